Context: an optimization exercise on an open-source flow, tuned for small area. The choices shown serve that exercise and are no tape-out recipe. Where RTL was checked, it was by simulation tests only, not by an equivalence proof against the original. Runs are listed by start time; runs that overlapped did not see each other's results, and the first one shown may already differ from the original design. The series may have gaps, and a smaller design here may also do less where the tests do not look. Function not checked in run 1: the RTL went through the layout flow alone. No activity file was given, so power comes from the tool's default toggle rates. The flow treats the clock pin as an ideal source, which a real chip does not have.

`design/flow/constraint.sdc`:
```
create_clock -name core_clock -period 11.0 [get_ports {clk}]
set_input_delay 2.2000 -clock core_clock [delete_from_list [all_inputs] [get_ports {clk}]]
set_output_delay 2.2000 -clock core_clock [all_outputs]
set_load 0.01 [all_outputs]
```
`design/flow/run.sh`:
```
#!/bin/bash
# synth_recipe.tcl (not shown) runs the flow's synth.tcl, then flattens the netlist and writes it again
# the make line also repeats each setting of config.mk as NAME=value (left out here)
make -C /OpenROAD-flow-scripts/flow DESIGN_CONFIG=/design/flow/config.mk WORK_HOME=/design/flow/orfs CLKGATE_MAP_FILE= SYNTH_SCRIPT=/design/flow/synth_recipe.tcl finish
```
`design/flow/design.v`:
```
package clock_divider_pkg;
  localparam int CDM_MIN_DIV           = 2;
  localparam int CDM_DUTY_HALF         = 0;
  localparam int CDM_DEFAULT_NUM_CH    = 4;
  localparam int CDM_DEFAULT_CH_IDX_W  = 2;
  localparam int CDM_DEFAULT_DIV_WIDTH = 24;
  localparam int CDM_DEFAULT_DIV       = 12000000;
endpackage
module clock_divider_ch
#(
  parameter int DIV_WIDTH   = clock_divider_pkg::CDM_DEFAULT_DIV_WIDTH,
  parameter int DEFAULT_DIV = clock_divider_pkg::CDM_DEFAULT_DIV
) (
  input  logic                 clk,
  input  logic                 rst,
  input  logic                 en,
  input  logic                 sync,
  input  logic                 cfg_we,
  input  logic [DIV_WIDTH-1:0] cfg_div,
  input  logic [DIV_WIDTH-1:0] cfg_high,
  output logic                 div_out,
  output logic                 tick,
  output logic                 pending
);
  localparam logic [DIV_WIDTH-1:0] ONE      = DIV_WIDTH'(1);
  localparam logic [DIV_WIDTH-1:0] RST_DEFF = (DEFAULT_DIV < clock_divider_pkg::CDM_MIN_DIV) ?
                                              DIV_WIDTH'(clock_divider_pkg::CDM_MIN_DIV) : DIV_WIDTH'(DEFAULT_DIV);
  function automatic logic [DIV_WIDTH-1:0] f_d_eff(input logic [DIV_WIDTH-1:0] d);
    if (d < DIV_WIDTH'(clock_divider_pkg::CDM_MIN_DIV)) f_d_eff = DIV_WIDTH'(clock_divider_pkg::CDM_MIN_DIV);
    else f_d_eff = d;
  endfunction
  function automatic logic [DIV_WIDTH-1:0] f_h_eff(input logic [DIV_WIDTH-1:0] d_eff,
                                                   input logic [DIV_WIDTH-1:0] h);
    if (h == DIV_WIDTH'(clock_divider_pkg::CDM_DUTY_HALF)) f_h_eff = d_eff >> 1;
    else if (h > d_eff - ONE) f_h_eff = d_eff - ONE;
    else f_h_eff = h;
  endfunction
  logic [DIV_WIDTH-1:0] r_d_act, r_h_act, r_sh_div, r_sh_high, r_cnt;
  logic                 r_div_out, r_tick, r_pending;
  logic [DIV_WIDTH-1:0] w_d_eff, w_h_eff, w_d_use, w_h_use, w_cnt_nxt;
  logic                 w_at_end, w_apply, w_sync, w_div_nxt, w_tick_nxt;
  assign w_sync = sync;
  assign w_d_eff  = f_d_eff(r_d_act);
  assign w_h_eff  = f_h_eff(w_d_eff, r_h_act);
  assign w_at_end = (r_cnt >= w_d_eff - ONE);
  assign w_apply  = r_pending & (w_at_end | w_sync);
  assign w_d_use  = w_apply ? f_d_eff(r_sh_div) : w_d_eff;
  assign w_h_use  = w_apply ? f_h_eff(w_d_use, r_sh_high) : w_h_eff;
  always_comb begin
    w_cnt_nxt  = w_d_use - ONE;
    w_div_nxt  = 1'b0;
    w_tick_nxt = 1'b0;
    if (en && !w_sync) begin
      w_cnt_nxt  = w_at_end ? '0 : r_cnt + ONE;
      w_div_nxt  = (w_cnt_nxt < w_h_use);
      w_tick_nxt = (w_cnt_nxt == w_d_use - ONE);
    end
  end
  always_ff @(posedge clk or posedge rst) begin
    if (rst) begin
      r_d_act   <= DIV_WIDTH'(DEFAULT_DIV);
      r_h_act   <= '0;
      r_sh_div  <= '0;
      r_sh_high <= '0;
      r_cnt     <= RST_DEFF - ONE;
      r_div_out <= 1'b0;
      r_tick    <= 1'b0;
      r_pending <= 1'b0;
    end else begin
      r_cnt     <= w_cnt_nxt;
      r_div_out <= w_div_nxt;
      r_tick    <= w_tick_nxt;
      if (w_apply) begin
        r_d_act <= r_sh_div;
        r_h_act <= r_sh_high;
      end
      if (cfg_we) begin
        r_sh_div  <= cfg_div;
        r_sh_high <= cfg_high;
        r_pending <= 1'b1;
      end else if (w_apply) begin
        r_pending <= 1'b0;
      end
    end
  end
  assign div_out = r_div_out;
  assign tick    = r_tick;
  assign pending = r_pending;
endmodule
module clock_divider_multi
#(
  parameter int NUM_CH      = clock_divider_pkg::CDM_DEFAULT_NUM_CH,
  parameter int CH_IDX_W    = clock_divider_pkg::CDM_DEFAULT_CH_IDX_W,
  parameter int DIV_WIDTH   = clock_divider_pkg::CDM_DEFAULT_DIV_WIDTH,
  parameter int DEFAULT_DIV = clock_divider_pkg::CDM_DEFAULT_DIV
) (
  input  logic                 clk,
  input  logic                 rst,
  input  logic [NUM_CH-1:0]    en,
  input  logic                 cfg_valid,
  output logic                 cfg_ready,
  input  logic [CH_IDX_W-1:0]  cfg_ch,
  input  logic [DIV_WIDTH-1:0] cfg_div,
  input  logic [DIV_WIDTH-1:0] cfg_high,
  input  logic                 sync_req,
  output logic                 sync_busy,
  output logic [NUM_CH-1:0]    div_out,
  output logic [NUM_CH-1:0]    tick,
  output logic [NUM_CH-1:0]    pending
);
  logic [31:0]       w_ch_ext;
  logic [NUM_CH-1:0] w_sel;
  logic [NUM_CH-1:0] w_we;
  assign w_ch_ext = 32'(cfg_ch);
  assign cfg_ready = ~|(w_sel & pending);
  assign sync_busy = sync_req;
  for (genvar g = 0; g < NUM_CH; g++) begin : g_ch
    assign w_sel[g] = (w_ch_ext == 32'(g));
    assign w_we[g]  = cfg_valid & w_sel[g] & ~pending[g];
    clock_divider_ch #(
      .DIV_WIDTH  (DIV_WIDTH),
      .DEFAULT_DIV(DEFAULT_DIV)
    ) u_ch (
      .clk     (clk),
      .rst     (rst),
      .en      (en[g]),
      .sync    (sync_req),
      .cfg_we  (w_we[g]),
      .cfg_div (cfg_div),
      .cfg_high(cfg_high),
      .div_out (div_out[g]),
      .tick    (tick[g]),
      .pending (pending[g])
    );
  end
endmodule
```
`design/flow/config.mk`:
```
export PLATFORM = sky130hd
export DESIGN_NAME = clock_divider_multi
export DESIGN_NICKNAME = clock_divider_multi
export VERILOG_FILES = /design/flow/design.v
export SDC_FILE = /design/flow/constraint.sdc
export NUM_CORES = 4
export LEC_CHECK = 0
export CAP_MARGIN = 20
export CORE_MARGIN = 2
export CORE_UTILIZATION = 40
export SLEW_MARGIN = 20
```
==> results.sh, run 1 <==
export IMPL_power_leakage_nw=19.8
export IMPL_period_share_pct=95.7
export IMPL_worstSetupPathType="flip-flop to flip-flop"
export IMPL_cts_tree="built"
export IMPL_async_reset_ff_share_pct=100
export IMPL_drc=0
export IMPL_hold_buffers=0
export IMPL_ff2ff_path_depth=42
export IMPL_clkSlewWorstSetupHoldPaths_ns=0.07
export IMPL_die_x_microns=327
export IMPL_final_max_slew_viol_count=0
export IMPL_power_per_cell_area_mw_per_mm2=381
export IMPL_startpoint_type="flip-flop"
export IMPL_clock_skew_ns=0.0198
export IMPL_n_fill_cell=10200
export IMPL_vias_per_cell=6.04
export IMPL_cts_max_path_buffers=3
export IMPL_hold_violations=0
export IMPL_synthToLayoutAreaGrowth_pct=12.3
export IMPL_layout_drive_gt1_share_pct=15.9
export IMPL_reg2reg_slack_ns=0.47
export IMPL_max_stage_delay_ns=0.69
export IMPL_die_area_sq_mm=0.107
export IMPL_relSlewSlack_pct=30.8
export IMPL_cts_num_sinks=492
export IMPL_seq_area_frac_synth_pct=29.9
export IMPL_mostFrequentLayoutCells="nand2_1, o21ai_0, dfrtp_1"
export IMPL_ys_types=105
export IMPL_final_cell_area_sq_mm=0.0468
export IMPL_stdcell_count=6350
export IMPL_finalPower_mw=17.8
export IMPL_rows=118
export IMPL_netlist_area_sq_mm=0.0417
export IMPL_syn_inst=4863
export IMPL_maxClockFrequency_mhz=95.0
export IMPL_min_path_type="flip-flop to flip-flop"
export IMPL_die_height_microns=327
export IMPL_setup_ws_ns=0.468
export IMPL_drv_cap=0
export IMPL_status="no timing/DRC/antenna violations"
export IMPL_synth_avg_cell_area_sq_um=8.57
export IMPL_ys_ff_latch=492
export IMPL_cp_arrival_ns=11.17
export IMPL_detail_route_wl_per_cell_microns=25.5
export IMPL_period_minus_slack_ns=10.53
export IMPL_routed_wl_microns=162000
export IMPL_cts_root_buf="clkbuf_16"
export IMPL_dp_cells=6219
export IMPL_io_buffers=71
export IMPL_postRouteAntennaNets=0
export IMPL_synth_edff_count=0
export IMPL_cp_common_cell="o21a_1"
export IMPL_clock_latency_ns=0.70
export IMPL_endpoint_kind="flip-flop"
export IMPL_antenna_found_initial=18
export IMPL_cp_max_fo=27
export IMPL_start_util_pct=40.3
export IMPL_crit_required_ns=11.63
export IMPL_layout_nets=5342
export IMPL_grt_pass1_wl_microns=240000
export IMPL_r2r_end="g_ch[1].u_ch.r_div_out$_DFF_PP0_"
export IMPL_r2r_start="g_ch[1].u_ch.r_d_act[2]$_DFFE_PP0N_"
export IMPL_vias=38400
export IMPL_endpoint="g_ch[1].u_ch.r_div_out$_DFF_PP0_"
export IMPL_dr_pass1_iters=6
export IMPL_final_common_cell="nand2_1"
export IMPL_tightest_slew_ns=1.04
export IMPL_drt_iter0_markers=3702
export IMPL_ios=72
export IMPL_cp_slowest_cell="or4_1"
export IMPL_core_area_sq_mm=0.103
export IMPL_grt_remaining_overflow=0
export IMPL_htree_levels=2
export IMPL_numCtsBuffers=61
export IMPL_fin_util_pct=45.2
export IMPL_track_usage_pct=29.6
export IMPL_ir_drop_v=0.000183
export IMPL_post_dp_cell_area_sq_mm=0.0445
export IMPL_gp_congestion=0.987
export IMPL_synth_nets=5293
export IMPL_pre_cts_ws_ns=0.227
export IMPL_grt_max_degree=158
export IMPL_dp_hpwl_microns=123000
export IMPL_startpoint="g_ch[1].u_ch.r_d_act[2]$_DFFE_PP0N_"
export IMPL_synth_ff_type="dfrtp_1"
export IMPL_ys_warn_count=1
export IMPL_setup_viol=0
export IMPL_grt_pass1_vias=36500
-- kinds of logic after synthesis --
logic type               share of synthesized area [%]
multiplexers                                      12.4
XOR/XNOR                                          6.72
AO/OA/AOI/OAI                                     16.0
buffers and inverters                             4.48
AND/OR/NAND/NOR                                   19.2
flip-flops                                        29.9
adder cells (fa/ha/maj)                           11.3
-- worst max-delay path, delay by kind of cell (launching register included) --
family / cells / cell delay (ns)
adder cells (fa/ha/maj): 3 / 0.90
XOR/XNOR: 1 / 0.30
AND/OR/NAND/NOR: 13 / 3.51
multiplexers: 1 / 0.43
flip-flops: 1 / 0.45
buffers and inverters: 2 / 0.66
AO/OA/AOI/OAI: 22 / 4.20
-- worst min path at each step --
stage                                         start                                    to  slack [ns]  depth (start not counted)
3_5_place_dp   g_ch[1].u_ch.r_d_act[11]$_DFFE_PP1N_  g_ch[1].u_ch.r_d_act[11]$_DFFE_PP1N_        0.48                          2
2_1_floorplan  g_ch[1].u_ch.r_d_act[23]$_DFFE_PP1N_  g_ch[1].u_ch.r_d_act[23]$_DFFE_PP1N_        0.45                          2
6_report       g_ch[1].u_ch.r_d_act[11]$_DFFE_PP1N_  g_ch[1].u_ch.r_d_act[11]$_DFFE_PP1N_        0.49                          2
4_1_cts        g_ch[1].u_ch.r_d_act[11]$_DFFE_PP1N_  g_ch[1].u_ch.r_d_act[11]$_DFFE_PP1N_        0.49                          2
5_1_grt        g_ch[1].u_ch.r_d_act[11]$_DFFE_PP1N_  g_ch[1].u_ch.r_d_act[11]$_DFFE_PP1N_        0.51                          2
3_3_place_gp    g_ch[0].u_ch.r_d_act[9]$_DFFE_PP1N_   g_ch[0].u_ch.r_d_act[9]$_DFFE_PP1N_        0.47                          2
-- synthesized netlist by cell type, drive strengths merged (16+ instances only) --
cell / count / area, sq um
and2: 23 / 144
mux2i: 157 / 1580
clkbuf: 179 / 673
o31ai: 19 / 161
nand2b: 36 / 225
or4: 30 / 233
and4: 16 / 140
ha: 372 / 4650
xnor2: 157 / 1380
nor4: 101 / 666
buf: 65 / 342
dfrtp: 384 / 9610
a211oi: 42 / 320
or2: 24 / 150
nand3: 107 / 536
a21o: 88 / 661
inv: 227 / 852
o21a: 34 / 255
o211ai: 61 / 458
or3: 64 / 400
mux2: 320 / 3610
o21ai: 426 / 2140
nand4: 95 / 594
nor2b: 60 / 375
dfstp: 108 / 2840
nor3: 95 / 480
a21oi: 224 / 1140
nand2: 601 / 2260
a21boi: 18 / 158
xor2: 156 / 1380
and3: 43 / 269
a31oi: 27 / 184
nor2: 327 / 1230
-- stage by stage --
step	hold slack (ns)	setup TNS, ns
floorplan	0.447	0
global placement	0.467	0
detailed placement	0.477	0
CTS	0.486	0
global route	0.512	-0.000235
finish	0.492	0
-- sequential cells by signal, indices dropped and copies added, names as in the netlist --
register             cells
g_ch.u_ch.r_tick         4
g_ch.u_ch.r_sh_div      96
g_ch.u_ch.r_d_act       96
g_ch.u_ch.r_sh_high     96
g_ch.u_ch.r_div_out      4
g_ch.u_ch.r_pending      4
g_ch.u_ch.r_h_act       96
g_ch.u_ch.r_cnt         96
-- report_power, final --
group / total [mW] / leakage [nW] / internal, mW / switching [mW]
sequential: 4.02 / 5.81 / 2.69 / 1.33
combinational: 11.6 / 13.0 / 4.83 / 6.82
clock: 2.18 / 1.03 / 1.26 / 0.913
-- area by class of cell --
| class | count | area [sq um] | area share [%] |
|---|---|---|---|
| clock inverters | 32 | 363 | 0.775 |
| well taps | 1380 | 1730 | 3.69 |
| multi-input cells | 3902 | 27600 | 59.0 |
| repair buffers | 228 | 2000 | 4.27 |
| clock buffers | 82 | 1770 | 3.77 |
| flip-flops and latches | 492 | 12400 | 26.6 |
| diodes | 7 | 17.5 | 0.0374 |
| inverters | 227 | 856 | 1.83 |
-- metal layers --
layer  wire, microns  up-vias  global-route usage [%]
met5              92        -                       0
met4            7550       14                    12.2
met3           13800      350                    5.40
met2           69600     1683                    45.2
met1           70500    18700                    41.2
li1                -    17600                       -
-- timing repair --
item	in CTS	in global routing
endpoints found under the setup margin	0	4
gates resized for setup	0	21
setup buffers	0	8
endpoints found under the hold margin	0	0
==> inputs of run 2 (changes only) <==
==> design/flow/design.v (replaced) <==
package clock_divider_pkg;
  localparam int CDM_MIN_DIV           = 2;
  localparam int CDM_DUTY_HALF         = 0;
  localparam int CDM_DEFAULT_NUM_CH    = 4;
  localparam int CDM_DEFAULT_CH_IDX_W  = 2;
  localparam int CDM_DEFAULT_DIV_WIDTH = 24;
  localparam int CDM_DEFAULT_DIV       = 12000000;
endpackage
module clock_divider_ch
#(
  parameter int DIV_WIDTH   = clock_divider_pkg::CDM_DEFAULT_DIV_WIDTH,
  parameter int DEFAULT_DIV = clock_divider_pkg::CDM_DEFAULT_DIV
) (
  input  logic                 clk,
  input  logic                 rst,
  input  logic                 en,
  input  logic                 sync,
  input  logic                 cfg_we,
  input  logic [DIV_WIDTH-1:0] cfg_h,
  input  logic [DIV_WIDTH-1:0] cfg_lm1,
  output logic                 div_out,
  output logic                 tick,
  output logic                 pending
);
  localparam int RST_DEFF = (DEFAULT_DIV < clock_divider_pkg::CDM_MIN_DIV) ?
                            clock_divider_pkg::CDM_MIN_DIV : DEFAULT_DIV;
  localparam logic [DIV_WIDTH-1:0] RST_H   = DIV_WIDTH'(RST_DEFF / 2);
  localparam logic [DIV_WIDTH-1:0] RST_LM1 = DIV_WIDTH'(RST_DEFF - RST_DEFF / 2 - 1);
  localparam logic [DIV_WIDTH-1:0] ONE     = DIV_WIDTH'(1);
  logic [DIV_WIDTH-1:0] r_h_act, r_l_act, r_sh_h, r_sh_l, r_cnt;
  logic                 r_div_out, r_tick, r_pending, r_park, r_first, r_dflt;
  logic [DIV_WIDTH-1:0] w_ld, w_dec, w_cnt_nxt;
  logic [DIV_WIDTH:0]   w_low0;
  logic                 w_hi_zero, w_is0, w_is1, w_is2, w_h1, w_l0, w_at_end, w_apply, w_run;
  logic                 w_sel_h, w_sel_l, w_div_nxt, w_tick_nxt;
  assign w_h1      = ~r_dflt & (r_h_act == ONE);
  assign w_l0      = ~r_dflt & (r_l_act == '0);
  always_comb begin
    w_low0[0] = 1'b1;
    for (int i = 0; i < DIV_WIDTH; i++) begin
      w_dec[i]    = r_cnt[i] ^ w_low0[i];
      w_low0[i+1] = w_low0[i] & ~r_cnt[i];
    end
  end
  assign w_hi_zero = ~|r_cnt[DIV_WIDTH-1:2];
  assign w_is0     = w_hi_zero & ~r_cnt[1] & ~r_cnt[0];
  assign w_is1     = w_hi_zero & ~r_cnt[1] &  r_cnt[0];
  assign w_is2     = w_hi_zero &  r_cnt[1] & ~r_cnt[0];
  assign w_at_end  = r_park | (~r_div_out & w_is0);
  assign w_apply   = r_pending & (w_at_end | sync);
  assign w_run     = en & ~sync;
  assign w_sel_h   = r_first & ~w_h1;
  assign w_sel_l   = r_first ? w_h1 : (r_div_out & w_is2);
  assign w_ld      = r_dflt ? (w_sel_h ? RST_H : RST_LM1) : (w_sel_h ? r_h_act : r_l_act);
  assign w_cnt_nxt = (w_sel_h | w_sel_l) ? w_ld : w_dec;
  always_comb begin
    w_div_nxt  = 1'b0;
    w_tick_nxt = 1'b0;
    if (w_run) begin
      if (w_at_end) begin
        w_div_nxt  = 1'b1;
      end else if (w_sel_l) begin
        w_tick_nxt = w_l0;
      end else begin
        w_div_nxt  = r_div_out;
        w_tick_nxt = ~r_div_out & w_is1;
      end
    end
  end
  always_ff @(posedge clk or posedge rst) begin
    if (rst) begin
      r_div_out <= 1'b0;
      r_tick    <= 1'b0;
      r_pending <= 1'b0;
      r_park    <= 1'b1;
      r_dflt    <= 1'b1;
    end else begin
      r_div_out <= w_div_nxt;
      r_tick    <= w_tick_nxt;
      r_park    <= ~w_run;
      if (w_apply) r_dflt <= 1'b0;
      if (cfg_we) r_pending <= 1'b1;
      else if (w_apply) r_pending <= 1'b0;
    end
  end
  always_ff @(posedge clk) begin
    r_cnt   <= w_cnt_nxt;
    r_first <= w_run & w_at_end;
    if (w_apply) begin
      r_h_act <= r_sh_h;
      r_l_act <= r_sh_l;
    end
    if (!r_pending) begin
      r_sh_h <= cfg_h;
      r_sh_l <= cfg_lm1;
    end
  end
  assign div_out = r_div_out;
  assign tick    = r_tick;
  assign pending = r_pending;
endmodule
module clock_divider_multi
#(
  parameter int NUM_CH      = clock_divider_pkg::CDM_DEFAULT_NUM_CH,
  parameter int CH_IDX_W    = clock_divider_pkg::CDM_DEFAULT_CH_IDX_W,
  parameter int DIV_WIDTH   = clock_divider_pkg::CDM_DEFAULT_DIV_WIDTH,
  parameter int DEFAULT_DIV = clock_divider_pkg::CDM_DEFAULT_DIV
) (
  input  logic                 clk,
  input  logic                 rst,
  input  logic [NUM_CH-1:0]    en,
  input  logic                 cfg_valid,
  output logic                 cfg_ready,
  input  logic [CH_IDX_W-1:0]  cfg_ch,
  input  logic [DIV_WIDTH-1:0] cfg_div,
  input  logic [DIV_WIDTH-1:0] cfg_high,
  input  logic                 sync_req,
  output logic                 sync_busy,
  output logic [NUM_CH-1:0]    div_out,
  output logic [NUM_CH-1:0]    tick,
  output logic [NUM_CH-1:0]    pending
);
  logic [31:0]          w_ch_ext;
  logic [NUM_CH-1:0]    w_sel;
  logic [NUM_CH-1:0]    w_we;
  logic                 w_sync;
  logic [DIV_WIDTH-1:0] w_d_eff, w_x, w_s, w_dm1, w_h, w_lm1;
  logic [DIV_WIDTH:0]   w_c, w_b;
  logic                 w_d_lt2, w_h_zero;
  assign w_d_lt2  = ~|cfg_div[DIV_WIDTH-1:1];
  assign w_d_eff  = w_d_lt2 ? DIV_WIDTH'(2) : cfg_div;
  assign w_h_zero = ~|cfg_high;
  assign w_x      = w_h_zero ? (w_d_eff >> 1) : cfg_high;
  always_comb begin
    w_c[0] = 1'b0;
    w_b[0] = 1'b1;
    for (int i = 0; i < DIV_WIDTH; i++) begin
      w_s[i]     = w_d_eff[i] ^ ~w_x[i] ^ w_c[i];
      w_c[i+1]   = (w_d_eff[i] & ~w_x[i]) | (w_c[i] & (w_d_eff[i] ^ ~w_x[i]));
      w_dm1[i]   = w_d_eff[i] ^ w_b[i];
      w_b[i+1]   = w_b[i] & ~w_d_eff[i];
    end
  end
  assign w_h   = w_c[DIV_WIDTH] ? w_x : w_dm1;
  assign w_lm1 = w_c[DIV_WIDTH] ? w_s : '0;
  assign w_ch_ext = 32'(cfg_ch);
  assign cfg_ready = ~|(w_sel & pending);
  assign sync_busy = sync_req;
  assign w_sync    = sync_req;
  for (genvar g = 0; g < NUM_CH; g++) begin : g_ch
    assign w_sel[g] = (w_ch_ext == 32'(g));
    assign w_we[g]  = cfg_valid & w_sel[g] & ~pending[g];
    clock_divider_ch #(
      .DIV_WIDTH  (DIV_WIDTH),
      .DEFAULT_DIV(DEFAULT_DIV)
    ) u_ch (
      .clk     (clk),
      .rst     (rst),
      .en      (en[g]),
      .sync    (w_sync),
      .cfg_we  (w_we[g]),
      .cfg_h   (w_h),
      .cfg_lm1 (w_lm1),
      .div_out (div_out[g]),
      .tick    (tick[g]),
      .pending (pending[g])
    );
  end
endmodule
==> run 2 against run 1 <==
The layout now fails its checks (setup timing). First-iteration DRC count shrank 60%. Combinational power shrank 95%. Sequential power shrank 37%. Synthesized area shrank 51%. Sequential share of layout area grew 30 points. Via count shrank 67%. Setup slack lost 0.87 ns. Utilization grew 3.6 points. Clock power shrank 19%. Global-route usage shrank 8.1 points.
==> results.sh, run 2 <==
export IMPL_max_stage_delay_ns=0.40
export IMPL_final_max_slew_viol_count=0
export IMPL_layout_drive_gt1_share_pct=23.4
export IMPL_seq_area_frac_synth_pct=68.2
export IMPL_setup_tns_final_ns=-65.59
export IMPL_wl_met3_microns=4620
export IMPL_die_area_sq_mm=0.0533
export IMPL_synth_avg_cell_area_sq_um=14.3
export IMPL_synth_area_leaders="edfxtp_1, dfxtp_1, ha_1"
export IMPL_synth_ff_type="edfxtp_1"
export IMPL_path_delay_family="adder cells"
export IMPL_setup_viol=192
export IMPL_io_buffers=71
export IMPL_worstSetupPathType="primary input to flip-flop"
export IMPL_drc=0
export IMPL_period_minus_slack_ns=11.40
export IMPL_ys_types=64
export IMPL_synth_nets=1632
export IMPL_dr_pass1_iters=7
export IMPL_synthToLayoutAreaGrowth_pct=21.2
export IMPL_whs_ns=0.419
export IMPL_relSlewSlack_pct=27.1
export IMPL_startpoint_type="primary input"
export IMPL_ys_warn_count=2
export IMPL_async_reset_ff_share_pct=3.97
export IMPL_track_usage_pct=21.5
export IMPL_cts_tree="built"
export IMPL_maxClockFrequency_mhz=87.7
export IMPL_yosysMostFrequentCell="edfxtp_1"
export IMPL_cts_num_sinks=504
export IMPL_grt_max_degree=52
export IMPL_drt_iter0_markers=1464
export IMPL_detail_route_wl_per_cell_microns=24.5
export IMPL_yosysTopAreaCellShare_pct=56.0
export IMPL_drv_cap=0
export IMPL_final_cell_area_sq_mm=0.0250
export IMPL_stdcell_count=2337
export IMPL_clkSlewWorstSetupHoldPaths_ns=0.06
export IMPL_reg2reg_slack_ns=5.85
export IMPL_cp_arrival_ns=11.72
export IMPL_top_layer="met4"
export IMPL_layout_nets=1809
export IMPL_numCtsBuffers=50
export IMPL_tightest_slew_ns=1.08
export IMPL_status="complete, but fails checks"
export IMPL_core_area_sq_mm=0.0511
export IMPL_cts_max_path_buffers=3
export IMPL_grt_remaining_overflow=0
export IMPL_critical_path_buf_inv_count=7
export IMPL_dp_cells=2196
export IMPL_endpoint_kind="flip-flop"
export IMPL_routed_wl_microns=57100
export IMPL_yosysTopAreaCell="edfxtp_1"
export IMPL_ir_drop_v=0.000123
export IMPL_final_common_cell="edfxtp_1"
export IMPL_grt_pass1_wl_microns=83400
export IMPL_gp_congestion=0.898
export IMPL_ios=72
export IMPL_die_height_microns=231
export IMPL_ys_ff_latch=504
export IMPL_clock_latency_ns=0.60
export IMPL_setup_ws_ns=-0.403
export IMPL_hold_buffers=0
export IMPL_power_leakage_nw=9.64
export IMPL_violations="setup timing"
export IMPL_htree_levels=2
export IMPL_vias=12700
export IMPL_grt_pass1_vias=12600
export IMPL_syn_inst=1440
export IMPL_netlist_area_sq_mm=0.0206
export IMPL_min_path_type="flip-flop to flip-flop"
export IMPL_crit_required_ns=11.31
export IMPL_vias_per_cell=5.43
export IMPL_yosys_top_cells_count="edfxtp_1, inv_1, ha_1, dfxtp_1, nor4_1"
export IMPL_post_dp_cell_area_sq_mm=0.0225
export IMPL_cp_common_cell="fa_2"
export IMPL_hold_violations=0
export IMPL_dp_hpwl_microns=42100
export IMPL_die_x_microns=231
export IMPL_clock_skew_ns=0.0190
export IMPL_power_per_cell_area_mw_per_mm2=194
export IMPL_rows=83
export IMPL_cp_max_fo=9
export IMPL_antenna_found_initial=4
export IMPL_wl_met1_microns=24500
export IMPL_mostFrequentLayoutCells="edfxtp_1, inv_1, buf_4"
export IMPL_pre_cts_ws_ns=-1.36
export IMPL_n_fill_cell=4438
export IMPL_postRouteAntennaNets=0
export IMPL_cp_slowest_cell="fa_2"
export IMPL_period_share_pct=104
export IMPL_rsz0062_at_grt="yes"
export IMPL_start_util_pct=40.3
export IMPL_cts_root_buf="clkbuf_16"
export IMPL_wl_met2_microns=26500
export IMPL_synth_edff_count=384
-- run 2: final cells by class --
type / count / area [sq um] / area share [%]
sequential: 504 / 14000 / 56.3
timing repair buffer: 196 / 1600 / 6.43
clock inverter: 40 / 423 / 1.69
antenna: 1 / 2.50 / 0.0100
inverter: 152 / 571 / 2.29
multi-input combinational: 713 / 6180 / 24.8
clock buffer: 51 / 1280 / 5.11
tap: 680 / 851 / 3.41
-- run 2: worst register-to-register path: stages (launching register included) --
cell and delay (ns):
dfxtp_1 0.41, inv_1 0.07, ha_1 0.18, ha_1 0.18
ha_1 0.19, ha_1 0.18, ha_1 0.18, ha_1 0.18
ha_1 0.18, ha_1 0.18, ha_1 0.18, ha_1 0.18
ha_1 0.20, ha_1 0.19, ha_1 0.18, ha_1 0.18
ha_1 0.20, ha_1 0.19, ha_1 0.19, ha_1 0.19
ha_1 0.18, ha_1 0.19, ha_1 0.18, ha_1 0.20
xnor2_1 0.14, nor2_1 0.06, a221o_1 0.26
-- run 2: final timing paths --
kind	endpoint	cells past startpoint	from
max	g_ch[0].u_ch.r_sh_h[17]$_DFFE_PN_	36	cfg_high[0]
min	g_ch[3].u_ch.r_h_act[4]$_DFFE_PP_	0	g_ch[3].u_ch.r_sh_h[4]$_DFFE_PN_
max reg2reg	g_ch[1].u_ch.r_cnt[23]$_DFF_P_	26	g_ch[1].u_ch.r_cnt[1]$_DFF_P_
min reg2reg	g_ch[3].u_ch.r_h_act[4]$_DFFE_PP_	0	g_ch[3].u_ch.r_sh_h[4]$_DFFE_PN_
max in group asynchronous	g_ch[1].u_ch.r_dflt$_DFFE_PP1P_	3	rst
min in group asynchronous	g_ch[2].u_ch.r_pending$_DFFE_PP0P_	3	rst
-- run 2: kinds of logic (layout without fill, tap and decap cells) --
kind of cell             Yosys count  in the layout  synth area share (%)
AND/OR/NAND/NOR                  316            316                  8.52
other                              0              1                     0
multiplexers                      43             43                  2.16
AO/OA/AOI/OAI                    215            215                  7.52
adder cells (fa/ha/maj)          134            134                  8.98
XOR/XNOR                           5              5                 0.213
buffers and inverters            223            439                  4.41
flip-flops                       504            504                  68.2
-- run 2: metrics by stage --
stage	total power, mW	util, %
global placement	3.05	44.1
floorplan	2.78	-
finish	4.84	48.8
detailed placement	3.06	44.1
CTS	4.83	48.0
global route	5.03	48.8
-- run 2: what timing repair did --
| action | 4_1_cts | 5_1_grt |
|---|---|---|
| pin swaps | 18 | 12 |
| setup buffers | 39 | 4 |
| resized for setup | 182 | 81 |
| endpoints found under the setup margin | 192 | 192 |
| gates cloned | 0 | 5 |
-- run 2: report_power, final --
group | switching, mW | internal, mW | leakage [nW]
sequential | 0.185 | 2.35 | 4.93
clock | 0.744 | 1.02 | 0.813
combinational | 0.289 | 0.253 | 3.90
-- run 2: layer usage --
layer / GRT usage, % / vias up
met1: 30.5 / 6233
met4: 5.54 / 0
met3: 3.52 / 74
li1: - / 5787
met2: 34.4 / 590
met5: 0 / -
==> inputs of run 3 (changes only) <==
--- a/design/flow/design.v
+++ b/design/flow/design.v
@@ -16,43 +16,52 @@
   input  logic                 en,
   input  logic                 sync,
   input  logic                 cfg_we,
-  input  logic [DIV_WIDTH-1:0] cfg_h,
-  input  logic [DIV_WIDTH-1:0] cfg_lm1,
+  input  logic [DIV_WIDTH-1:0] cfg_h_n,
+  input  logic [DIV_WIDTH-1:0] cfg_lm1_n,
   output logic                 div_out,
   output logic                 tick,
   output logic                 pending
 );
   localparam int RST_DEFF = (DEFAULT_DIV < clock_divider_pkg::CDM_MIN_DIV) ?
                             clock_divider_pkg::CDM_MIN_DIV : DEFAULT_DIV;
-  localparam logic [DIV_WIDTH-1:0] RST_H   = DIV_WIDTH'(RST_DEFF / 2);
-  localparam logic [DIV_WIDTH-1:0] RST_LM1 = DIV_WIDTH'(RST_DEFF - RST_DEFF / 2 - 1);
-  localparam logic [DIV_WIDTH-1:0] ONE     = DIV_WIDTH'(1);
+  localparam logic [DIV_WIDTH-1:0] RST_H     = DIV_WIDTH'(RST_DEFF / 2);
+  localparam logic [DIV_WIDTH-1:0] RST_LM1   = DIV_WIDTH'(RST_DEFF - RST_DEFF / 2 - 1);
+  localparam logic [DIV_WIDTH-1:0] ONE       = DIV_WIDTH'(1);
+  localparam logic [DIV_WIDTH-1:0] RST_H_N   = ~RST_H;
+  localparam logic [DIV_WIDTH-1:0] RST_LM1_N = ~RST_LM1;
+  localparam logic [DIV_WIDTH-1:0] ONE_N     = ~ONE;
   logic [DIV_WIDTH-1:0] r_h_act, r_l_act, r_sh_h, r_sh_l, r_cnt;
   logic                 r_div_out, r_tick, r_pending, r_park, r_first, r_dflt;
-  logic [DIV_WIDTH-1:0] w_ld, w_dec, w_cnt_nxt;
-  logic [DIV_WIDTH:0]   w_low0;
+  logic [DIV_WIDTH-1:0] w_dec, w_cnt_nxt;
+  logic [DIV_WIDTH:0]   w_c;
   logic                 w_hi_zero, w_is0, w_is1, w_is2, w_h1, w_l0, w_at_end, w_apply, w_run;
-  logic                 w_sel_h, w_sel_l, w_div_nxt, w_tick_nxt;
-  assign w_h1      = ~r_dflt & (r_h_act == ONE);
-  assign w_l0      = ~r_dflt & (r_l_act == '0);
+  logic                 w_sel_h, w_sel_l, w_s_h, w_s_l, w_s_kh, w_s_kl, w_s_dec, w_div_nxt, w_tick_nxt;
+  assign w_h1      = ~r_dflt & (r_h_act == ONE_N);
+  assign w_l0      = ~r_dflt & (&r_l_act);
   always_comb begin
-    w_low0[0] = 1'b1;
+    w_c[0] = 1'b1;
     for (int i = 0; i < DIV_WIDTH; i++) begin
-      w_dec[i]    = r_cnt[i] ^ w_low0[i];
-      w_low0[i+1] = w_low0[i] & ~r_cnt[i];
-    end
-  end
-  assign w_hi_zero = ~|r_cnt[DIV_WIDTH-1:2];
-  assign w_is0     = w_hi_zero & ~r_cnt[1] & ~r_cnt[0];
-  assign w_is1     = w_hi_zero & ~r_cnt[1] &  r_cnt[0];
-  assign w_is2     = w_hi_zero &  r_cnt[1] & ~r_cnt[0];
+      w_dec[i]  = r_cnt[i] ^ w_c[i];
+      w_c[i+1]  = w_c[i] & r_cnt[i];
+    end
+  end
+  assign w_hi_zero = &r_cnt[DIV_WIDTH-1:2];
+  assign w_is0     = w_hi_zero &  r_cnt[1] &  r_cnt[0];
+  assign w_is1     = w_hi_zero &  r_cnt[1] & ~r_cnt[0];
+  assign w_is2     = w_hi_zero & ~r_cnt[1] &  r_cnt[0];
   assign w_at_end  = r_park | (~r_div_out & w_is0);
   assign w_apply   = r_pending & (w_at_end | sync);
   assign w_run     = en & ~sync;
   assign w_sel_h   = r_first & ~w_h1;
   assign w_sel_l   = r_first ? w_h1 : (r_div_out & w_is2);
-  assign w_ld      = r_dflt ? (w_sel_h ? RST_H : RST_LM1) : (w_sel_h ? r_h_act : r_l_act);
-  assign w_cnt_nxt = (w_sel_h | w_sel_l) ? w_ld : w_dec;
+  assign w_s_h     = w_sel_h & ~r_dflt;
+  assign w_s_l     = w_sel_l & ~r_dflt;
+  assign w_s_kh    = w_sel_h & r_dflt;
+  assign w_s_kl    = w_sel_l & r_dflt;
+  assign w_s_dec   = ~(w_sel_h | w_sel_l);
+  assign w_cnt_nxt = ({DIV_WIDTH{w_s_h}}  & r_h_act)   | ({DIV_WIDTH{w_s_l}}  & r_l_act) |
+                     ({DIV_WIDTH{w_s_kh}} & RST_H_N)   | ({DIV_WIDTH{w_s_kl}} & RST_LM1_N) |
+                     ({DIV_WIDTH{w_s_dec}} & w_dec);
   always_comb begin
     w_div_nxt  = 1'b0;
     w_tick_nxt = 1'b0;
@@ -91,8 +100,8 @@
       r_l_act <= r_sh_l;
     end
     if (!r_pending) begin
-      r_sh_h <= cfg_h;
-      r_sh_l <= cfg_lm1;
+      r_sh_h <= cfg_h_n;
+      r_sh_l <= cfg_lm1_n;
     end
   end
   assign div_out = r_div_out;
@@ -131,15 +140,38 @@
   assign w_d_eff  = w_d_lt2 ? DIV_WIDTH'(2) : cfg_div;
   assign w_h_zero = ~|cfg_high;
   assign w_x      = w_h_zero ? (w_d_eff >> 1) : cfg_high;
+  localparam int BLK  = 4;
+  localparam int NBLK = (DIV_WIDTH + BLK - 1) / BLK;
+  logic [DIV_WIDTH-1:0] w_p, w_g;
+  logic [NBLK:0]        w_bc;
+  logic [NBLK-1:0]      w_bg, w_bp;
   always_comb begin
-    w_c[0] = 1'b0;
     w_b[0] = 1'b1;
     for (int i = 0; i < DIV_WIDTH; i++) begin
-      w_s[i]     = w_d_eff[i] ^ ~w_x[i] ^ w_c[i];
-      w_c[i+1]   = (w_d_eff[i] & ~w_x[i]) | (w_c[i] & (w_d_eff[i] ^ ~w_x[i]));
       w_dm1[i]   = w_d_eff[i] ^ w_b[i];
       w_b[i+1]   = w_b[i] & ~w_d_eff[i];
-    end
+      w_p[i]     = w_d_eff[i] ^ ~w_x[i];
+      w_g[i]     = w_d_eff[i] & ~w_x[i];
+    end
+    for (int k = 0; k < NBLK; k++) begin
+      w_bg[k] = 1'b0;
+      w_bp[k] = 1'b1;
+      for (int j = 0; j < BLK; j++) begin
+        if (k * BLK + j < DIV_WIDTH) begin
+          w_bg[k] = w_g[k*BLK+j] | (w_p[k*BLK+j] & w_bg[k]);
+          w_bp[k] = w_bp[k] & w_p[k*BLK+j];
+        end
+      end
+    end
+    w_bc[0] = 1'b0;
+    for (int k = 0; k < NBLK; k++)
+      w_bc[k+1] = w_bg[k] | (w_bp[k] & w_bc[k]);
+    for (int i = 0; i < DIV_WIDTH; i++) begin
+      if (i % BLK == 0) w_c[i] = w_bc[i / BLK];
+      w_s[i]   = w_p[i] ^ w_c[i];
+      w_c[i+1] = w_g[i] | (w_p[i] & w_c[i]);
+    end
+    w_c[DIV_WIDTH] = w_bc[NBLK];
   end
   assign w_h   = w_c[DIV_WIDTH] ? w_x : w_dm1;
   assign w_lm1 = w_c[DIV_WIDTH] ? w_s : '0;
@@ -159,8 +191,8 @@
       .en      (en[g]),
       .sync    (w_sync),
       .cfg_we  (w_we[g]),
-      .cfg_h   (w_h),
-      .cfg_lm1 (w_lm1),
+      .cfg_h_n  (~w_h),
+      .cfg_lm1_n(~w_lm1),
       .div_out (div_out[g]),
       .tick    (tick[g]),
       .pending (pending[g])
==> design/flow/flow/run.sh (new file) <==
#!/bin/bash
# The standard layout, with the port buffers made of the smallest buffer cell.
set -e
export BUFFER_PORTS_ARGS="-buffer_cell sky130_fd_sc_hd__buf_1"
bash standard.sh > standard.log 2>&1
==> design/flow/standard.sh (new file) <==
#!/bin/bash
# synth_recipe.tcl (not shown) runs the flow's synth.tcl, then flattens the netlist and writes it again
# the make line also repeats each setting of config.mk as NAME=value (left out here)
make -C /OpenROAD-flow-scripts/flow DESIGN_CONFIG=/design/flow/config.mk WORK_HOME=/design/flow/orfs CLKGATE_MAP_FILE= SYNTH_SCRIPT=/design/flow/synth_recipe.tcl "${@:-finish}"
--- a/design/flow/config.mk
+++ b/design/flow/config.mk
@@ -7,5 +7,8 @@
 export LEC_CHECK = 0
 export CAP_MARGIN = 20
 export CORE_MARGIN = 2
-export CORE_UTILIZATION = 40
+export CORE_UTILIZATION = 65
+export CTS_BUF_LIST = sky130_fd_sc_hd__clkbuf_16
+export CTS_CLUSTER_DIAMETER = 60
+export CTS_CLUSTER_SIZE = 30
 export SLEW_MARGIN = 20
removed: design/flow/run.sh
==> run 3 against run 2 <==
Now clean on timing, DRC and antenna. Highest routed layer unchanged. Sequential share of layout area increased by 7.2 points. Non-clock buffer count decreased by 112. Clock power decreased by 27%. Die area decreased by 38%. Sequential power decreased by 4%. Fmax increased by 48%. Routed wire length decreased by 18%. Clock skew decreased by 0.0057 ns. Clock-buffer cell count decreased by 20. Final area decreased by 11%. Critical path type unchanged.
==> results.sh, run 3 <==
export IMPL_htree_levels=1
export IMPL_finalPower_mw=4.19
export IMPL_ios=72
export IMPL_startpoint_type="primary input"
export IMPL_wl_met2_microns=20800
export IMPL_yosysTopAreaCellShare_pct=56.4
export IMPL_grt_pass1_wl_microns=69400
export IMPL_hold_buffers=0
export IMPL_async_reset_ff_share_pct=3.97
export IMPL_status="no timing/DRC/antenna violations"
export IMPL_rows=64
export IMPL_startpoint="cfg_div[18]"
export IMPL_synth_area_leaders="edfxtp_1, dfxtp_1, ha_1"
export IMPL_yosysTopAreaCell="edfxtp_1"
export IMPL_wl_met3_microns=3700
export IMPL_min_path_type="flip-flop to flip-flop"
export IMPL_relSlewSlack_pct=21.5
export IMPL_layout_nets=1661
export IMPL_whs_ns=0.421
export IMPL_r2r_start="g_ch[2].u_ch.r_cnt[0]$_DFF_P_"
export IMPL_start_util_pct=66.4
export IMPL_rsz0062_at_grt="no"
export IMPL_grt_pass1_vias=11100
export IMPL_postRouteAntennaNets=0
export IMPL_clkPwrFrac_pct=30.7
export IMPL_final_common_cell="edfxtp_1"
export IMPL_cp_slowest_cell="nor4_1"
export IMPL_syn_inst=1414
export IMPL_drc=0
export IMPL_routed_wl_microns=46600
export IMPL_cts_resized_gates=0
export IMPL_wl_met1_microns=20900
export IMPL_hold_violations=0
export IMPL_vias_per_cell=6.27
export IMPL_cts_num_sinks=504
export IMPL_fin_util_pct=71.8
export IMPL_core_area_sq_mm=0.0308
export IMPL_drv_cap=0
export IMPL_die_area_sq_mm=0.0329
export IMPL_endpoint="g_ch[3].u_ch.r_sh_h[23]$_DFFE_PN_"
export IMPL_vias=11800
export IMPL_clock_skew_ns=0.0134
export IMPL_reg2reg_slack_ns=6.04
export IMPL_synth_edff_count=384
export IMPL_setup_tns_final_ns=0
export IMPL_detail_route_wl_per_cell_microns=24.9
export IMPL_tightest_slew_ns=1.15
export IMPL_setup_viol=0
export IMPL_p_comb_share_pct=11.0
export IMPL_antenna_found_initial=0
export IMPL_synth_ff_type="edfxtp_1"
export IMPL_yosysMostFrequentCell="edfxtp_1"
export IMPL_worstSetupPathType="primary input to flip-flop"
export IMPL_intPower_mw=3.08
export IMPL_period_minus_slack_ns=7.70
export IMPL_numCtsBuffers=30
export IMPL_post_cts_setup_buffers=0
export IMPL_dr_pass1_iters=5
export IMPL_final_max_slew_viol_count=0
export IMPL_die_height_microns=181
export IMPL_layout_drive_gt1_share_pct=8.39
export IMPL_synth_avg_cell_area_sq_um=14.5
export IMPL_grt_max_degree=50
export IMPL_drt_iter0_markers=1390
export IMPL_max_stage_delay_ns=0.38
export IMPL_netSwitchingFraction_pct=26.5
export IMPL_track_usage_pct=28.8
export IMPL_endpoint_kind="flip-flop"
export IMPL_cts_root_buf="clkbuf_16"
export IMPL_maxClockFrequency_mhz=130
export IMPL_top_layer="met4"
export IMPL_cp_common_cell="ha_1"
export IMPL_post_dp_cell_area_sq_mm=0.0210
export IMPL_netlist_area_sq_mm=0.0205
export IMPL_ys_warn_count=2
export IMPL_ir_drop_v=0.000167
export IMPL_period_share_pct=70.0
export IMPL_yosys_top_cells_count="edfxtp_1, ha_1, dfxtp_1, nand2_1, nor2_1"
export IMPL_cts_max_path_buffers=3
export IMPL_gp_congestion=0.927
export IMPL_r2r_end="g_ch[2].u_ch.r_cnt[23]$_DFF_P_"
export IMPL_power_per_cell_area_mw_per_mm2=189
export IMPL_clkSlewWorstSetupHoldPaths_ns=0.09
export IMPL_cp_arrival_ns=8.07
export IMPL_ff2ff_path_depth=25
export IMPL_grt_remaining_overflow=0
export IMPL_mostFrequentLayoutCells="edfxtp_1, ha_1, dfxtp_1"
export IMPL_synthToLayoutAreaGrowth_pct=8.18
export IMPL_seq_area_frac_synth_pct=68.6
export IMPL_cts_tree="built"
export IMPL_clock_latency_ns=0.59
export IMPL_ys_types=72
export IMPL_power_leakage_nw=8.01
export IMPL_synth_nets=1621
export IMPL_power_switching_mw=1.11
export IMPL_ys_ff_latch=504
export IMPL_final_cell_area_sq_mm=0.0221
export IMPL_die_x_microns=181
export IMPL_cp_max_fo=4
export IMPL_seq_power_share_pct=58.3
export IMPL_crit_required_ns=11.36
export IMPL_dp_hpwl_microns=32900
export IMPL_io_buffers=71
## run 3: changes by cell type after synthesis, sizes merged, moves of 19 or more
cell	delta
nand4	+47
inv	-101
mux2	+19
nor4	-56
nor2	+40
nand2	+63
o21ai	+28
o22ai	-37
ha	+20
nor2b	-21
mux2i	-34
nor3	-33
## run 3: layer usage
| metal | global-route usage, % | vias up |
|---|---|---|
| met1 | 45.1 | 5738 |
| met5 | 0 | - |
| met4 | 7.32 | 0 |
| met2 | 43.6 | 506 |
| met3 | 3.45 | 73 |
| li1 | - | 5450 |
## run 3: layout make-up
type	count	area (sq um)
timing repair buffer	84	364
antenna	2	5.00
tap	396	495
multi-input combinational	783	5900
fill	2050	8700
inverter	51	194
clock inverter	25	354
clock buffer	31	776
sequential	504	14000
## run 3: through the flow
step,worst slack (ns),instances
floorplan,3.41,1414
global placement,2.89,1818
detailed placement,2.76,1818
CTS,3.34,1874
global route,3.01,1874
finish,3.30,1876
## run 3: how the worst min path moves through the flow
stage / start / to / cells after the start
after CTS: g_ch[1].u_ch.r_sh_l[4]$_DFFE_PN_ / g_ch[1].u_ch.r_l_act[4]$_DFFE_PP_ / 0
final: g_ch[2].u_ch.r_sh_h[16]$_DFFE_PN_ / g_ch[2].u_ch.r_h_act[16]$_DFFE_PP_ / 0
after global routing: g_ch[1].u_ch.r_sh_l[1]$_DFFE_PN_ / g_ch[1].u_ch.r_l_act[1]$_DFFE_PP_ / 0
after detailed placement: g_ch[0].u_ch.r_sh_l[13]$_DFFE_PN_ / g_ch[0].u_ch.r_l_act[13]$_DFFE_PP_ / 0
after floorplan: g_ch[0].u_ch.r_sh_h[0]$_DFFE_PN_ / g_ch[0].u_ch.r_h_act[0]$_DFFE_PP_ / 0
after global placement: g_ch[1].u_ch.r_sh_h[5]$_DFFE_PN_ / g_ch[1].u_ch.r_h_act[5]$_DFFE_PP_ / 0
## run 3: cell families after synthesis
| family | Yosys count | share of synthesized area (%) |
|---|---|---|
| mux | 28 | 1.55 |
| buf+inv | 127 | 2.76 |
| compound gates | 242 | 8.01 |
| fa+ha+maj | 149 | 9.77 |
| flops | 504 | 68.6 |
| xor+xnor | 10 | 0.428 |
| simple gates | 354 | 8.83 |
## run 3: critical path, delay by kind of cell
family / cells / cell delay (ns)
xor+xnor: 1 / 0.14
buf+inv: 2 / 0.23
mux: 1 / 0.32
compound gates: 1 / 0.22
fa+ha+maj: 22 / 4.40
simple gates: 2 / 0.54
## run 3: power by group through the flow
| stage | logic [mW] | registers (mW) | clock network (mW) |
|---|---|---|---|
| final | 0.461 | 2.44 | 1.29 |
| after global routing | 0.511 | 2.47 | 1.37 |
| after CTS | 0.460 | 2.44 | 1.31 |
| after detailed placement | 0.458 | 2.49 | 0 |
| after global placement | 0.450 | 2.48 | 0 |
| after floorplan | 0.294 | 2.44 | 0 |
==> inputs of run 4 (changes only) <==
--- a/design/flow/config.mk
+++ b/design/flow/config.mk
@@ -7,8 +7,8 @@
 export LEC_CHECK = 0
 export CAP_MARGIN = 20
 export CORE_MARGIN = 2
-export CORE_UTILIZATION = 65
+export CORE_UTILIZATION = 40
 export CTS_BUF_LIST = sky130_fd_sc_hd__clkbuf_16
-export CTS_CLUSTER_DIAMETER = 60
-export CTS_CLUSTER_SIZE = 30
+export CTS_CLUSTER_DIAMETER = 50
+export CTS_CLUSTER_SIZE = 20
 export SLEW_MARGIN = 20
==> run 4 against run 3 <==
Still clean. Sequential cell count unchanged. Via count up 0.88%. Clock skew up 0.0088 ns. Die area is 61% higher. Clock-buffer cell count increased by 11. Combinational power about the same. Critical path type unchanged. Critical endpoint is now g_ch[1].u_ch.r_sh_h[23]$_DFFE_PN_.
==> results.sh, run 4 <==
export IMPL_rsz0062_at_grt="no"
export IMPL_setup_viol=0
export IMPL_maxClockFrequency_mhz=129
export IMPL_gp_congestion=0.881
export IMPL_dr_pass1_iters=5
export IMPL_antenna_found_initial=11
export IMPL_cp_slowest_cell="nor4_1"
export IMPL_drc=0
export IMPL_final_max_slew_viol_count=0
export IMPL_hold_buffers=0
export IMPL_core_area_sq_mm=0.0503
export IMPL_track_usage_pct=19.0
export IMPL_mostFrequentLayoutCells="edfxtp_1, ha_1, dfxtp_1"
export IMPL_startpoint_type="primary input"
export IMPL_synth_area_leaders="edfxtp_1, dfxtp_1, ha_1"
export IMPL_status="no timing/DRC/antenna violations"
export IMPL_ios=72
export IMPL_relSlewSlack_pct=24.7
export IMPL_tightest_slew_ns=1.13
export IMPL_final_common_cell="edfxtp_1"
export IMPL_dp_hpwl_microns=34600
export IMPL_clkSlewWorstSetupHoldPaths_ns=0.07
export IMPL_power_per_cell_area_mw_per_mm2=195
export IMPL_cp_max_fo=4
export IMPL_cts_tree="built"
export IMPL_die_height_microns=230
export IMPL_ir_drop_v=0.0000992
export IMPL_ys_warn_count=2
export IMPL_synth_nets=1621
export IMPL_ys_types=72
export IMPL_min_path_type="flip-flop to flip-flop"
export IMPL_path_delay_family="adder cells"
export IMPL_cts_root_buf="clkbuf_16"
export IMPL_netlist_area_sq_mm=0.0205
export IMPL_endpoint_kind="flip-flop"
export IMPL_drv_cap=0
export IMPL_routed_wl_microns=50000
export IMPL_cts_num_sinks=504
export IMPL_grt_max_degree=50
export IMPL_post_cts_setup_buffers=0
export IMPL_yosysTopAreaCell="edfxtp_1"
export IMPL_yosysTopAreaCellShare_pct=56.4
export IMPL_period_share_pct=70.3
export IMPL_die_x_microns=230
export IMPL_yosysMostFrequentCell="edfxtp_1"
export IMPL_die_area_sq_mm=0.0530
export IMPL_power_leakage_nw=8.18
export IMPL_critical_path_buf_inv_count=2
export IMPL_ys_ff_latch=504
export IMPL_cts_max_path_buffers=3
export IMPL_io_buffers=71
export IMPL_whs_ns=0.411
export IMPL_vias_per_cell=5.47
export IMPL_synthToLayoutAreaGrowth_pct=11.5
export IMPL_vias=11900
export IMPL_cp_common_cell="ha_1"
export IMPL_layout_drive_gt1_share_pct=9.36
export IMPL_rows=82
export IMPL_yosys_top_cells_count="edfxtp_1, ha_1, dfxtp_1, nand2_1, nor2_1"
export IMPL_clock_skew_ns=0.0222
export IMPL_grt_remaining_overflow=0
export IMPL_grt_pass1_wl_microns=74100
export IMPL_period_minus_slack_ns=7.74
export IMPL_fin_util_pct=45.4
export IMPL_htree_levels=2
export IMPL_synth_avg_cell_area_sq_um=14.5
export IMPL_hold_violations=0
export IMPL_cp_arrival_ns=8.06
export IMPL_syn_inst=1414
export IMPL_cts_resized_gates=0
export IMPL_synth_edff_count=384
export IMPL_postRouteAntennaNets=0
export IMPL_numCtsBuffers=41
export IMPL_detail_route_wl_per_cell_microns=23.1
export IMPL_setup_tns_final_ns=0
export IMPL_layout_nets=1673
export IMPL_worstSetupPathType="primary input to flip-flop"
export IMPL_start_util_pct=40.7
export IMPL_seq_area_frac_synth_pct=68.6
export IMPL_grt_pass1_vias=11400
export IMPL_max_stage_delay_ns=0.40
export IMPL_clock_latency_ns=0.55
export IMPL_drt_iter0_markers=1246
export IMPL_crit_required_ns=11.32
export IMPL_async_reset_ff_share_pct=3.97
export IMPL_synth_ff_type="edfxtp_1"
## run 4: changes by cell type in the layout (fill, tap and decap cells not counted), sizes merged
cell      delta
bufinv       +4
buf          +1
clkinvlp     +1
clkinv       +5
inv          -5
clkbuf      +11
## run 4: layout make-up
cell class | count | area [sq um]
diodes | 2 | 5.00
clock buffers | 42 | 1050
clock inverters | 30 | 405
fillers | 4455 | 27500
inverters | 51 | 194
multi-input cells | 783 | 5900
flip-flops and latches | 504 | 14000
well taps | 672 | 841
repair buffers | 85 | 372
## run 4: layer usage
metal,vias up,wire [microns],global-route usage (%)
met1,5885,23000,28.3
met4,0,1240,5.30
met2,438,22500,29.1
met3,62,3240,2.55
met5,-,0,0
li1,5486,-,-
## run 4: cell families (layout without fill, tap and decap cells)
logic type / Yosys count / count (layout) / share of synthesized area [%]
AND/OR/NAND/NOR: 354 / 354 / 8.83
AO/OA/AOI/OAI: 242 / 242 / 8.01
adder cells (fa/ha/maj): 149 / 149 / 9.77
multiplexers: 28 / 28 / 1.55
other: 0 / 2 / 0
XOR/XNOR: 10 / 10 / 0.428
flip-flops: 504 / 504 / 68.6
buffers and inverters: 127 / 208 / 2.76
## run 4: worst paths after layout
| kind | startpoint | endpoint | slack (ns) | depth (start not counted) |
|---|---|---|---|---|
| max | cfg_div[18] | g_ch[1].u_ch.r_sh_h[23]$_DFFE_PN_ | 3.26 | 29 |
| max reg2reg | g_ch[0].u_ch.r_cnt[0]$_DFF_P_ | g_ch[0].u_ch.r_cnt[23]$_DFF_P_ | 6.06 | 25 |
| min in group asynchronous | rst | g_ch[1].u_ch.r_div_out$_DFFE_PP0P_ | 1.69 | 3 |
| min reg2reg | g_ch[1].u_ch.r_sh_l[17]$_DFFE_PN_ | g_ch[1].u_ch.r_l_act[17]$_DFFE_PP_ | 0.41 | 0 |
| min | g_ch[1].u_ch.r_sh_l[17]$_DFFE_PN_ | g_ch[1].u_ch.r_l_act[17]$_DFFE_PP_ | 0.41 | 0 |
| max in group asynchronous | rst | g_ch[2].u_ch.r_park$_DFF_PP1_ | 8.99 | 3 |
## run 4: power breakdown
| part | total, mW | leakage [nW] | switching, mW | internal, mW |
|---|---|---|---|---|
| sequential | 2.44 | 4.61 | 0.114 | 2.33 |
| clock | 1.55 | 0.708 | 0.721 | 0.829 |
| combinational | 0.464 | 2.86 | 0.296 | 0.168 |
## run 4: stage by stage
stage,setup WS (ns),instance area [sq um],std cells,total power [mW]
6_report,3.26,22800,2169,4.46
5_1_grt,2.93,22800,2167,4.64
4_1_cts,3.25,22800,2167,4.50
3_5_place_dp,2.72,21300,2095,2.95
3_3_place_gp,2.84,21300,2095,2.93
2_1_floorplan,3.41,20500,1414,2.73
==> inputs of run 5 (changes only) <==
--- a/design/flow/config.mk
+++ b/design/flow/config.mk
@@ -7,8 +7,8 @@
 export LEC_CHECK = 0
 export CAP_MARGIN = 20
 export CORE_MARGIN = 2
-export CORE_UTILIZATION = 40
-export CTS_BUF_LIST = sky130_fd_sc_hd__clkbuf_16
-export CTS_CLUSTER_DIAMETER = 50
+export CORE_UTILIZATION = 65
+export CTS_BUF_LIST = sky130_fd_sc_hd__clkbuf_8
+export CTS_CLUSTER_DIAMETER = 40
 export CTS_CLUSTER_SIZE = 20
 export SLEW_MARGIN = 20
==> run 5 against run 4 <==
Routed wire length down 5.6%. Sequential power about the same. Synthesized cell count did not move. Sequential cell count stayed put. Clock skew up 0.0065 ns. Final area fell by 2.8%. Setup slack gained 0.085 ns. Worst hold slack worse by 0.0051 ns. Final cell count fell by 12%. Global-route usage up 10 points. Critical path type unchanged. Critical endpoint unchanged. Largest power group unchanged.
==> results.sh, run 5 <==
export IMPL_synthSimpleGateAreaFrac_pct=8.83
export IMPL_worstSetupPathType="primary input to flip-flop"
export IMPL_ir_drop_v=0.000121
export IMPL_hold_violations=0
export IMPL_dr_pass1_iters=7
export IMPL_ys_types=72
export IMPL_cts_resized_gates=0
export IMPL_synthAdderAreaFrac_pct=9.77
export IMPL_maxClockFrequency_mhz=131
export IMPL_ys_ff_latch=504
export IMPL_drv_cap=0
export IMPL_synth_comb_area_leader="adder cells"
export IMPL_power_switching_mw=1.15
export IMPL_p_comb_share_pct=11.1
export IMPL_whs_path_depth=0
export IMPL_layout_nets=1680
export IMPL_yosys_top_cells_count="edfxtp_1, ha_1, dfxtp_1, nand2_1, nor2_1"
export IMPL_cp_common_cell="ha_1"
export IMPL_post_cts_setup_buffers=0
export IMPL_synth_area_leaders="edfxtp_1, dfxtp_1, ha_1"
export IMPL_startpoint_type="primary input"
export IMPL_path_delay_family="adder cells"
export IMPL_seq_power_share_pct=58.7
export IMPL_netSwitchingFraction_pct=27.5
export IMPL_io_buffers=71
export IMPL_clock_skew_ns=0.0286
export IMPL_clkSlewWorstSetupHoldPaths_ns=0.11
export IMPL_n_fill_cell=2056
export IMPL_vias_per_cell=6.26
export IMPL_cp_arrival_ns=8.03
export IMPL_ff2ff_path_depth=25
export IMPL_yosysTopAreaCellShare_pct=56.4
export IMPL_cts_num_sinks=504
export IMPL_ios=72
export IMPL_cts_root_buf="clkbuf_8"
export IMPL_netlist_area_sq_mm=0.0205
export IMPL_synth_compound_area_share_pct=8.01
export IMPL_die_area_sq_mm=0.0329
export IMPL_synthXorXnorAreaFrac_pct=0.428
export IMPL_setup_tns_final_ns=0
export IMPL_power_leakage_nw=8.04
export IMPL_dp_hpwl_microns=32900
export IMPL_cts_tree="built"
export IMPL_drt_iter0_markers=1284
export IMPL_postRouteAntennaNets=0
export IMPL_ys_warn_count=2
export IMPL_core_area_sq_mm=0.0308
export IMPL_grt_remaining_overflow=0
export IMPL_grt_pass1_wl_microns=69900
export IMPL_endpoint_kind="flip-flop"
export IMPL_hold_buffers=0
export IMPL_synth_ff_type="edfxtp_1"
export IMPL_yosysMostFrequentCell="edfxtp_1"
export IMPL_clock_latency_ns=0.61
export IMPL_status="no timing/DRC/antenna violations"
export IMPL_rsz0062_at_grt="no"
export IMPL_gp_congestion=0.927
export IMPL_critical_path_buf_inv_count=2
export IMPL_async_reset_ff_share_pct=3.97
export IMPL_synth_avg_cell_area_sq_um=14.5
export IMPL_cp_max_fo=4
export IMPL_grt_pass1_vias=11300
export IMPL_antenna_found_initial=0
export IMPL_relSlewSlack_pct=23.6
export IMPL_clkPwrFrac_pct=30.3
export IMPL_die_height_microns=181
export IMPL_whs_ns=0.406
export IMPL_crit_required_ns=11.38
export IMPL_drc=0
export IMPL_seq_area_frac_synth_pct=68.6
export IMPL_detail_route_wl_per_cell_microns=24.7
export IMPL_syn_inst=1414
export IMPL_final_common_cell="edfxtp_1"
export IMPL_synth_edff_count=384
export IMPL_cts_max_path_buffers=3
export IMPL_synthToLayoutAreaGrowth_pct=8.32
export IMPL_period_minus_slack_ns=7.65
export IMPL_intPower_mw=3.02
export IMPL_layout_drive_gt1_share_pct=10.5
export IMPL_numCtsBuffers=49
export IMPL_cp_slowest_cell="nor4_1"
export IMPL_vias=12000
export IMPL_track_usage_pct=29.1
export IMPL_yosysTopAreaCell="edfxtp_1"
export IMPL_start_util_pct=66.4
export IMPL_setup_viol=0
export IMPL_synth_nets=1621
export IMPL_power_per_cell_area_mw_per_mm2=188
export IMPL_htree_levels=2
export IMPL_period_share_pct=69.6
export IMPL_cp_depth=29
export IMPL_tightest_slew_ns=1.11
export IMPL_die_x_microns=181
export IMPL_mostFrequentLayoutCells="edfxtp_1, ha_1, dfxtp_1"
export IMPL_grt_max_degree=50
export IMPL_final_max_slew_viol_count=0
export IMPL_routed_wl_microns=47200
export IMPL_min_path_type="flip-flop to flip-flop"
export IMPL_synth_mux_area_share_pct=1.55
export IMPL_max_stage_delay_ns=0.37
export IMPL_rows=64
## run 5: cell counts after synthesis
Identical to the previous run, type by type.
## run 5: per-layer routing
layer	part of all wire (%)	track usage (%)	vias up	wire, microns
met2	45	44.0	556	21200
met3	8.0	4.43	76	3780
li1	-	-	5498	-
met4	2.5	7.54	0	1160
met1	45	45.0	5827	21100
met5	0	0	-	0
## run 5: cells by family (layout without fill, tap and decap cells)
logic type	after synthesis	in the layout
AOI/OAI and AO/OA	242	242
xor gates and xnor gates	10	10
adders and majority gates	149	149
buffers and inverters	127	226
DFF	504	504
muxes	28	28
other	0	2
and+or+nand+nor	354	354
## run 5: per-stage QoR
| stage | std cells | setup WS [ns] | cell area [sq um] | util [%] | power (mW) |
|---|---|---|---|---|---|
| floorplan | 1414 | 3.41 | 20500 | - | 2.73 |
| global placement | 1818 | 2.89 | 21000 | 68.1 | 2.93 |
| detailed placement | 1818 | 2.76 | 21000 | 68.1 | 2.95 |
| CTS | 1909 | 3.39 | 22200 | 71.9 | 4.19 |
| global route | 1909 | 3.10 | 22200 | 71.9 | 4.34 |
| finish | 1911 | 3.35 | 22200 | 71.9 | 4.17 |
## run 5: final cells by class
class	instances	area (sq um)	share of cell area, %
multi-input combinational	783	5900	26.6
antenna	2	5.00	0.0226
inverter	51	194	0.875
sequential	504	14000	63.4
clock buffer	50	688	3.11
tap	396	495	2.24
timing repair buffer	84	364	1.64
clock inverter	41	470	2.12
## run 5: worst paths after layout
check                                            startpoint                            endpoint  slack (ns)
min reg2reg                g_ch[1].u_ch.r_sh_l[1]$_DFFE_PN_   g_ch[1].u_ch.r_l_act[1]$_DFFE_PP_        0.41
max                                             cfg_div[18]   g_ch[1].u_ch.r_sh_h[23]$_DFFE_PN_        3.35
max reg2reg                   g_ch[2].u_ch.r_cnt[0]$_DFF_P_      g_ch[2].u_ch.r_cnt[23]$_DFF_P_        6.03
max in group asynchronous                               rst  g_ch[1].u_ch.r_div_out$_DFFE_PP0P_        8.87
min in group asynchronous                               rst       g_ch[1].u_ch.r_tick$_DFF_PP0_        1.66
min                        g_ch[1].u_ch.r_sh_l[1]$_DFFE_PN_   g_ch[1].u_ch.r_l_act[1]$_DFFE_PP_        0.41
## run 5: power by group through the flow
stage / clock network, mW / logic, mW / registers, mW
after CTS: 1.28 / 0.460 / 2.44
after floorplan: 0 / 0.294 / 2.44
after global placement: 0 / 0.450 / 2.48
after detailed placement: 0 / 0.458 / 2.49
final: 1.26 / 0.461 / 2.45
after global routing: 1.36 / 0.511 / 2.47
==> inputs of run 6 (changes only) <==
--- a/design/flow/config.mk
+++ b/design/flow/config.mk
@@ -7,8 +7,9 @@
 export LEC_CHECK = 0
 export CAP_MARGIN = 20
 export CORE_MARGIN = 2
-export CORE_UTILIZATION = 65
-export CTS_BUF_LIST = sky130_fd_sc_hd__clkbuf_8
-export CTS_CLUSTER_DIAMETER = 40
-export CTS_CLUSTER_SIZE = 20
+export CORE_UTILIZATION = 75
+export CTS_BUF_LIST = sky130_fd_sc_hd__clkbuf_16
+export CTS_CLUSTER_DIAMETER = 50
+export CTS_CLUSTER_SIZE = 40
+export PLACE_DENSITY = 0.85
 export SLEW_MARGIN = 20
==> run 6 against run 5 <==
Still clean on timing, DRC and antenna. Combinational power rose by 8.7%. Final cell count fell by 4.2%. Synthesized area did not move. Final area rose by 0.49%. Non-clock buffer count did not move. Sequential power barely moved. Sequential share of layout area fell by 0.31 points. Critical path type unchanged. Largest cell class unchanged. Largest power group unchanged. Highest routed layer is now met5.
==> results.sh, run 6 <==
export IMPL_status="no timing/DRC/antenna violations"
export IMPL_cts_max_path_buffers=3
export IMPL_setup_tns_final_ns=0
export IMPL_yosysTopAreaCellShare_pct=56.4
export IMPL_grt_pass1_vias=12400
export IMPL_gp_congestion=0.982
export IMPL_die_height_microns=169
export IMPL_register_area_sq_mm=0.0140
export IMPL_synth_nets=1621
export IMPL_period_minus_slack_ns=7.74
export IMPL_postRouteAntennaNets=0
export IMPL_clkSlewWorstSetupHoldPaths_ns=0.10
export IMPL_synthToLayoutAreaGrowth_pct=8.85
export IMPL_start_util_pct=76.1
export IMPL_cts_root_buf="clkbuf_16"
export IMPL_netlist_area_sq_mm=0.0205
export IMPL_tightest_slew_ns=1.07
export IMPL_vias=13000
export IMPL_crit_required_ns=11.27
export IMPL_mostFrequentLayoutCells="edfxtp_1, ha_1, dfxtp_1"
export IMPL_io_buffers=71
export IMPL_synth_ff_type="edfxtp_1"
export IMPL_cts_tree="built"
export IMPL_endpoint_kind="flip-flop"
export IMPL_synth_edff_count=384
export IMPL_cp_max_fo=4
export IMPL_synth_area_leaders="edfxtp_1, dfxtp_1, ha_1"
export IMPL_layout_nets=1665
export IMPL_seq_area_frac_synth_pct=68.6
export IMPL_setup_viol=0
export IMPL_layout_drive_gt1_share_pct=8.69
export IMPL_ys_types=72
export IMPL_grt_max_degree=50
export IMPL_cp_arrival_ns=8.00
export IMPL_final_max_slew_viol_count=0
export IMPL_grt_remaining_overflow=0
export IMPL_clock_latency_ns=0.55
export IMPL_cp_slowest_cell="nor4_1"
export IMPL_relSlewSlack_pct=29.0
export IMPL_maxClockFrequency_mhz=129
export IMPL_die_x_microns=169
export IMPL_whs_path_depth=0
export IMPL_fin_util_pct=82.9
export IMPL_ys_ff_latch=504
export IMPL_ir_drop_v=0.000159
export IMPL_syn_inst=1414
export IMPL_dr_pass1_iters=9
export IMPL_drv_cap=0
export IMPL_cts_num_sinks=504
export IMPL_hold_end="g_ch[1].u_ch.r_h_act[21]$_DFFE_PP_"
export IMPL_hold_start="g_ch[1].u_ch.r_sh_h[21]$_DFFE_PN_"
export IMPL_detail_route_wl_per_cell_microns=28.3
export IMPL_period_share_pct=70.3
export IMPL_grt_pass1_wl_microns=75200
export IMPL_cts_resized_gates=0
export IMPL_multi_input_area_sq_mm=0.00589
export IMPL_clock_skew_ns=0.0291
export IMPL_cp_common_cell="ha_1"
export IMPL_yosysMostFrequentCell="edfxtp_1"
export IMPL_drc=0
export IMPL_final_common_cell="edfxtp_1"
export IMPL_max_stage_delay_ns=0.37
export IMPL_worstSetupPathType="primary input to flip-flop"
export IMPL_post_cts_setup_buffers=0
export IMPL_ios=72
export IMPL_synth_avg_cell_area_sq_um=14.5
export IMPL_htree_levels=2
export IMPL_track_usage_pct=36.5
export IMPL_numCtsBuffers=34
export IMPL_yosysTopAreaCell="edfxtp_1"
export IMPL_power_per_cell_area_mw_per_mm2=198
export IMPL_antenna_found_initial=8
export IMPL_dp_hpwl_microns=33200
export IMPL_core_area_sq_mm=0.0269
export IMPL_n_fill_cell=1289
export IMPL_ys_warn_count=2
export IMPL_rows=60
export IMPL_path_delay_family="adder cells"
export IMPL_drt_iter0_markers=2245
export IMPL_ff2ff_path_depth=24
export IMPL_min_path_type="flip-flop to flip-flop"
export IMPL_hold_buffers=0
export IMPL_yosys_top_cells_count="edfxtp_1, ha_1, dfxtp_1, nand2_1, nor2_1"
export IMPL_r2r_start="g_ch[1].u_ch.r_cnt[0]$_DFF_P_"
export IMPL_power_leakage_nw=8.11
export IMPL_reg2reg_slack_ns=5.76
export IMPL_hold_violations=0
export IMPL_async_reset_ff_share_pct=3.97
export IMPL_die_area_sq_mm=0.0286
export IMPL_routed_wl_microns=51800
export IMPL_r2r_end="g_ch[1].u_ch.r_cnt[23]$_DFF_P_"
export IMPL_vias_per_cell=7.08
export IMPL_rsz0062_at_grt="no"
export IMPL_startpoint_type="primary input"
export IMPL_critical_path_buf_inv_count=2
-- run 6: metal layers --
layer	global-route usage, %	vias up	part of all wire, %
met5	0	-	0.20
met4	18.3	14	5.6
met3	9.84	223	13
met2	55.2	1083	45
met1	49.7	6185	36
li1	-	5459	-
-- run 6: cell type report --
class	instances	area share [%]
Tap cell	341	1.92
Clock inverter	25	1.78
Multi-Input combinational cell	783	26.5
Antenna cell	6	0.0674
Timing Repair Buffer	84	1.69
Inverter	51	0.860
Clock buffer	37	4.16
Sequential cell	504	63.1
-- run 6: cell families (layout without fill, tap and decap cells) --
logic type,after synthesis,count (layout),synth area share [%]
compound gates,242,242,8.01
xor+xnor,10,10,0.428
fa+ha+maj,149,149,9.77
buf+inv,127,197,2.76
flops,504,504,68.6
mux,28,28,1.55
other cells,0,6,0
simple gates,354,354,8.83
-- run 6: through the flow --
stage	hold WS (ns)	area, sq um	worst slack [ns]	instances	power, mW
floorplan	0.400	20500	3.41	1414	2.73
global placement	0.401	20900	2.86	1762	2.91
detailed placement	0.405	20900	2.80	1762	2.95
CTS	0.413	22200	3.34	1824	4.39
global route	0.417	22300	2.87	1825	4.54
finish	0.417	22300	3.26	1831	4.41
-- run 6: worst max-delay path by stage --
stage	start	slack [ns]	to	depth (start not counted)
6_report	cfg_div[18]	3.26	g_ch[1].u_ch.r_sh_h[22]$_DFFE_PN_	28
4_1_cts	cfg_div[18]	3.34	g_ch[1].u_ch.r_sh_h[22]$_DFFE_PN_	28
3_5_place_dp	cfg_div[18]	2.80	g_ch[1].u_ch.r_sh_h[22]$_DFFE_PN_	28
2_1_floorplan	cfg_div[18]	3.41	g_ch[0].u_ch.r_sh_h[22]$_DFFE_PN_	27
5_1_grt	cfg_div[18]	2.87	g_ch[2].u_ch.r_sh_h[23]$_DFFE_PN_	29
3_3_place_gp	cfg_div[18]	2.86	g_ch[0].u_ch.r_sh_h[22]$_DFFE_PN_	28
-- run 6: power breakdown --
part	switching (mW)	internal (mW)	leakage, nW
combinational	0.325	0.176	2.85
clock	0.756	0.690	0.639
sequential	0.136	2.33	4.61
total	1.22	3.20	8.11
==> inputs of run 7 (changes only) <==
==> design/flow/flow/run.sh (replaced) <==
#!/bin/bash
# The standard layout, with the port buffers made of the smallest buffer cell and a clock
# tree built without dummy loads.
set -e
export BUFFER_PORTS_ARGS="-buffer_cell sky130_fd_sc_hd__buf_1"
export CTS_ARGS="-sink_clustering_enable -repair_clock_nets -dont_use_dummy_load -sink_clustering_size 20 -sink_clustering_max_diameter 40 -buf_list sky130_fd_sc_hd__clkbuf_8"
bash standard.sh > standard.log 2>&1
==> design/flow/config.mk (replaced) <==
export PLATFORM = sky130hd
export DESIGN_NAME = clock_divider_multi
export DESIGN_NICKNAME = clock_divider_multi
export VERILOG_FILES = /design/flow/design.v
export SDC_FILE = /design/flow/constraint.sdc
export NUM_CORES = 4
export LEC_CHECK = 0
export CAP_MARGIN = 20
export CORE_MARGIN = 2
export CORE_UTILIZATION = 65
export SLEW_MARGIN = 20
==> run 7 against run 6 <==
Final cell count up 2.3%. Combinational power down 8.0%. Routed wire length down 9.2%. Clock power down 35%. Utilization down 13 points. Sequential share of layout area up 1.7 points. Total power down 13%. Critical path depth up 1. Die area up 15%. Sequential cell count unchanged. Critical endpoint is now g_ch[1].u_ch.r_sh_h[23]$_DFFE_PN_.
==> results.sh, run 7 <==
export IMPL_post_cts_setup_buffers=0
export IMPL_mostFrequentLayoutCells="edfxtp_1, ha_1, dfxtp_1"
export IMPL_power_per_cell_area_mw_per_mm2=178
export IMPL_htree_levels=2
export IMPL_die_area_sq_mm=0.0329
export IMPL_async_reset_ff_share_pct=3.97
export IMPL_rsz0062_at_grt="no"
export IMPL_hold_start="g_ch[2].u_ch.r_sh_h[17]$_DFFE_PN_"
export IMPL_drv_cap=0
export IMPL_hold_buffers=0
export IMPL_worstSetupPathType="primary input to flip-flop"
export IMPL_relSlewSlack_pct=26.6
export IMPL_period_share_pct=69.7
export IMPL_final_max_slew_viol_count=0
export IMPL_synth_nets=1621
export IMPL_cts_tree="built"
export IMPL_hold_end="g_ch[2].u_ch.r_h_act[17]$_DFFE_PP_"
export IMPL_grt_max_degree=50
export IMPL_synth_ff_type="edfxtp_1"
export IMPL_clkSlewWorstSetupHoldPaths_ns=0.10
export IMPL_use_met2_pct=43.8
export IMPL_final_cell_area_sq_mm=0.0217
export IMPL_start_util_pct=66.4
export IMPL_cp_slowest_cell="nor4_1"
export IMPL_synth_edff_count=384
export IMPL_syn_inst=1414
export IMPL_grt_pass1_vias=11300
export IMPL_n_fill_cell=2094
export IMPL_cp_arrival_ns=8.02
export IMPL_ir_drop_v=0.000133
export IMPL_drt_iter0_markers=1381
export IMPL_rows=64
export IMPL_dp_hpwl_microns=32900
export IMPL_cp_max_fo=4
export IMPL_maxClockFrequency_mhz=130
export IMPL_ys_warn_count=2
export IMPL_power_leakage_nw=7.81
export IMPL_postRouteAntennaNets=0
export IMPL_clock_skew_ns=0.0483
export IMPL_finalPower_mw=3.85
export IMPL_cts_root_buf="clkbuf_8"
export IMPL_cp_common_cell="ha_1"
export IMPL_routed_wl_microns=47100
export IMPL_setup_tns_final_ns=0
export IMPL_period_minus_slack_ns=7.66
export IMPL_cts_num_sinks=504
export IMPL_ff2ff_path_depth=25
export IMPL_final_common_cell="edfxtp_1"
export IMPL_layout_drive_gt1_share_pct=8.09
export IMPL_min_path_type="flip-flop to flip-flop"
export IMPL_track_usage_pct=29.1
export IMPL_tightest_slew_ns=1.07
export IMPL_yosysTopAreaCell="edfxtp_1"
export IMPL_hold_violations=0
export IMPL_synth_avg_cell_area_sq_um=14.5
export IMPL_antenna_found_initial=0
export IMPL_drc=0
export IMPL_grt_remaining_overflow=0
export IMPL_io_buffers=71
export IMPL_grt_pass1_wl_microns=69700
export IMPL_gp_congestion=0.927
export IMPL_ys_types=72
export IMPL_whs_path_depth=0
export IMPL_core_area_sq_mm=0.0308
export IMPL_startpoint_type="primary input"
export IMPL_setup_viol=0
export IMPL_dr_pass1_iters=6
export IMPL_die_height_microns=181
export IMPL_netlist_area_sq_mm=0.0205
export IMPL_crit_required_ns=11.35
export IMPL_busiest_layer="met1"
export IMPL_reg2reg_slack_ns=6.03
export IMPL_layout_nets=1680
export IMPL_synthToLayoutAreaGrowth_pct=6.02
export IMPL_met1_usage_pct=44.9
export IMPL_yosys_top_cells_count="edfxtp_1, ha_1, dfxtp_1, nand2_1, nor2_1"
export IMPL_yosysTopAreaCellShare_pct=56.4
export IMPL_numCtsBuffers=49
export IMPL_cts_resized_gates=0
export IMPL_seq_area_frac_synth_pct=68.6
export IMPL_ys_ff_latch=504
export IMPL_endpoint_kind="flip-flop"
export IMPL_cts_max_path_buffers=3
export IMPL_status="no timing/DRC/antenna violations"
export IMPL_die_x_microns=181
export IMPL_clock_latency_ns=0.60
export IMPL_synth_area_leaders="edfxtp_1, dfxtp_1, ha_1"
export IMPL_use_met3_pct=4.63
export IMPL_max_stage_delay_ns=0.37
export IMPL_yosysMostFrequentCell="edfxtp_1"
export IMPL_detail_route_wl_per_cell_microns=25.1
export IMPL_post_dp_cell_area_sq_mm=0.0210
export IMPL_r2r_end="g_ch[2].u_ch.r_cnt[23]$_DFF_P_"
export IMPL_r2r_start="g_ch[2].u_ch.r_cnt[0]$_DFF_P_"
export IMPL_vias_per_cell=6.33
export IMPL_vias=11900
export IMPL_ios=72
## run 7: cell counts after synthesis
No cell type changed its count.
## run 7: cells by family (layout without fill, tap and decap cells)
kind of cell,after synthesis,in the layout,synth area share [%]
buffers and inverters,127,184,2.76
other,0,7,0
AND/OR/NAND/NOR,354,354,8.83
flip-flops,504,504,68.6
AO/OA/AOI/OAI,242,242,8.01
adder cells (fa/ha/maj),149,149,9.77
multiplexers,28,28,1.55
XOR/XNOR,10,10,0.428
## run 7: metrics by stage
| stage | worst slack [ns] | util (%) | hold WS [ns] | cells |
|---|---|---|---|---|
| finish | 3.34 | 70.3 | 0.381 | 1874 |
| global route | 3.04 | 70.3 | 0.378 | 1867 |
| CTS | 3.36 | 70.3 | 0.366 | 1867 |
| detailed placement | 2.76 | 68.1 | 0.405 | 1818 |
| global placement | 2.89 | 68.1 | 0.400 | 1818 |
| floorplan | 3.41 | - | 0.400 | 1414 |
## run 7: worst max-delay path by stage
stage / from / end / depth (start not counted)
after floorplan: cfg_div[18] / g_ch[0].u_ch.r_sh_h[22]$_DFFE_PN_ / 27
after global placement: cfg_div[18] / g_ch[0].u_ch.r_sh_h[22]$_DFFE_PN_ / 28
after detailed placement: cfg_div[18] / g_ch[1].u_ch.r_sh_h[23]$_DFFE_PN_ / 29
after CTS: cfg_div[18] / g_ch[1].u_ch.r_sh_h[23]$_DFFE_PN_ / 29
after global routing: cfg_div[18] / g_ch[1].u_ch.r_sh_h[23]$_DFFE_PN_ / 29
final: cfg_div[18] / g_ch[1].u_ch.r_sh_h[23]$_DFFE_PN_ / 29
## run 7: area by class of cell
cell class | count | area [sq um] | area share [%]
Sequential cell | 504 | 14000 | 64.8
Multi-Input combinational cell | 783 | 5900 | 27.2
Clock buffer | 49 | 674 | 3.11
Tap cell | 396 | 495 | 2.28
Timing Repair Buffer | 84 | 364 | 1.68
Inverter | 51 | 194 | 0.894
Antenna cell | 7 | 17.5 | 0.0808
## run 7: power by group
group | total (mW) | internal [mW] | switching [mW]
clock | 0.943 | 0.396 | 0.547
combinational | 0.461 | 0.168 | 0.293
sequential | 2.45 | 2.33 | 0.115
total | 3.85 | 2.90 | 0.955
## run 7: per-layer routing
metal	wire, microns	vias up
li1	-	5448
met1	21200	5810
met2	20800	526
met3	3720	80
met4	1310	0
met5	0	-
## run 7: worst max-delay path: cells and delay by family
family                   cells  cell delay [ns]
AO/OA/AOI/OAI                1             0.21
XOR/XNOR                     1             0.14
multiplexers                 1             0.32
adder cells (fa/ha/maj)     22             4.38
buffers and inverters        2             0.23
AND/OR/NAND/NOR              2             0.53
==> inputs of run 8 (changes only) <==
==> design/flow/flow/run.sh (replaced) <==
#!/bin/bash
# The standard layout, with the port buffers made of the smallest buffer cell and a clock
# tree built without dummy loads.
set -e
export BUFFER_PORTS_ARGS="-buffer_cell sky130_fd_sc_hd__buf_1"
export CTS_ARGS="-sink_clustering_enable -repair_clock_nets -dont_use_dummy_load -sink_clustering_size 30 -sink_clustering_max_diameter 60 -buf_list sky130_fd_sc_hd__clkbuf_16"
bash standard.sh > standard.log 2>&1
==> run 8 against run 7 <==
Via count decreased by 0.77%. Largest cell class unchanged. Final area increased by 0.29%. Final cell count decreased by 1.3%. Highest routed layer unchanged. Synthesized area did not move.
==> results.sh, run 8 <==
export IMPL_status="no timing/DRC/antenna violations"
export IMPL_seq_area_frac_synth_pct=68.6
export IMPL_ys_ff_latch=504
export IMPL_netSwitchingFraction_pct=24.1
export IMPL_synth_area_leaders="edfxtp_1, dfxtp_1, ha_1"
export IMPL_layout_drive_gt1_share_pct=6.89
export IMPL_mostFrequentLayoutCells="edfxtp_1, ha_1, dfxtp_1"
export IMPL_hold_violations=0
export IMPL_rows=64
export IMPL_endpoint_kind="flip-flop"
export IMPL_seq_power_share_pct=62.3
export IMPL_min_path_type="flip-flop to flip-flop"
export IMPL_numCtsBuffers=30
export IMPL_tightest_slew_ns=1.11
export IMPL_yosys_top_cells_count="edfxtp_1, ha_1, dfxtp_1, nand2_1, nor2_1"
export IMPL_ir_drop_v=0.000149
export IMPL_htree_levels=1
export IMPL_ys_types=72
export IMPL_synth_avg_cell_area_sq_um=14.5
export IMPL_cp_depth=29
export IMPL_die_x_microns=181
export IMPL_dp_hpwl_microns=32900
export IMPL_die_area_sq_mm=0.0329
export IMPL_synth_ff_type="edfxtp_1"
export IMPL_cp_slowest_cell="nor4_1"
export IMPL_cp_max_fo=4
export IMPL_core_area_sq_mm=0.0308
export IMPL_cts_resized_gates=0
export IMPL_power_switching_uw=948
export IMPL_critical_path_buf_inv_count=2
export IMPL_cts_max_path_buffers=3
export IMPL_routed_wl_microns=46600
export IMPL_path_delay_family="adder cells"
export IMPL_synthToLayoutAreaGrowth_pct=6.33
export IMPL_grt_max_degree=50
export IMPL_period_minus_slack_ns=7.70
export IMPL_cts_tree="built"
export IMPL_final_common_cell="edfxtp_1"
export IMPL_whs_path_depth=0
export IMPL_io_buffers=71
export IMPL_cp_arrival_ns=8.05
export IMPL_clkPwrFrac_pct=26.0
export IMPL_layout_nets=1661
export IMPL_cts_num_sinks=504
export IMPL_setup_tns_final_ns=0
export IMPL_vias=11800
export IMPL_drv_cap=0
export IMPL_grt_pass1_vias=11100
export IMPL_maxClockFrequency_mhz=130
export IMPL_ys_warn_count=2
export IMPL_antenna_found_initial=2
export IMPL_cts_root_buf="clkbuf_16"
export IMPL_intPower_mw=2.98
export IMPL_clock_latency_ns=0.59
export IMPL_power_per_cell_area_mw_per_mm2=181
export IMPL_post_cts_setup_buffers=0
export IMPL_syn_inst=1414
export IMPL_grt_pass1_wl_microns=69200
export IMPL_async_reset_ff_share_pct=3.97
export IMPL_synth_nets=1621
export IMPL_ios=72
export IMPL_worstSetupPathType="primary input to flip-flop"
export IMPL_gp_congestion=0.927
export IMPL_power_leakage_nw=7.83
export IMPL_track_usage_pct=28.8
export IMPL_max_stage_delay_ns=0.37
export IMPL_yosysTopAreaCellShare_pct=56.4
export IMPL_crit_required_ns=11.34
export IMPL_netlist_area_sq_mm=0.0205
export IMPL_postRouteAntennaNets=0
export IMPL_clock_skew_ns=0.0391
export IMPL_grt_remaining_overflow=0
export IMPL_ff2ff_path_depth=25
export IMPL_relSlewSlack_pct=23.9
export IMPL_hold_buffers=0
export IMPL_vias_per_cell=6.36
export IMPL_die_height_microns=181
export IMPL_setup_viol=0
export IMPL_rsz0062_at_grt="no"
export IMPL_drc=0
export IMPL_yosysTopAreaCell="edfxtp_1"
export IMPL_finalPower_mw=3.93
export IMPL_drt_iter0_markers=1395
export IMPL_p_comb_share_pct=11.7
export IMPL_start_util_pct=66.4
export IMPL_detail_route_wl_per_cell_microns=25.2
export IMPL_period_share_pct=70.0
export IMPL_yosysMostFrequentCell="edfxtp_1"
export IMPL_cp_common_cell="ha_1"
export IMPL_n_fill_cell=2087
export IMPL_clkSlewWorstSetupHoldPaths_ns=0.09
export IMPL_synth_edff_count=384
export IMPL_final_max_slew_viol_count=0
export IMPL_startpoint_type="primary input"
export IMPL_dr_pass1_iters=5
-- run 8: cell counts after synthesis --
No cell type changed its count.
-- run 8: final timing paths --
| check | to | startpoint | slack, ns |
|---|---|---|---|
| max in group asynchronous | g_ch[1].u_ch.r_div_out$_DFFE_PP0P_ | rst | 8.82 |
| setup / recovery | g_ch[0].u_ch.r_sh_h[23]$_DFFE_PN_ | cfg_div[18] | 3.30 |
| min in group asynchronous | g_ch[2].u_ch.r_div_out$_DFFE_PP0P_ | rst | 1.69 |
| hold reg to reg | g_ch[1].u_ch.r_l_act[4]$_DFFE_PP_ | g_ch[1].u_ch.r_sh_l[4]$_DFFE_PN_ | 0.39 |
| hold / removal | g_ch[1].u_ch.r_l_act[4]$_DFFE_PP_ | g_ch[1].u_ch.r_sh_l[4]$_DFFE_PN_ | 0.39 |
| setup reg to reg | g_ch[2].u_ch.r_cnt[23]$_DFF_P_ | g_ch[2].u_ch.r_cnt[0]$_DFF_P_ | 6.05 |
-- run 8: metrics by stage --
| stage | setup WS (ns) | instances | hold WS, ns | utilization (%) | instance area, sq um |
|---|---|---|---|---|---|
| after floorplan | 3.41 | 1414 | 0.400 | - | 20500 |
| after global placement | 2.89 | 1818 | 0.400 | 68.1 | 21000 |
| after detailed placement | 2.76 | 1818 | 0.405 | 68.1 | 21000 |
| after CTS | 3.32 | 1848 | 0.376 | 70.5 | 21700 |
| after global routing | 3.00 | 1848 | 0.385 | 70.5 | 21700 |
| final | 3.30 | 1850 | 0.393 | 70.6 | 21800 |
-- run 8: power groups by stage --
stage	Clock, mW	Combinational, mW	Sequential [mW]
final	1.02	0.460	2.45
after global routing	1.10	0.511	2.47
after CTS	1.04	0.459	2.45
after detailed placement	0	0.458	2.49
after global placement	0	0.450	2.48
after floorplan	0	0.294	2.44
-- run 8: metal layers --
| layer | wire [microns] | share of wire (%) | track usage [%] |
|---|---|---|---|
| met1 | 20700 | 44 | 44.7 |
| met2 | 20700 | 45 | 43.6 |
| met3 | 3790 | 8.1 | 3.87 |
| met4 | 1350 | 2.9 | 7.54 |
| met5 | 0 | 0 | 0 |
-- run 8: kinds of logic after synthesis --
group / count (synthesis) / synth area share (%)
DFF: 504 / 68.6
and+or+nand+nor: 354 / 8.83
AOI/OAI and AO/OA: 242 / 8.01
adders and majority gates: 149 / 9.77
buffers and inverters: 127 / 2.76
muxes: 28 / 1.55
xor gates and xnor gates: 10 / 0.428
-- run 8: worst reg2reg max path: stages (launching register included) --
cell and delay, ns:
dfxtp_1 0.36, ha_1 0.23, ha_1 0.19, ha_1 0.18, ha_1 0.19, ha_1 0.18, ha_1 0.19, ha_1 0.18
ha_1 0.18, ha_1 0.18, ha_1 0.19, ha_1 0.19, ha_1 0.18, ha_1 0.18, ha_1 0.19, ha_1 0.19
ha_1 0.18, ha_1 0.18, ha_1 0.18, ha_1 0.18, ha_1 0.19, ha_1 0.18, ha_1 0.19, xor2_1 0.14
o32ai_1 0.15, nor2_1 0.07
-- run 8: cell type report --
| type | count | area (sq um) | share of cell area [%] |
|---|---|---|---|
| clock buffers | 30 | 751 | 3.45 |
| well taps | 396 | 495 | 2.28 |
| inverters | 51 | 194 | 0.892 |
| repair buffers | 84 | 364 | 1.67 |
| flip-flops and latches | 504 | 14000 | 64.6 |
| multi-input cells | 783 | 5900 | 27.1 |
| diodes | 2 | 5.00 | 0.0230 |
==> inputs of run 9 (changes only) <==
==> design/flow/flow/run.sh (replaced) <==
#!/bin/bash
# The standard layout, with the port buffers made of the smallest buffer cell and a clock
# tree built without dummy loads.
set -e
export BUFFER_PORTS_ARGS="-buffer_cell sky130_fd_sc_hd__buf_1"
export CTS_ARGS="-sink_clustering_enable -repair_clock_nets -dont_use_dummy_load -sink_clustering_size 30 -sink_clustering_max_diameter 120 -buf_list sky130_fd_sc_hd__clkbuf_16"
bash standard.sh > standard.log 2>&1
==> run 9 against run 8 <==
Still clean on timing, DRC and antenna. Synthesized cell count is the same. Clock skew fell by 0.013 ns. Global-route usage is essentially flat. Sequential cell count unchanged. Sequential power about the same. Final cell count is 0.49% lower. Total power shrank 4.7%. Worst hold slack improved by 0.0045 ns. Clock-buffer cell count is 10 lower. Register-to-register slack barely moved. Final area shrank 1.1%. Largest cell class unchanged. Largest power group unchanged.
==> results.sh, run 9 <==
export IMPL_n_fill_cell=2121
export IMPL_clock_skew_ns=0.0261
export IMPL_top_layer="met4"
export IMPL_setup_viol=0
export IMPL_power_per_cell_area_mw_per_mm2=174
export IMPL_layout_drive_gt1_share_pct=6.24
export IMPL_hold_violations=0
export IMPL_cp_max_fo=4
export IMPL_start_util_pct=66.4
export IMPL_yosys_top_cells_count="edfxtp_1, ha_1, dfxtp_1, nand2_1, nor2_1"
export IMPL_synth_avg_cell_area_sq_um=14.5
export IMPL_startpoint_type="primary input"
export IMPL_ys_warn_count=2
export IMPL_yosysTopAreaCell="edfxtp_1"
export IMPL_drt_iter0_markers=1439
export IMPL_seq_area_frac_synth_pct=68.6
export IMPL_rsz0062_at_grt="no"
export IMPL_power_leakage_nw=7.71
export IMPL_cp_slowest_cell="nor4_1"
export IMPL_period_minus_slack_ns=7.74
export IMPL_dr_pass1_iters=5
export IMPL_drc=0
export IMPL_routed_wl_microns=46500
export IMPL_ys_types=72
export IMPL_endpoint_kind="flip-flop"
export IMPL_cts_num_sinks=504
export IMPL_wl_met1_microns=21100
export IMPL_numCtsBuffers=20
export IMPL_worstSetupPathType="primary input to flip-flop"
export IMPL_status="no timing/DRC/antenna violations"
export IMPL_power_switching_uw=916
export IMPL_grt_max_degree=50
export IMPL_detail_route_wl_per_cell_microns=25.3
export IMPL_synth_ff_type="edfxtp_1"
export IMPL_p_comb_share_pct=12.3
export IMPL_seq_power_share_pct=65.3
export IMPL_vias_per_cell=6.35
export IMPL_die_x_microns=181
export IMPL_cts_max_path_buffers=3
export IMPL_period_share_pct=70.4
export IMPL_postRouteAntennaNets=0
export IMPL_ios=72
export IMPL_wl_met3_microns=3530
export IMPL_crit_required_ns=11.31
export IMPL_setup_tns_final_ns=0
export IMPL_cts_tree="built"
export IMPL_cts_resized_gates=0
export IMPL_post_cts_setup_buffers=0
export IMPL_synthToLayoutAreaGrowth_pct=5.12
export IMPL_clock_latency_ns=0.53
export IMPL_netlist_area_sq_mm=0.0205
export IMPL_wl_met2_microns=20800
export IMPL_cts_root_buf="clkbuf_16"
export IMPL_netSwitchingFraction_pct=24.5
export IMPL_ir_drop_v=0.000114
export IMPL_die_height_microns=181
export IMPL_cp_arrival_ns=8.05
export IMPL_relSlewSlack_pct=24.7
export IMPL_critical_path_buf_inv_count=2
export IMPL_intPower_mw=2.83
export IMPL_path_delay_family="adder cells"
export IMPL_min_path_type="flip-flop to flip-flop"
export IMPL_ys_ff_latch=504
export IMPL_async_reset_ff_share_pct=3.97
export IMPL_yosysMostFrequentCell="edfxtp_1"
export IMPL_synth_nets=1621
export IMPL_antenna_found_initial=1
export IMPL_io_buffers=71
export IMPL_core_area_sq_mm=0.0308
export IMPL_grt_pass1_vias=11000
export IMPL_tightest_slew_ns=1.13
export IMPL_dp_hpwl_microns=32900
export IMPL_synth_area_leaders="edfxtp_1, dfxtp_1, ha_1"
export IMPL_track_usage_pct=28.7
export IMPL_grt_pass1_wl_microns=69100
export IMPL_die_area_sq_mm=0.0329
export IMPL_clkSlewWorstSetupHoldPaths_ns=0.11
export IMPL_fin_util_pct=69.8
export IMPL_final_max_slew_viol_count=0
export IMPL_maxClockFrequency_mhz=129
export IMPL_cp_common_cell="ha_1"
export IMPL_layout_nets=1651
export IMPL_final_common_cell="edfxtp_1"
export IMPL_gp_congestion=0.927
export IMPL_mostFrequentLayoutCells="edfxtp_1, ha_1, dfxtp_1"
export IMPL_rows=64
export IMPL_vias=11700
export IMPL_grt_remaining_overflow=0
export IMPL_hold_buffers=0
export IMPL_syn_inst=1414
export IMPL_drv_cap=0
export IMPL_htree_levels=1
export IMPL_max_stage_delay_ns=0.39
export IMPL_yosysTopAreaCellShare_pct=56.4
export IMPL_clkPwrFrac_pct=22.4
export IMPL_synth_edff_count=384
==> run 9: cell counts after synthesis <==
No cell type changed its count.
==> run 9: layer usage <==
metal / GRT usage, % / vias up
met1: 45.2 / 5713
met3: 3.21 / 70
li1: - / 5387
met5: 0 / -
met2: 43.6 / 527
met4: 6.83 / 0
==> run 9: path summary, 6_finish.rpt <==
path                                                      end  cells past startpoint  slack [ns]                              start
setup reg to reg               g_ch[2].u_ch.r_cnt[23]$_DFF_P_                     25        6.04      g_ch[2].u_ch.r_cnt[0]$_DFF_P_
hold / removal             g_ch[2].u_ch.r_l_act[16]$_DFFE_PP_                      0        0.40  g_ch[2].u_ch.r_sh_l[16]$_DFFE_PN_
max in group asynchronous  g_ch[2].u_ch.r_div_out$_DFFE_PP0P_                      2        8.80                                rst
min in group asynchronous  g_ch[0].u_ch.r_pending$_DFFE_PP0P_                      2        1.73                                rst
hold reg to reg            g_ch[2].u_ch.r_l_act[16]$_DFFE_PP_                      0        0.40  g_ch[2].u_ch.r_sh_l[16]$_DFFE_PN_
setup / recovery            g_ch[2].u_ch.r_sh_h[23]$_DFFE_PN_                     29        3.26                        cfg_div[18]
==> run 9: power by group through the flow <==
stage | clock network, mW | registers [mW] | logic, mW
finish | 0.838 | 2.45 | 0.459
floorplan | 0 | 2.44 | 0.294
global route | 0.919 | 2.47 | 0.511
detailed placement | 0 | 2.49 | 0.458
global placement | 0 | 2.48 | 0.450
CTS | 0.858 | 2.44 | 0.460
==> run 9: area by class of cell <==
class	count	area [sq um]	area share, %
flip-flops and latches	504	14000	65.3
diodes	3	7.51	0.0349
well taps	396	495	2.30
repair buffers	84	364	1.69
inverters	51	194	0.902
multi-input cells	783	5900	27.4
clock buffers	20	500	2.33
==> run 9: logic make-up after synthesis <==
family | synth area share (%)
DFF | 68.6
and+or+nand+nor | 8.83
adders and majority gates | 9.77
AOI/OAI and AO/OA | 8.01
xor gates and xnor gates | 0.428
muxes | 1.55
buffers and inverters | 2.76
==> run 9: per-stage QoR <==
| step | area, sq um | power, mW | hold slack, ns | setup slack, ns | cells |
|---|---|---|---|---|---|
| after floorplan | 20500 | 2.73 | 0.400 | 3.41 | 1414 |
| after global placement | 21000 | 2.93 | 0.400 | 2.89 | 1818 |
| after detailed placement | 21000 | 2.95 | 0.405 | 2.76 | 1818 |
| after CTS | 21500 | 3.76 | 0.400 | 3.31 | 1838 |
| after global routing | 21500 | 3.90 | 0.410 | 2.99 | 1838 |
| final | 21500 | 3.74 | 0.398 | 3.26 | 1841 |
==> inputs of run 10 (changes only) <==
--- a/design/flow/config.mk
+++ b/design/flow/config.mk
@@ -8,4 +8,5 @@
 export CAP_MARGIN = 20
 export CORE_MARGIN = 2
 export CORE_UTILIZATION = 65
+export GPL_TIMING_DRIVEN = 0
 export SLEW_MARGIN = 20
==> run 10 against run 9 <==
Critical path depth unchanged. Clock-buffer cell count unchanged. Final area increased by 2.3%. Sequential share of layout area decreased by 1.4 points. Critical path type unchanged. Largest cell class unchanged. Highest routed layer unchanged.
==> results.sh, run 10 <==
export IMPL_grt_max_degree=39
export IMPL_drt_iter0_markers=1385
export IMPL_netlist_area_sq_mm=0.0205
export IMPL_status="no timing/DRC/antenna violations"
export IMPL_cp_arrival_ns=8.63
export IMPL_crit_required_ns=11.19
export IMPL_yosysMostFrequentCell="edfxtp_1"
export IMPL_antenna_found_initial=10
export IMPL_min_path_type="flip-flop to flip-flop"
export IMPL_post_dp_cell_area_sq_mm=0.0215
export IMPL_power_per_cell_area_mw_per_mm2=171
export IMPL_pre_cts_ws_ns=2.12
export IMPL_power_switching_uw=921
export IMPL_vias_per_cell=6.32
export IMPL_clkPwrFrac_pct=22.3
export IMPL_layout_nets=1724
export IMPL_io_buffers=71
export IMPL_grt_remaining_overflow=0
export IMPL_die_x_microns=181
export IMPL_r2r_start="g_ch[0].u_ch.r_cnt[0]$_DFF_P_"
export IMPL_start_util_pct=66.4
export IMPL_seq_area_frac_synth_pct=68.6
export IMPL_synth_ff_type="edfxtp_1"
export IMPL_die_height_microns=181
export IMPL_cp_slowest_cell="mux2i_2"
export IMPL_clock_skew_ns=0.0265
export IMPL_max_stage_delay_ns=0.76
export IMPL_synthToLayoutAreaGrowth_pct=7.50
export IMPL_gp_congestion=0.976
export IMPL_rows=64
export IMPL_layout_drive_gt1_share_pct=7.52
export IMPL_worstSetupPathType="primary input to flip-flop"
export IMPL_setup_tns_final_ns=0
export IMPL_yosysTopAreaCell="edfxtp_1"
export IMPL_dr_pass1_iters=5
export IMPL_register_area_sq_mm=0.0140
export IMPL_syn_inst=1414
export IMPL_cp_common_cell="ha_1"
export IMPL_power_leakage_nw=7.95
export IMPL_track_usage_pct=29.2
export IMPL_post_cts_setup_buffers=0
export IMPL_cts_root_buf="clkbuf_16"
export IMPL_p_comb_share_pct=12.8
export IMPL_finalPower_mw=3.76
export IMPL_ys_warn_count=2
export IMPL_ys_types=72
export IMPL_final_max_slew_viol_count=0
export IMPL_multi_input_area_sq_mm=0.00589
export IMPL_intPower_mw=2.84
export IMPL_async_reset_ff_share_pct=3.97
export IMPL_htree_levels=1
export IMPL_dp_hpwl_microns=34800
export IMPL_cts_max_path_buffers=3
export IMPL_cts_resized_gates=0
export IMPL_die_area_sq_mm=0.0329
export IMPL_tightest_slew_ns=0.967
export IMPL_hold_buffers=0
export IMPL_yosys_top_cells_count="edfxtp_1, ha_1, dfxtp_1, nand2_1, nor2_1"
export IMPL_synth_avg_cell_area_sq_um=14.5
export IMPL_mostFrequentLayoutCells="edfxtp_1, ha_1, dfxtp_1"
export IMPL_hold_start="g_ch[2].u_ch.r_sh_l[16]$_DFFE_PN_"
export IMPL_startpoint_type="primary input"
export IMPL_routed_wl_microns=47300
export IMPL_cts_num_sinks=504
export IMPL_synth_edff_count=384
export IMPL_cts_tree="built"
export IMPL_clkSlewWorstSetupHoldPaths_ns=0.11
export IMPL_drc=0
export IMPL_relSlewSlack_pct=34.3
export IMPL_detail_route_wl_per_cell_microns=24.7
export IMPL_seq_power_share_pct=65.0
export IMPL_drv_cap=0
export IMPL_setup_ws_ns=2.56
export IMPL_core_area_sq_mm=0.0308
export IMPL_ys_ff_latch=504
export IMPL_ios=72
export IMPL_maxClockFrequency_mhz=118
export IMPL_final_cell_area_sq_mm=0.0220
export IMPL_cp_max_fo=4
export IMPL_synth_nets=1621
export IMPL_grt_pass1_vias=11400
export IMPL_n_fill_cell=2107
export IMPL_ir_drop_v=0.000136
export IMPL_vias=12100
export IMPL_period_share_pct=76.7
export IMPL_yosysTopAreaCellShare_pct=56.4
export IMPL_clock_latency_ns=0.54
export IMPL_period_minus_slack_ns=8.44
export IMPL_synth_area_leaders="edfxtp_1, dfxtp_1, ha_1"
export IMPL_setup_viol=0
export IMPL_numCtsBuffers=20
export IMPL_endpoint_kind="flip-flop"
export IMPL_grt_pass1_wl_microns=69900
export IMPL_hold_violations=0
export IMPL_rsz0062_at_grt="no"
export IMPL_netSwitchingFraction_pct=24.5
export IMPL_startpoint="cfg_div[18]"
export IMPL_final_common_cell="edfxtp_1"
export IMPL_postRouteAntennaNets=0
## run 10: power groups by stage
stage                     clock network [mW]  logic [mW]  registers, mW
after floorplan                            0       0.294           2.44
after global placement                     0       0.453           2.48
after detailed placement                   0       0.476           2.48
after CTS                              0.850       0.479           2.44
after global routing                   0.908       0.532           2.46
final                                  0.836       0.480           2.44
## run 10: logic make-up (layout without fill, tap and decap cells)
logic type / after synthesis / in the layout / share of synthesized area [%]
buffers and inverters: 127 / 228 / 2.76
and+or+nand+nor: 354 / 354 / 8.83
other: 0 / 2 / 0
xor gates and xnor gates: 10 / 10 / 0.428
DFF: 504 / 504 / 68.6
muxes: 28 / 28 / 1.55
adders and majority gates: 149 / 149 / 9.77
AOI/OAI and AO/OA: 242 / 242 / 8.01
## run 10: worst paths after layout
kind                            slack (ns)  cells past startpoint                                  to
worst max-delay path                  2.56                     29   g_ch[0].u_ch.r_sh_h[23]$_DFFE_PN_
worst min-delay path                  0.41                      0  g_ch[2].u_ch.r_l_act[16]$_DFFE_PP_
worst max register to register        6.03                     25      g_ch[0].u_ch.r_cnt[23]$_DFF_P_
worst min register to register        0.41                      0  g_ch[2].u_ch.r_l_act[16]$_DFFE_PP_
max in group asynchronous             8.55                      2       g_ch[1].u_ch.r_tick$_DFF_PP0_
min in group asynchronous             1.85                      2  g_ch[2].u_ch.r_div_out$_DFFE_PP0P_
## run 10: cell type report
type	instances	share of cell area, %
flip-flops and latches	504	63.9
multi-input cells	783	26.8
plain buffers	76	1.70
repair buffers	81	2.26
clock buffers	20	2.28
well taps	396	2.25
inverters	51	0.870
diodes	2	0.0228
## run 10: critical path: cells and delay by family
family	cells	cell delay [ns]
mux	1	0.76
simple gates	2	0.50
compound gates	1	0.29
fa+ha+maj	22	4.49
buf+inv	2	0.25
xor+xnor	1	0.15
## run 10: layer usage
layer,global-route usage [%],share of wire (%),up-vias
met1,43.0,43,5916
met4,9.79,3.6,0
met3,3.97,8.4,81
li1,-,-,5542
met2,45.5,45,560
met5,0,0,-
## run 10: stage by stage
step | std cells | hold WS [ns] | util (%)
after detailed placement | 1891 | 0.405 | 69.7
after global routing | 1911 | 0.406 | 71.3
after global placement | 1881 | 0.400 | 68.8
after floorplan | 1414 | 0.400 | -
final | 1913 | 0.410 | 71.3
after CTS | 1911 | 0.408 | 71.3
==> inputs of run 11 (changes only) <==
--- a/design/flow/config.mk
+++ b/design/flow/config.mk
@@ -5,8 +5,8 @@
 export SDC_FILE = /design/flow/constraint.sdc
 export NUM_CORES = 4
 export LEC_CHECK = 0
-export CAP_MARGIN = 20
+export CAP_MARGIN = 0
 export CORE_MARGIN = 2
 export CORE_UTILIZATION = 65
 export GPL_TIMING_DRIVEN = 0
-export SLEW_MARGIN = 20
+export SLEW_MARGIN = 0
==> run 11 against run 10 <==
Synthesized cell count unchanged. Sequential share of layout area up 0.18 points. Routed wire length shrank 0.78%. First-iteration DRC count increased by 1.6%. Critical path depth did not move. Total power down 0.12%. Sequential cell count unchanged. Setup slack got worse by 0.24 ns. Worst hold slack lost 0.0044 ns. Sequential power about the same. Via count is 0.21% lower. Largest power group unchanged.
==> results.sh, run 11 <==
export IMPL_cp_arrival_ns=8.81
export IMPL_netSwitchingFraction_pct=24.5
export IMPL_status="no timing/DRC/antenna violations"
export IMPL_final_max_slew_viol_count=0
export IMPL_cp_slowest_cell="mux2i_1"
export IMPL_htree_levels=1
export IMPL_drc=0
export IMPL_die_height_microns=181
export IMPL_intPower_mw=2.83
export IMPL_cts_num_sinks=504
export IMPL_ios=72
export IMPL_cts_root_buf="clkbuf_16"
export IMPL_use_met2_pct=45.5
export IMPL_rows=64
export IMPL_cts_resized_gates=0
export IMPL_async_reset_ff_share_pct=3.97
export IMPL_whs_ns=0.405
export IMPL_use_met3_pct=4.89
export IMPL_setup_tns_final_ns=0
export IMPL_startpoint_type="primary input"
export IMPL_numCtsBuffers=20
export IMPL_cp_max_fo=4
export IMPL_mostFrequentLayoutCells="edfxtp_1, ha_1, dfxtp_1"
export IMPL_cp_common_cell="ha_1"
export IMPL_yosysTopAreaCellShare_pct=56.4
export IMPL_synth_edff_count=384
export IMPL_synth_ff_type="edfxtp_1"
export IMPL_rsz0062_at_grt="no"
export IMPL_crit_required_ns=11.13
export IMPL_grt_remaining_overflow=0
export IMPL_detail_route_wl_per_cell_microns=24.5
export IMPL_endpoint_kind="flip-flop"
export IMPL_period_share_pct=78.9
export IMPL_busiest_layer="met2"
export IMPL_seq_power_share_pct=65.1
export IMPL_worstSetupPathType="primary input to flip-flop"
export IMPL_yosysTopAreaCell="edfxtp_1"
export IMPL_ys_ff_latch=504
export IMPL_seq_area_frac_synth_pct=68.6
export IMPL_synth_area_leaders="edfxtp_1, dfxtp_1, ha_1"
export IMPL_drt_iter0_markers=1407
export IMPL_start_util_pct=66.4
export IMPL_power_leakage_nw=7.92
export IMPL_power_switching_uw=919
export IMPL_setup_viol=0
export IMPL_period_minus_slack_ns=8.68
export IMPL_core_area_sq_mm=0.0308
export IMPL_dr_pass1_iters=5
export IMPL_die_x_microns=181
export IMPL_routed_wl_microns=46900
export IMPL_ys_types=72
export IMPL_ir_drop_v=0.000138
export IMPL_clock_latency_ns=0.55
export IMPL_grt_pass1_wl_microns=69100
export IMPL_clock_skew_ns=0.0263
export IMPL_max_stage_delay_ns=1.00
export IMPL_dp_hpwl_microns=34200
export IMPL_hold_buffers=0
export IMPL_syn_inst=1414
export IMPL_p_comb_share_pct=12.6
export IMPL_layout_drive_gt1_share_pct=7.34
export IMPL_yosys_top_cells_count="edfxtp_1, ha_1, dfxtp_1, nand2_1, nor2_1"
export IMPL_synth_nets=1621
export IMPL_layout_nets=1722
export IMPL_min_path_type="flip-flop to flip-flop"
export IMPL_track_usage_pct=28.8
export IMPL_relSlewSlack_pct=6.49
export IMPL_maxClockFrequency_mhz=115
export IMPL_vias=12100
export IMPL_vias_per_cell=6.30
export IMPL_io_buffers=71
export IMPL_synthToLayoutAreaGrowth_pct=7.20
export IMPL_clkSlewWorstSetupHoldPaths_ns=0.11
export IMPL_grt_max_degree=48
export IMPL_postRouteAntennaNets=0
export IMPL_netlist_area_sq_mm=0.0205
export IMPL_power_per_cell_area_mw_per_mm2=171
export IMPL_clkPwrFrac_pct=22.3
export IMPL_met1_usage_pct=41.7
export IMPL_final_common_cell="edfxtp_1"
export IMPL_synth_avg_cell_area_sq_um=14.5
export IMPL_post_cts_setup_buffers=0
export IMPL_drv_cap=0
export IMPL_reg2reg_slack_ns=5.99
export IMPL_gp_congestion=0.976
export IMPL_cts_tree="built"
export IMPL_tightest_slew_ns=1.36
export IMPL_die_area_sq_mm=0.0329
export IMPL_yosysMostFrequentCell="edfxtp_1"
export IMPL_antenna_found_initial=9
export IMPL_hold_violations=0
export IMPL_grt_pass1_vias=11400
export IMPL_ys_warn_count=2
export IMPL_cts_max_path_buffers=3
==> run 11: worst paths after layout <==
kind | start | end | depth (start not counted)
worst max-delay path | cfg_div[18] | g_ch[0].u_ch.r_sh_h[23]$_DFFE_PN_ | 29
worst min-delay path | g_ch[2].u_ch.r_sh_l[0]$_DFFE_PN_ | g_ch[2].u_ch.r_l_act[0]$_DFFE_PP_ | 0
worst max register to register | g_ch[0].u_ch.r_cnt[0]$_DFF_P_ | g_ch[0].u_ch.r_cnt[23]$_DFF_P_ | 25
worst min register to register | g_ch[2].u_ch.r_sh_l[0]$_DFFE_PN_ | g_ch[2].u_ch.r_l_act[0]$_DFFE_PP_ | 0
max in group asynchronous | rst | g_ch[1].u_ch.r_tick$_DFF_PP0_ | 2
min in group asynchronous | rst | g_ch[2].u_ch.r_pending$_DFFE_PP0P_ | 2
==> run 11: layer usage <==
layer	part of all wire, %	routed length, microns
met5	0	0
met1	43	20300
met4	3.0	1410
met2	45	21300
met3	8.3	3900
==> run 11: cells by family (layout without fill, tap and decap cells) <==
family	Yosys count	after routing	synth area share (%)
XOR/XNOR	10	10	0.428
buffers and inverters	127	226	2.76
AO/OA/AOI/OAI	242	242	8.01
AND/OR/NAND/NOR	354	354	8.83
multiplexers	28	28	1.55
flip-flops	504	504	68.6
adder cells (fa/ha/maj)	149	149	9.77
other	0	7	0
==> run 11: critical path: cells and delay by family <==
| family | cells | cell delay (ns) |
|---|---|---|
| buffers and inverters | 2 | 0.24 |
| adders and majority gates | 22 | 4.47 |
| AOI/OAI and AO/OA | 1 | 0.27 |
| xor gates and xnor gates | 1 | 0.14 |
| and+or+nand+nor | 2 | 0.50 |
| muxes | 1 | 1.00 |
==> run 11: per-stage QoR <==
stage / utilization, % / instances / setup slack (ns) / total power, mW / cell area (sq um)
finish: 71.1 / 1916 / 2.32 / 3.75 / 21900
global route: 71.1 / 1909 / 2.14 / 3.90 / 21900
CTS: 71.1 / 1909 / 2.35 / 3.76 / 21900
detailed placement: 69.5 / 1889 / 1.80 / 2.95 / 21400
global placement: 68.8 / 1881 / 1.82 / 2.93 / 21200
floorplan: - / 1414 / 3.41 / 2.73 / 20500
==> run 11: final cells by class <==
cell class | instances | area (sq um)
Sequential cell | 504 | 14000
Buffer | 76 | 373
Clock buffer | 20 | 500
Inverter | 51 | 191
Tap cell | 396 | 495
Multi-Input combinational cell | 783 | 5880
Antenna cell | 7 | 17.5
Fill cell | 2051 | 8900
Timing Repair Buffer | 79 | 427
==> run 11: power by group through the flow <==
stage / Clock (mW) / Sequential (mW) / Combinational, mW
3_3_place_gp: 0 / 2.48 / 0.453
6_report: 0.837 / 2.44 / 0.474
3_5_place_dp: 0 / 2.48 / 0.472
4_1_cts: 0.852 / 2.44 / 0.473
2_1_floorplan: 0 / 2.44 / 0.294
5_1_grt: 0.910 / 2.46 / 0.530

==> static timing again, ports no longer ideal <==
Ports are ideal in the flow. The routed layouts listed here were re-timed in OpenROAD. Step 1 assumes that a clkbuf_16 drives the clock port and a buf_2 every other input. Step 2 also shifts input and output timing later by t, the mid clock arrival at the registers, as if the neighbouring blocks saw the same clock. a / b / c = ideal / step 1 / step 2; a / b = the first two.
| run | shift t [ns] | setup WS [ns] | hold WS [ns] | worst data-port slew with drivers (ns) |
|---|---|---|---|---|
| run 1 | 0.758 | 0.468 / 0.468 / 0.468 | 0.492 / 0.492 / 0.492 | 0.08 |
| run 2 | 0.649 | -0.403 / -0.367 / -1.017 | 0.419 / 0.419 / 0.419 | 0.05 |
| run 3 | 0.636 | 3.298 / 3.329 / 2.693 | 0.421 / 0.421 / 0.421 | 0.04 |
| run 4 | 0.595 | 3.262 / 3.293 / 2.697 | 0.411 / 0.411 / 0.411 | 0.04 |
| run 5 | 0.649 | 3.347 / 3.376 / 2.727 | 0.406 / 0.406 / 0.406 | 0.04 |
| run 6 | 0.584 | 3.264 / 3.294 / 2.710 | 0.417 / 0.417 / 0.417 | 0.03 |
| run 7 | 0.632 | 3.336 / 3.365 / 2.733 | 0.381 / 0.381 / 0.381 | 0.04 |
| run 8 | 0.621 | 3.296 / 3.327 / 2.707 | 0.393 / 0.393 / 0.393 | 0.04 |
| run 9 | 0.580 | 3.259 / 3.291 / 2.711 | 0.398 / 0.398 / 0.398 | 0.04 |
| run 10 | 0.579 | 2.560 / 2.590 / 2.011 | 0.410 / 0.410 / 0.410 | 0.03 |
| run 11 | 0.583 | 2.319 / 2.349 / 1.766 | 0.405 / 0.405 / 0.405 | 0.04 |
The setup slack of run 5, which loses most, moves by +0.029 ns with the drivers and by -0.620 ns with both steps.
